This design comes from an exercise in tuning for small area and a short achievable clock period on the open sky130 flow, not from production work.
RTL that was checked went through simulation tests only; none was proved equivalent to the original.
Order is by start time. A run may have started before the one above it ended, and the first run may already hold edits.
The series may have gaps, and a smaller design here may also do less where the tests do not look.
No functional check of the RTL was part of runs 2 to 5.

$ cat run.sh
#!/bin/bash
# synth_recipe.tcl (not shown) runs the flow's synth.tcl, then flattens the netlist and writes it again
# the make line also repeats each setting of config.mk as NAME=value (left out here)
make -C /OpenROAD-flow-scripts/flow DESIGN_CONFIG=/design/flow/config.mk WORK_HOME=/design/flow/orfs CLKGATE_MAP_FILE= SYNTH_SCRIPT=/design/flow/synth_recipe.tcl finish
$ cat config.mk
export PLATFORM = sky130hd
export DESIGN_NAME = instr_fetch
export DESIGN_NICKNAME = instr_fetch
export VERILOG_FILES = /design/flow/design.v
export SDC_FILE = /design/flow/constraint.sdc
export NUM_CORES = 4
export LEC_CHECK = 0
export CAP_MARGIN = 20
export CORE_MARGIN = 2
export CORE_UTILIZATION = 45
export SLEW_MARGIN = 20
$ cat constraint.sdc
create_clock -name core_clock -period 6.0 [get_ports {Clock}]
set_input_delay 1.2000 -clock core_clock [delete_from_list [all_inputs] [get_ports {Clock}]]
set_output_delay 1.2000 -clock core_clock [all_outputs]
set_load 0.01 [all_outputs]
$ cat design.v
module instr_fetch #(
  parameter int         AW      = 8,
  parameter logic [3:0] HALT_OP = 4'hF,
  parameter logic [3:0] JMP_OP  = 4'hE
) (
  input  logic              Clock,
  input  logic              Reset,
  input  logic              Start,
  input  logic              LoadEn,
  input  logic [AW-1:0]     LoadAddr,
  input  logic [15:0]   LoadData,
  input  logic              Stall,
  output logic [15:0]   Instruction,
  output logic              InstrValid,
  output logic [AW-1:0]     PC,
  output logic              Halted
);
  typedef enum logic [1:0] {
    IDLE = 2'd0,
    RUN  = 2'd1,
    HALT = 2'd2
  } state_t;
  state_t            state;
  state_t            state_next;
  logic [AW-1:0]     pc_next;
  logic [15:0]   instr_next;
  logic              valid_next;
  logic              halted_next;
  logic              mem_we;
  logic [15:0]   word;
  logic [3:0]        opcode;
  logic [15:0]   mem [2**AW];
  assign word   = mem[PC];
  assign opcode = word[15 -: 4];
  assign mem_we = LoadEn && (state != RUN);
  always_ff @(posedge Clock) begin
    if (mem_we) begin
      mem[LoadAddr] <= LoadData;
    end
  end
  always_comb begin
    state_next  = state;
    pc_next     = PC;
    instr_next  = Instruction;
    valid_next  = InstrValid;
    halted_next = Halted;
    case (state)
      IDLE, HALT: begin
        valid_next = 1'b0;
        if (Start) begin
          state_next  = RUN;
          pc_next     = '0;
          halted_next = 1'b0;
        end
      end
      RUN: begin
        if (!Stall) begin
          if (opcode == JMP_OP) begin
            pc_next    = word[AW-1:0];
            valid_next = 1'b0;
          end else if (opcode == HALT_OP) begin
            state_next  = HALT;
            halted_next = 1'b1;
            valid_next  = 1'b0;
          end else begin
            instr_next = word;
            valid_next = 1'b1;
            pc_next    = PC + AW'(1);
          end
        end
      end
      default: begin
        state_next  = IDLE;
        pc_next     = '0;
        valid_next  = 1'b0;
        halted_next = 1'b0;
      end
    endcase
  end
  always_ff @(posedge Clock or negedge Reset) begin
    if (!Reset) begin
      state       <= IDLE;
      PC          <= '0;
      Instruction <= '0;
      InstrValid  <= 1'b0;
      Halted      <= 1'b0;
    end else begin
      state       <= state_next;
      PC          <= pc_next;
      Instruction <= instr_next;
      InstrValid  <= valid_next;
      Halted      <= halted_next;
    end
  end
endmodule
==> impl_results.md, run 1 <==
- Die Area: 356000 um^2
- Pin count of the biggest net entering global routing: 225
- Status: finished clean
- RSZ-0062 raised after global routing: false
- Setup violations, final: 0
- Vias in the first global route: 78000
- CTS tree: done
- Placed cell count: 11700
- CP Launch Type: flip-flop
- Area growth syn-to-layout: 14.1%
- Worst path required time: 6860 ps
- Final #Nets: 7504
- Final WL: 444000 um
- Most common cell in the netlist: edfxtp_1
- Synth cell types: 70
- Initial core utilization: 0.453
- Syn Nets: 6904
- Clock Latency Late Sink: 960 ps
- I/O pin total: 55
- Yosys top cell by area: edfxtp_1
- Top cells by area, synth: edfxtp_1 (78%), mux4_2 (15%), mux2i_1 (0.77%), nor2_1 (0.71%), a22oi_1 (0.60%)
- Area share of the largest cell type after synthesis: 0.777
- Initial antenna violation count: 31
- Wire per inst: 35.8 um
- Clock Skew: 41.7 ps
- Routed Antenna Nets: 0
- Flops & latches, synth: 4123
- Drt initial violations: 11000
- Gp weighted congestion: 0.935
- Ratio of cells with drive above 1 in the final layout: 0.297
- Register area share after synthesis: 0.781
- Post-cts sizing count: 0
- F_max: 185 MHz
- Worst-Margin Slew: 1260 ps
- Clk sink count: 4123
- CTS root buffer: clkbuf_16
- Cts hold-fix bufs: 0
- Primary FF master, synth: edfxtp_1
- Max-cap violations: 0
- Most frequent cells after synthesis: edfxtp_1 (4096), mux4_2 (1061), nor2_1 (301)
- Ys Warns: 1
- Pins over their slew limit: 0
- Final Hold Vio Count: 0
- Vias post-DR: 78400
- Final Non-Filler Cells: 12400
- Part of the cycle the worst path needs: 0.903
- Core Region: 350000 um^2
- First-pass GRT wire length: 619000 um
- Crit path DAT: 6280 ps
- Max_slew headroom: 0.156
- I/O Buffers: 54
- Number of synthesized flops with an enable pin: 4096
- Placement Setup Slack: 721 ps
- H-tree depth: 5
- Mapped cell area: 158000 um^2
- Crit path max fanout: 30
- Clock-pin slew on the worst setup and hold paths: 60 ps
- Post-synthesis async set-or-reset flop share: 0.00655
- Chip height: 597 um
- Total CTS buffers: 418
- Row Count: 217
- Min Clock Period, post-route: 5420 ps
- Crit path kind: flip-flop to flip-flop
- Die X: 597 um
- DR vias/cell: 6.31
- Placed wire-length estimate: 265000 um
- Mean Syn Cell Area: 23.0 um^2
- Clk buf depth: 4
- Hold Path Class: input port to async pin
- Crit. End Element: flip-flop
- Drt pass-1 iters: 8
- Worst Slack Setup Final: 580 ps
- Setup TNS: 0 ps
- DRC: 0
- Setup slack, reg-to-reg: 580 ps
- Total global-route track usage: 0.249
- Grt total ovfl: 0
- Mapped Cells: 6874
- Post-CTS setup buffer count: 0
==> routing by layer <==
metal | wire (um) | track usage | vias up
met3 | 44400 | 0.0522 | 757
met2 | 209000 | 0.388 | 4188
met1 | 173000 | 0.347 | 42700
li1 | - | - | 30700
met4 | 18200 | 0.0925 | 14
met5 | 98 | 0 | -
==> layout by cell type, fill, tap and decap left out, types with 63 or more instances in the layout <==
cell	synthesis	layout
clkbuf_16	0	424
edfxtp_1	4096	4096
a22o_1	79	79
a22oi_1	126	126
mux2i_1	122	122
clkinv_1	1	121
nand2_1	124	121
clkbuf_1	164	93
mux4_2	1061	1061
nor2_1	301	196
a221oi_1	85	85
buf_12	5	63
buf_4	64	468
nor2_2	0	102
==> through the flow <==
stage,area [um^2],utilization,hold WS (ps)
after floorplan,158000,-,501
after global placement,168000,0.479,523
after detailed placement,168000,0.479,537
after CTS,181000,0.516,260
after global routing,181000,0.516,324
final,181000,0.516,307
==> cell families (layout without fill, tap and decap cells) <==
family,Yosys count,after routing,share of synthesized area
DFF,4123,4123,0.781
muxes,1222,1222,0.163
and+or+nand+nor,612,612,0.0171
AOI/OAI and AO/OA,501,501,0.0237
buffers and inverters,415,1351,0.0143
adders and majority gates,1,1,0.0000791
other,0,10,0
==> final cells by class <==
class,instances,area (um^2)
inverters,8,37.5
multi-input cells,2336,32700
flip-flops and latches,4123,124000
fillers,27000,169000
clock buffers,519,11000
repair buffers,587,5410
diodes,10,25.0
clock inverters,237,1980
well taps,4599,5750
==> critical path, cell delays in order, from the launching register on <==
cell and delay, ps:
dfrtp_4 1120, buf_4 340, mux4_2 520, mux2_2 280, a221oi_1 870, nor4_1 180, nor4_1 690, or4b_1 240
or2_0 220, or2_2 270, and2b_1 290, o221ai_1 250
==> final timing paths <==
| path | start | endpoint | depth (start not counted) |
|---|---|---|---|
| max | PC[0] | PC[3] | 11 |
| min | Reset | Instruction[15] | 1 |
| max reg2reg | PC[0] | PC[3] | 11 |
| min reg2reg | state[0] | state[0] | 1 |
| max in group asynchronous | Reset | PC[1] | 1 |
| min in group core_clock | state[0] | state[0] | 1 |
==> state kept, by name, indices dropped and copies added (netlist names) <==
signal / flops
Instruction: 16
mem: 4096
state: 1
Halted: 1
InstrValid: 1
PC: 8
Power of run 1 is not shown: the default activity estimate is doubtful for this run.
==> inputs of run 2 (changes only) <==
==> design.v (replaced) <==
module instr_fetch (
  input  logic        Clock,
  input  logic        Reset,
  input  logic        Start,
  input  logic        LoadEn,
  input  logic [7:0]  LoadAddr,
  input  logic [15:0] LoadData,
  input  logic        Stall,
  output logic [15:0] Instruction,
  output logic        InstrValid,
  output logic [7:0]  PC,
  output logic        Halted
);
  localparam logic [3:0] HALT_OP = 4'hF;
  localparam logic [3:0] JMP_OP  = 4'hE;
  logic               running;
  logic               wr_en;
  logic               wr_byp;     
  logic [7:0]         wr_addr;
  logic [15:0]        wr_data;
  logic               wr_en_k;
  logic [7:0]         wr_addr_n;
  always_ff @(posedge Clock) begin
    wr_en     <= LoadEn & ~running;
    wr_en_k   <= LoadEn & ~running;
    wr_byp    <= LoadEn & ~running & (LoadAddr == 8'd0);
    wr_addr   <= LoadAddr;
    wr_addr_n <= ~LoadAddr;
    wr_data   <= LoadData;
  end
  logic [255:0][15:0] store;
  logic [15:0]        wdec_hi, wdec_lo;
  logic [15:0]        kdec_hi, kdec_lo;
  always_comb begin
    wdec_hi = '0;
    wdec_lo = '0;
    kdec_hi = '0;
    kdec_lo = '0;
    wdec_hi[wr_addr[7:4]] = wr_en;
    wdec_lo[wr_addr[3:0]] = 1'b1;
    kdec_hi[~wr_addr_n[7:4]] = wr_en_k;
    kdec_lo[~wr_addr_n[3:0]] = 1'b1;
  end
  for (genvar i = 0; i < 256; i++) begin : g_row
    logic wsel, keep;
    assign wsel = wdec_hi[i / 16] & wdec_lo[i % 16];
    assign keep = ~(kdec_hi[i / 16] & kdec_lo[i % 16]);
    always_ff @(posedge Clock) begin
      store[i] <= (store[i] & {16{keep}}) | (wr_data & {16{wsel}});
    end
  end
  logic [15:0]        rd_hi, rd_lo;
  logic [255:0]       rsel;
  logic [15:0]        word;
  for (genvar i = 0; i < 256; i++) begin : g_rsel
    if (i == 0) begin : g_z
      assign rsel[i] = rd_hi[0] & rd_lo[0] & ~wr_byp;
    end else begin : g_nz
      assign rsel[i] = rd_hi[i / 16] & rd_lo[i % 16];
    end
  end
  for (genvar b = 0; b < 16; b++) begin : g_col
    logic [255:0] col;
    for (genvar i = 0; i < 256; i++) begin : g_bit
      assign col[i] = store[i][b] & rsel[i];
    end
    assign word[b] = (|col) | (wr_data[b] & wr_byp);
  end
  logic is_jmp, is_halt;
  assign is_jmp  = word[15:12] == JMP_OP;
  assign is_halt = word[15:12] == HALT_OP;
  logic [15:0] jhi, jlo;
  always_comb begin
    jhi = '0;
    jlo = '0;
    jhi[word[7:4]] = 1'b1;
    jlo[word[3:0]] = 1'b1;
  end
  always_ff @(posedge Clock) begin
    if (!running) begin
      rd_hi <= 16'd1;
      rd_lo <= 16'd1;
    end else if (!Stall && !is_halt) begin
      if (is_jmp) begin
        rd_hi <= jhi;
        rd_lo <= jlo;
      end else begin
        rd_lo <= {rd_lo[14:0], rd_lo[15]};
        if (rd_lo[15]) rd_hi <= {rd_hi[14:0], rd_hi[15]};
      end
    end
  end
  always_ff @(posedge Clock or negedge Reset) begin
    if (!Reset) begin
      running     <= 1'b0;
      PC          <= '0;
      Instruction <= '0;
      InstrValid  <= 1'b0;
      Halted      <= 1'b0;
    end else if (!running) begin
      InstrValid <= 1'b0;
      if (Start) begin
        running <= 1'b1;
        PC      <= '0;
        Halted  <= 1'b0;
      end
    end else if (!Stall) begin
      if (is_jmp) begin
        PC         <= word[7:0];
        InstrValid <= 1'b0;
      end else if (is_halt) begin
        running    <= 1'b0;
        Halted     <= 1'b1;
        InstrValid <= 1'b0;
      end else begin
        Instruction <= word;
        InstrValid  <= 1'b1;
        PC          <= PC + 8'd1;
      end
    end
  end
endmodule
==> impl_results.md, run 2 <==
- Status: aborted with a tool error
- Stage reached: 5_1_grt
- Error message: [ERROR GRT-0116] Global routing finished with congestion. Check the congestion regions in the DRC Viewer.
- Number of synthesized flops with an enable pin: 0 (-100%)
- Top cells by area, synth: dfxtp_1 (53%), a22o_1 (24%), a22oi_1 (4.9%), clkbuf_1 (3.3%), a32oi_1 (1.7%)
- H-tree depth: 5 (unchanged)
- CTS root buffer: clkbuf_16
- Total global-route track usage: 0.972
- I/O Buffers: 54 (unchanged)
- Flops & latches, synth: 4189 (+1.6%)
- Placed wire-length estimate: 1090000 um (+310%)
- Primary FF master, synth: dfxtp_1
- Clk buf depth: 4 (unchanged)
- Mapped Cells: 14400 (+110%)
- Pin count of the biggest net entering global routing: 113
- Cts hold-fix bufs: 0 (unchanged)
- Row Count: 216 (-0.46%)
- First-pass GRT wire length: 2310000 um
- Mapped cell area: 156000 um^2 (-1.3%)
- Initial core utilization: 0.452 (-0.000912)
- Post-synthesis async set-or-reset flop share: 0.00645 (-0.000103)
- Register area share after synthesis: 0.538 (-0.244)
- Dpl cell area: 171000 um^2 (+2.2%)
- Syn Nets: 14500 (+110%)
- Chip height: 593 um (-0.64%)
- Mean Syn Cell Area: 10.8 um^2 (-53%)
- Most frequent cells after synthesis: a22o_1 (4249), dfxtp_1 (4162), clkbuf_1 (1356)
- Die X: 593 um (-0.64%)
- Area share of the largest cell type after synthesis: 0.533 (-0.244)
- Clk sink count: 4189 (+1.6%)
- Vias in the first global route: 198000
- Gp weighted congestion: 1.47 (+57%)
- I/O pin total: 55 (unchanged)
- Synth cell types: 90 (+29%)
- Yosys top cell by area: dfxtp_1
- Grt total ovfl: 13900
- Placed cell count: 18900 (+62%)
- Ys Warns: 1 (unchanged)
- Most common cell in the netlist: a22o_1
- Total CTS buffers: 438 (+4.8%)
==> run 2: cell types whose count changed after synthesis, moves of 326 or more <==
cell / change
a22o_1: +4170
a22oi_1: +900
clkbuf_1: +1192
dfxtp_1: +4162
edfxtp_1: -4096
mux4_2: -1061
nand3_1: +326
==> run 2: worst max-delay path by stage <==
stage | to | startpoint | cells after the start
2_1_floorplan | rd_lo[4] | rd_lo[0] | 13
3_3_place_gp | rd_hi[11] | rd_hi[4] | 16
3_5_place_dp | rd_hi[4] | rd_hi[4] | 18
4_1_cts | rd_hi[4] | rd_hi[4] | 18
==> run 2: routing by layer <==
layer | global-route usage | overflow
met5 | 0.837 | 274
met3 | 0.926 | 2011
met4 | 0.965 | 2994
met1 | 0.960 | 2328
met2 | 1.04 | 6283
==> run 2: cell families after synthesis <==
family	count (synthesis)	share of synthesized area
AOI/OAI and AO/OA	6575	0.353
DFF	4189	0.538
and+or+nand+nor	1855	0.0601
buffers and inverters	1798	0.0468
adders and majority gates	18	0.00144
xor gates and xnor gates	11	0.000665
muxes	3	0.000208
==> run 2: timing repair <==
item | in CTS
setup endpoints to repair | 34
pin swaps | 0
setup buffers | 0
resized for setup | 4
gates cloned | 0
==> run 2: per-stage QoR <==
stage	TNS [ps]	setup WS, ps	hold slack, ps
after detailed placement	-6760	-556	447
after global placement	-44590	-1490	449
after CTS	0	54.9	470
after floorplan	0	2480	435
==> inputs of run 3 (changes only) <==
--- a/design.v
+++ b/design.v
@@ -28,9 +28,14 @@
     wr_addr_n <= ~LoadAddr;
     wr_data   <= LoadData;
   end
+  logic               phase;
   logic [255:0][15:0] store;
   logic [15:0]        wdec_hi, wdec_lo;
   logic [15:0]        kdec_hi, kdec_lo;
+  logic [15:0]        dd;
+  always_ff @(posedge Clock) begin
+    phase <= ~phase;
+  end
   always_comb begin
     wdec_hi = '0;
     wdec_lo = '0;
@@ -41,30 +46,27 @@
     kdec_hi[~wr_addr_n[7:4]] = wr_en_k;
     kdec_lo[~wr_addr_n[3:0]] = 1'b1;
   end
+  assign dd = wr_data ^ {16{phase}};
   for (genvar i = 0; i < 256; i++) begin : g_row
     logic wsel, keep;
     assign wsel = wdec_hi[i / 16] & wdec_lo[i % 16];
     assign keep = ~(kdec_hi[i / 16] & kdec_lo[i % 16]);
     always_ff @(posedge Clock) begin
-      store[i] <= (store[i] & {16{keep}}) | (wr_data & {16{wsel}});
+      store[i] <= ~((store[i] | {16{wsel}}) & (dd | {16{keep}}));
     end
   end
   logic [15:0]        rd_hi, rd_lo;
   logic [255:0]       rsel;
   logic [15:0]        word;
   for (genvar i = 0; i < 256; i++) begin : g_rsel
-    if (i == 0) begin : g_z
-      assign rsel[i] = rd_hi[0] & rd_lo[0] & ~wr_byp;
-    end else begin : g_nz
-      assign rsel[i] = rd_hi[i / 16] & rd_lo[i % 16];
-    end
+    assign rsel[i] = rd_hi[i / 16] & rd_lo[i % 16];
   end
   for (genvar b = 0; b < 16; b++) begin : g_col
     logic [255:0] col;
     for (genvar i = 0; i < 256; i++) begin : g_bit
       assign col[i] = store[i][b] & rsel[i];
     end
-    assign word[b] = (|col) | (wr_data[b] & wr_byp);
+    assign word[b] = wr_byp ? wr_data[b] : ((|col) ^ phase);
   end
   logic is_jmp, is_halt;
   assign is_jmp  = word[15:12] == JMP_OP;
--- a/config.mk
+++ b/config.mk
@@ -7,5 +7,6 @@
 export LEC_CHECK = 0
 export CAP_MARGIN = 20
 export CORE_MARGIN = 2
-export CORE_UTILIZATION = 45
+export CORE_UTILIZATION = 30
+export SETUP_SLACK_MARGIN = 2.5
 export SLEW_MARGIN = 20
==> impl_results.md, run 3 <==
- Clk sink count: 4190 (+0.024%)
- Post-synthesis mux area share: 0.000905 (+0.000697)
- Gp weighted congestion: 1.40 (-4.9%)
- Pin count of the biggest net entering global routing: 128
- Largest family of logic cells by synthesized area: compound AO/OA/AOI/OAI gates
- Syn Nets: 14800 (+1.8%)
- Initial core utilization: 0.301 (-0.150)
- Most frequent cells after synthesis: o22ai_1 (4417), dfxtp_1 (4163), clkbuf_1 (1264)
- Ys Warns: 1 (unchanged)
- Post-synthesis async set-or-reset flop share: 0.00644 (about the same)
- Simple-gate share of the synthesized area: 0.0725 (+0.0125)
- Area share of the largest cell type after synthesis: 0.569 (+0.0354)
- Mapped Cells: 14700 (+1.9%)
- Total CTS buffers: 437 (-0.23%)
- Error message: [ERROR GRT-0116] Global routing finished with congestion. Check the congestion regions in the DRC Viewer.
- Vias in the first global route: 184000
- Synth cell types: 80 (-11%)
- Placement Setup Slack: -252 ps (+304 ps)
- Register area share after synthesis: 0.573 (+0.0357)
- Clk buf depth: 4 (unchanged)
- Die X: 703 um (+18%)
- Placed cell count: 21700 (+15%)
- Post-synthesis xor/xnor area fraction: 0.00219 (+0.00153)
- Mean Syn Cell Area: 9.96 um^2 (-7.9%)
- First-pass GRT wire length: 2170000 um
- Top cells by area, synth: dfxtp_1 (57%), o22ai_1 (19%), a22oi_1 (5.9%), clkbuf_1 (3.2%), nand3_1 (2.3%)
- Cts hold-fix bufs: 0 (unchanged)
- Most common cell in the netlist: o22ai_1
- Chip height: 703 um (+18%)
- Primary FF master, synth: dfxtp_1
- I/O Buffers: 54 (unchanged)
- Stage reached: 5_1_grt
- I/O pin total: 55 (unchanged)
- Grt total ovfl: 200
- Adder-Cell Fraction of Synth Area: 0.00137 (-0.0000754)
- Total global-route track usage: 0.674
- Status: aborted with a tool error
- Mapped cell area: 147000 um^2 (-6.2%)
- Yosys top cell by area: dfxtp_1
- H-tree depth: 5 (unchanged)
- CTS root buffer: clkbuf_16
- Number of synthesized flops with an enable pin: 0 (unchanged)
- Placed wire-length estimate: 1030000 um (-5.8%)
- Post-synthesis compound-gate area fraction: 0.299 (-0.0540)
- Dpl cell area: 171000 um^2 (about the same)
- Flops & latches, synth: 4190 (+0.024%)
- Row Count: 256 (+19%)
run 3: repair_timing:
action | CTS
setup buffers | 175
pin swaps | 153
endpoints found under the hold margin | 0
gates cloned | 12
setup endpoints to repair | 920
resized for setup | 540
run 3: layer usage:
layer	GRT overflow	global-route usage
met1	9	0.671
met3	25	0.646
met2	82	0.744
met5	2	0.513
met4	82	0.611
run 3: worst min path at each step:
stage,startpoint,endpoint,slack (ps)
CTS,Reset,Instruction[9],250
global placement,store[2653],store[2653],410
floorplan,store[1015],store[1015],400
detailed placement,store[659],store[659],420
run 3: stage by stage:
stage	utilization	hold slack, ps
4_1_cts	0.393	252
3_5_place_dp	0.352	420
3_3_place_gp	0.347	413
2_1_floorplan	-	404
run 3: logic make-up after synthesis:
family | after synthesis
muxes | 13
and+or+nand+nor | 2110
buffers and inverters | 1815
AOI/OAI and AO/OA | 6538
xor gates and xnor gates | 35
adders and majority gates | 16
DFF | 4190
==> inputs of run 4 (changes only) <==
--- a/config.mk
+++ b/config.mk
@@ -8,5 +8,4 @@
 export CAP_MARGIN = 20
 export CORE_MARGIN = 2
 export CORE_UTILIZATION = 30
-export SETUP_SLACK_MARGIN = 2.5
 export SLEW_MARGIN = 20
==> impl_results.md, run 4 <==
- Mapped Cells: 14700 (unchanged)
- Vias in the first global route: 240000
- Clk sink count: 4190 (unchanged)
- Syn Nets: 14800 (unchanged)
- Cts hold-fix bufs: 0 (unchanged)
- Post-synthesis async set-or-reset flop share: 0.00644 (unchanged)
- Yosys top cell by area: dfxtp_1
- Ys Warns: 1 (unchanged)
- Status: aborted with a tool error
- First-pass GRT wire length: 2750000 um
- Most frequent cells after synthesis: o22ai_1 (4417), dfxtp_1 (4163), clkbuf_1 (1264)
- Stage reached: 5_1_grt
- Placed wire-length estimate: 1120000 um (+8.8%)
- Most common cell in the netlist: o22ai_1
- CTS root buffer: clkbuf_16
- I/O pin total: 55 (unchanged)
- Grt total ovfl: 16200
- Gp weighted congestion: 1.62 (+16%)
- Total global-route track usage: 0.819
- H-tree depth: 5 (unchanged)
- Synth cell types: 80 (unchanged)
- Die X: 703 um (unchanged)
- Register area share after synthesis: 0.573 (unchanged)
- Mapped cell area: 147000 um^2 (unchanged)
- Number of synthesized flops with an enable pin: 0 (unchanged)
- Row Count: 256 (unchanged)
- Top cells by area, synth: dfxtp_1 (57%), o22ai_1 (19%), a22oi_1 (5.9%), clkbuf_1 (3.2%), nand3_1 (2.3%)
- Total CTS buffers: 415 (-5.0%)
- Error message: [ERROR GRT-0116] Global routing finished with congestion. Check the congestion regions in the DRC Viewer.
- Mean Syn Cell Area: 9.96 um^2 (unchanged)
- I/O Buffers: 54 (unchanged)
- Clk buf depth: 4 (unchanged)
- Placement Setup Slack: -2740 ps (-2490 ps)
- Primary FF master, synth: dfxtp_1
- Chip height: 703 um (unchanged)
- Initial core utilization: 0.301 (unchanged)
- Flops & latches, synth: 4190 (unchanged)
- Pin count of the biggest net entering global routing: 121
- Area share of the largest cell type after synthesis: 0.569 (unchanged)
-- run 4: cell counts after synthesis --
No cell type changed its count.
-- run 4: cell families after synthesis --
group | count (synthesis) | synth area share
AO/OA/AOI/OAI | 6538 | 0.299
AND/OR/NAND/NOR | 2110 | 0.0725
adder cells (fa/ha/maj) | 16 | 0.00137
multiplexers | 13 | 0.000905
XOR/XNOR | 35 | 0.00219
buffers and inverters | 1815 | 0.0505
flip-flops | 4190 | 0.573
-- run 4: worst max-delay path by stage --
| stage | startpoint | endpoint | slack (ps) | cells past startpoint |
|---|---|---|---|---|
| 4_1_cts | rd_lo[11] | rd_hi[4] | 2 | 25 |
| 2_1_floorplan | rd_hi[1] | rd_hi[2] | 2230 | 16 |
| 3_3_place_gp | rd_lo[12] | rd_hi[10] | -3200 | 21 |
| 3_5_place_dp | rd_lo[12] | rd_hi[10] | -2740 | 21 |
-- run 4: metal layers --
layer  overflow  track usage
met2       6909        0.890
met1       2927        0.833
met5        306        0.635
met3       2806        0.763
met4       3212        0.764
-- run 4: through the flow --
step	instance area, um^2	std cells
4_1_cts	184000	22300
3_3_place_gp	167000	21500
3_5_place_dp	168000	21500
2_1_floorplan	147000	14700
-- run 4: what timing repair did --
action                                  4_1_cts
resized for setup                           124
setup buffers                                33
pin swaps                                    24
endpoints found under the setup margin       38
cloned                                        0
==> inputs of run 5 (changes only) <==
--- a/design.v
+++ b/design.v
@@ -1,3 +1,21 @@
+module if_cell (
+  input  logic Clock,
+  input  logic wsel,    
+  input  logic keep,    
+  input  logic dd,      
+  output logic q
+);
+  always_ff @(posedge Clock) begin
+    q <= ~((q | wsel) & (dd | keep));
+  end
+endmodule
+module if_col (
+  input  logic [255:0] q,
+  input  logic [255:0] rsel,
+  output logic         y
+);
+  assign y = |(q & rsel);
+endmodule
 module instr_fetch (
   input  logic        Clock,
   input  logic        Reset,
@@ -18,56 +36,53 @@
   logic               wr_byp;     
   logic [7:0]         wr_addr;
   logic [15:0]        wr_data;
-  logic               wr_en_k;
-  logic [7:0]         wr_addr_n;
+  logic               phase;
   always_ff @(posedge Clock) begin
-    wr_en     <= LoadEn & ~running;
-    wr_en_k   <= LoadEn & ~running;
-    wr_byp    <= LoadEn & ~running & (LoadAddr == 8'd0);
-    wr_addr   <= LoadAddr;
-    wr_addr_n <= ~LoadAddr;
-    wr_data   <= LoadData;
+    wr_en   <= LoadEn & ~running;
+    wr_byp  <= LoadEn & ~running & (LoadAddr == 8'd0);
+    wr_addr <= LoadAddr;
+    wr_data <= LoadData;
+    phase   <= ~phase;
   end
-  logic               phase;
-  logic [255:0][15:0] store;
-  logic [15:0]        wdec_hi, wdec_lo;
-  logic [15:0]        kdec_hi, kdec_lo;
-  logic [15:0]        dd;
-  always_ff @(posedge Clock) begin
-    phase <= ~phase;
-  end
+  logic [15:0]  wdec_hi, wdec_lo;
+  logic [255:0] wsel, keep;
+  logic [15:0]  dd;
   always_comb begin
     wdec_hi = '0;
     wdec_lo = '0;
-    kdec_hi = '0;
-    kdec_lo = '0;
     wdec_hi[wr_addr[7:4]] = wr_en;
     wdec_lo[wr_addr[3:0]] = 1'b1;
-    kdec_hi[~wr_addr_n[7:4]] = wr_en_k;
-    kdec_lo[~wr_addr_n[3:0]] = 1'b1;
+  end
+  for (genvar i = 0; i < 256; i++) begin : g_wsel
+    assign wsel[i] = wdec_hi[i / 16] & wdec_lo[i % 16];
+    assign keep[i] = ~wsel[i];
   end
   assign dd = wr_data ^ {16{phase}};
-  for (genvar i = 0; i < 256; i++) begin : g_row
-    logic wsel, keep;
-    assign wsel = wdec_hi[i / 16] & wdec_lo[i % 16];
-    assign keep = ~(kdec_hi[i / 16] & kdec_lo[i % 16]);
-    always_ff @(posedge Clock) begin
-      store[i] <= ~((store[i] | {16{wsel}}) & (dd | {16{keep}}));
-    end
-  end
-  logic [15:0]        rd_hi, rd_lo;
-  logic [255:0]       rsel;
-  logic [15:0]        word;
+  logic [15:0]  rd_hi, rd_lo;
+  logic [255:0] rsel;
   for (genvar i = 0; i < 256; i++) begin : g_rsel
     assign rsel[i] = rd_hi[i / 16] & rd_lo[i % 16];
   end
+  logic [255:0][15:0] cells;
+  logic [15:0][255:0] cols;
+  logic [15:0]        raw;
+  logic [15:0]        word;
+  for (genvar i = 0; i < 256; i++) begin : g_word
+    for (genvar b = 0; b < 16; b++) begin : g_bit
+      if_cell u_cell (
+        .Clock (Clock),
+        .wsel  (wsel[i]),
+        .keep  (keep[i]),
+        .dd    (dd[b]),
+        .q     (cells[i][b])
+      );
+      assign cols[b][i] = cells[i][b];
+    end
+  end
   for (genvar b = 0; b < 16; b++) begin : g_col
-    logic [255:0] col;
-    for (genvar i = 0; i < 256; i++) begin : g_bit
-      assign col[i] = store[i][b] & rsel[i];
-    end
-    assign word[b] = wr_byp ? wr_data[b] : ((|col) ^ phase);
+    if_col u_col (.q(cols[b]), .rsel(rsel), .y(raw[b]));
   end
+  assign word = wr_byp ? wr_data : (raw ^ {16{phase}});
   logic is_jmp, is_halt;
   assign is_jmp  = word[15:12] == JMP_OP;
   assign is_halt = word[15:12] == HALT_OP;
--- a/config.mk
+++ b/config.mk
@@ -7,5 +7,7 @@
 export LEC_CHECK = 0
 export CAP_MARGIN = 20
 export CORE_MARGIN = 2
-export CORE_UTILIZATION = 30
+export CORE_UTILIZATION = 40
+export SETUP_SLACK_MARGIN = 3.0
 export SLEW_MARGIN = 20
+export SYNTH_HIERARCHICAL = 1
==> impl_results.md, run 5 <==
- Placement Setup Slack: 95.0 ps (+2830 ps)
- Mapped cell area: 140000 um^2 (-4.7%)
- Largest register FFs: 4096
- Syn Nets: 12100 (-18%)
- Clock Latency Late Sink: 1000 ps
- Grt total ovfl: 0
- Synth cell types: 64 (-20%)
- Die X: 595 um (-15%)
- Row Count: 216 (-16%)
- Reg area: 84000 um^2
- Chip height: 595 um (-15%)
- Crit path DAT: 5540 ps
- F_max: 216 MHz
- Post-synthesis async set-or-reset flop share: 0.00646 (+0.0000123)
- Flops & latches, synth: 4182 (-0.19%)
- Register area share after synthesis: 0.601 (+0.0273)
- Final #Nets: 13200
- Core Region: 347000 um^2
- Most frequent cells after synthesis: dfxtp_1 (4155), o22ai_1 (4100), a22o_1 (1031)
- Top cells by area, synth: dfxtp_1 (60%), o22ai_1 (18%), a22o_1 (6.5%), a221oi_2 (5.5%), a221oi_1 (3.2%)
- FILL cells: 30000
- Vias in the first global route: 119000
- Crit path kind: flip-flop to flip-flop
- CTS root buffer: clkbuf_16
- Min Clock Period, post-route: 4630 ps
- First-pass GRT wire length: 844000 um
- Worst-Margin Slew: 1330 ps
- I/O Buffers: 54 (unchanged)
- Commonest non-fill, non-tap cells in the layout: dfxtp_1 (4117), o22ai_1 (4096), a22o_1 (1028)
- Area of the multi-input gates: 60400 um^2
- DR vias/cell: 6.98
- Die Area: 354000 um^2
- Ratio of cells with drive above 1 in the final layout: 0.220
- Setup violations, final: 0
- Worst Slack Setup Final: 1370 ps
- Vias post-DR: 126000
- Crit. End Element: flip-flop
- CP Launch Type: flip-flop
- Drt initial violations: 15300
- WP buf/inv: 5
- Post-Route Utilization: 0.501
- Number of synthesized flops with an enable pin: 0 (unchanged)
- Area growth syn-to-layout: 24.5%
- Area share of the largest cell type after synthesis: 0.596 (+0.0271)
- Mean Syn Cell Area: 11.6 um^2 (+17%)
- Status: finished clean
- Pin count of the biggest net entering global routing: 133
- Placed wire-length estimate: 374000 um (-67%)
- Yosys top cell by area: dfxtp_1
- Mapped Cells: 12000 (-18%)
- Final Hold Vio Count: 0
- Initial antenna violation count: 40
- Initial core utilization: 0.403 (+0.101)
- Crit path max fanout: 9
- I/O pin total: 55 (unchanged)
- Hold Path Class: flip-flop to flip-flop
- Final WL: 591000 um
- Max_slew headroom: 0.113
- Part of the cycle the worst path needs: 0.771
- Primary FF master, synth: dfxtp_1
- Most common cell after layout, fill and taps aside: dfxtp_1
- Clock-pin slew on the worst setup and hold paths: 60 ps
- DRC: 0
- Gp weighted congestion: 0.976 (-40%)
- Clk buf depth: 4 (unchanged)
- Clock Skew: 73.3 ps
- Max-cap violations: 0
- Ys Warns: 8 (+7)
- Worst path required time: 6910 ps
- Wire per inst: 32.7 um
- Largest reg by FF count: g_word.g_bit.u_cell.q
- Total CTS buffers: 419 (+0.96%)
- Drt pass-1 iters: 9
- Total global-route track usage: 0.316
- Pins over their slew limit: 0
- Worst-path cell chain: buf_12, and2_4, buf_8, a22o_4, a221oi_4, nand4_1, nor4_4, nand4_1, buf_6, nor4b_4, a311o_2, and3_4, buf_12, nand2b_4, buf_6, or3_1, a31oi_1
- Clk sink count: 4182 (-0.19%)
- Most common cell in the netlist: dfxtp_1
- CP max-delay cell: nor4_4
- H-tree depth: 5 (unchanged)
- Routed Antenna Nets: 0
- CTS tree: done
- CP delay by family, top: simple AND/OR/NAND/NOR gates
- RSZ-0062 raised after global routing: true
- Worst path max stage delay: 650 ps
## run 5: cell types whose count changed after synthesis, moves of 201 or more
cell	before	now
nand3_1	668	15
buf_2	237	11
a32oi_1	212	4
buf_1	202	1
a221oi_1	62	512
clkbuf_1	1264	119
a22o_1	70	1031
o22ai_1	4417	4100
a22oi_1	1144	1
a221oi_2	1	512
## run 5: area by class of cell
class                   count  area share
diodes                     37    0.000533
clock buffers             588      0.0698
clock inverters           188      0.0137
inverters                  29     0.00101
multi-input cells        7672       0.348
flip-flops and latches   4182       0.483
well taps                4578      0.0329
repair buffers            832      0.0513
repair inverters            2   0.0000720
## run 5: worst reg2reg max path, stage by stage, from the launching register on
cell and delay, ps:
dfxtp_4 460, buf_12 230, and2_4 170, buf_8 130
a22o_4 240, a221oi_4 210, nand4_1 460, nor4_4 650
nand4_1 230, buf_6 190, nor4b_4 300, a311o_2 230
and3_4 240, buf_12 110, nand2b_4 60, buf_6 120
or3_1 350, a31oi_1 170
## run 5: final timing paths
| path | start | end | slack [ps] | cells after the start |
|---|---|---|---|---|
| min in group asynchronous | Reset | Instruction[8] | 600 | 2 |
| hold / removal | g_word[227].g_bit[6].u_cell.q | g_word[227].g_bit[6].u_cell.q | 440 | 1 |
| hold reg to reg | g_word[227].g_bit[6].u_cell.q | g_word[227].g_bit[6].u_cell.q | 440 | 1 |
| setup / recovery | rd_hi[11] | rd_hi[13] | 1370 | 17 |
| setup reg to reg | rd_hi[11] | rd_hi[13] | 1370 | 17 |
| max in group asynchronous | Reset | PC[1] | 5110 | 2 |
## run 5: metrics by stage
step / hold slack, ps / area [um^2] / instances / setup TNS (ps)
after global placement: 429 / 150000 / 17000 / -308
after global routing: 452 / 174000 / 18100 / 0
after floorplan: 422 / 140000 / 12000 / 0
after CTS: 445 / 171000 / 18000 / 0
final: 441 / 174000 / 18100 / 0
after detailed placement: 437 / 150000 / 17000 / 0
## run 5: logic make-up after synthesis
| logic type | after synthesis | synth area share |
|---|---|---|
| AOI/OAI and AO/OA | 6315 | 0.342 |
| DFF | 4182 | 0.601 |
| and+or+nand+nor | 1300 | 0.0478 |
| buffers and inverters | 172 | 0.00544 |
| xor gates and xnor gates | 38 | 0.00244 |
| muxes | 9 | 0.000905 |
| adders and majority gates | 8 | 0.000717 |
## run 5: what timing repair did
item	CTS	global route
hold endpoints to repair	0	0
pin swaps	172	143
gates cloned	5	5
setup endpoints to repair	4181	4136
setup buffers	189	107
hold buffers	0	0
resized for setup	1104	382
## run 5: layer usage
metal,track usage,share of wire,vias to the layer above
li1,-,-,53700
met1,0.405,0.39,63300
met2,0.469,0.43,7513
met3,0.0820,0.11,1810
met4,0.208,0.074,22
met5,0,0.00023,-
## run 5: modules after synthesis (local to each module, per instance)
module	cells	area (um^2)	times used
if_cell	2	26.3	4096
if_col	149	1450	16
instr_fetch	1448	8740	1
Power of run 5 is not shown: the default activity estimate is doubtful for this run.
==> inputs of run 6 (changes only) <==
--- a/design.v
+++ b/design.v
@@ -12,9 +12,10 @@
 module if_col (
   input  logic [255:0] q,
   input  logic [255:0] rsel,
+  input  logic         extra,
   output logic         y
 );
-  assign y = |(q & rsel);
+  assign y = (|(q & rsel)) | extra;
 endmodule
 module instr_fetch (
   input  logic        Clock,
@@ -29,8 +30,6 @@
   output logic [7:0]  PC,
   output logic        Halted
 );
-  localparam logic [3:0] HALT_OP = 4'hF;
-  localparam logic [3:0] JMP_OP  = 4'hE;
   logic               running;
   logic               wr_en;
   logic               wr_byp;     
@@ -47,11 +46,9 @@
   logic [15:0]  wdec_hi, wdec_lo;
   logic [255:0] wsel, keep;
   logic [15:0]  dd;
-  always_comb begin
-    wdec_hi = '0;
-    wdec_lo = '0;
-    wdec_hi[wr_addr[7:4]] = wr_en;
-    wdec_lo[wr_addr[3:0]] = 1'b1;
+  for (genvar k = 0; k < 16; k++) begin : g_wdec
+    assign wdec_hi[k] = wr_en & (wr_addr[7:4] == 4'(k));
+    assign wdec_lo[k] = (wr_addr[3:0] == 4'(k));
   end
   for (genvar i = 0; i < 256; i++) begin : g_wsel
     assign wsel[i] = wdec_hi[i / 16] & wdec_lo[i % 16];
@@ -61,7 +58,11 @@
   logic [15:0]  rd_hi, rd_lo;
   logic [255:0] rsel;
   for (genvar i = 0; i < 256; i++) begin : g_rsel
-    assign rsel[i] = rd_hi[i / 16] & rd_lo[i % 16];
+    if (i == 0) begin : g_z
+      assign rsel[i] = rd_hi[0] & rd_lo[0] & ~wr_byp;
+    end else begin : g_nz
+      assign rsel[i] = rd_hi[i / 16] & rd_lo[i % 16];
+    end
   end
   logic [255:0][15:0] cells;
   logic [15:0][255:0] cols;
@@ -80,32 +81,35 @@
     end
   end
   for (genvar b = 0; b < 16; b++) begin : g_col
-    if_col u_col (.q(cols[b]), .rsel(rsel), .y(raw[b]));
+    if_col u_col (.q(cols[b]), .rsel(rsel), .extra(dd[b] & wr_byp), .y(raw[b]));
   end
-  assign word = wr_byp ? wr_data : (raw ^ {16{phase}});
-  logic is_jmp, is_halt;
-  assign is_jmp  = word[15:12] == JMP_OP;
-  assign is_halt = word[15:12] == HALT_OP;
+  assign word = raw ^ {16{phase}};
+  logic spec, is_jmp, is_halt;
+  logic adv, step, jump, hold;
   logic [15:0] jhi, jlo;
-  always_comb begin
-    jhi = '0;
-    jlo = '0;
-    jhi[word[7:4]] = 1'b1;
-    jlo[word[3:0]] = 1'b1;
+  assign spec    = word[15] & word[14] & word[13];
+  assign is_jmp  = spec & ~word[12];
+  assign is_halt = spec & word[12];
+  assign adv     = running & ~Stall;
+  assign step    = adv & ~spec;
+  assign jump    = adv & is_jmp;
+  assign hold    = running & (Stall | is_halt);
+  for (genvar k = 0; k < 16; k++) begin : g_jdec
+    assign jhi[k] = (word[7:4] == 4'(k));
+    assign jlo[k] = (word[3:0] == 4'(k));
+  end
+  logic [15:0] rd_hi_n, rd_lo_n;
+  for (genvar k = 0; k < 16; k++) begin : g_rdn
+    localparam int KM = (k + 15) % 16;
+    assign rd_lo_n[k] = (~running & (k == 0)) | (hold & rd_lo[k]) |
+                        (step & rd_lo[KM]) | (jump & jlo[k]);
+    assign rd_hi_n[k] = (~running & (k == 0)) |
+                        ((hold | (step & ~rd_lo[15])) & rd_hi[k]) |
+                        (step & rd_lo[15] & rd_hi[KM]) | (jump & jhi[k]);
   end
   always_ff @(posedge Clock) begin
-    if (!running) begin
-      rd_hi <= 16'd1;
-      rd_lo <= 16'd1;
-    end else if (!Stall && !is_halt) begin
-      if (is_jmp) begin
-        rd_hi <= jhi;
-        rd_lo <= jlo;
-      end else begin
-        rd_lo <= {rd_lo[14:0], rd_lo[15]};
-        if (rd_lo[15]) rd_hi <= {rd_hi[14:0], rd_hi[15]};
-      end
-    end
+    rd_hi <= rd_hi_n;
+    rd_lo <= rd_lo_n;
   end
   always_ff @(posedge Clock or negedge Reset) begin
     if (!Reset) begin
==> impl_results.md, run 6 <==
- Crit path max fanout: 17 (+8)
- R2r startpoint: rd_lo[11]
- I/O Buffers: 54 (unchanged)
- F_max: 234 MHz (+8.2%)
- DRC: 0 (unchanged)
- Initial antenna violation count: 40 (unchanged)
- Yosys top cell by area: dfxtp_1
- Commonest non-fill, non-tap cells in the layout: dfxtp_1 (4117), o22ai_1 (4101), a22oi_1 (796)
- Hold Path Class: flip-flop to flip-flop
- Row Count: 214 (-0.93%)
- Max-cap violations: 0 (unchanged)
- FILL cells: 29900 (-0.48%)
- Clock Latency Late Sink: 1020 ps (+20 ps)
- Worst Slack Setup Final: 1720 ps (+351 ps)
- Ys Warns: 8 (unchanged)
- Drt pass-1 iters: 7 (-2)
- First-pass GRT wire length: 857000 um (+1.6%)
- Largest reg by FF count: g_word.g_bit.u_cell.q
- RSZ-0062 raised after global routing: true
- Part of the cycle the worst path needs: 0.713 (-0.0585)
- Ratio of cells with drive above 1 in the final layout: 0.168 (-0.0521)
- Initial core utilization: 0.402 (-0.00102)
- Worst path max stage delay: 590 ps (-60 ps)
- DR vias/cell: 7.08 (+1.4%)
- Largest register FFs: 4096 (unchanged)
- Placement Setup Slack: 432 ps (+337 ps)
- Synth cell types: 58 (-9.4%)
- Die X: 588 um (-1.1%)
- Routed Antenna Nets: 0 (unchanged)
- Most common cell in the netlist: dfxtp_1
- Clk sink count: 4182 (unchanged)
- Total global-route track usage: 0.333 (+0.0166)
- Worst Hold End: g_word[255].g_bit[8].u_cell.q
- Max_slew headroom: 0.0994 (-0.0136)
- Crit path kind: flip-flop to flip-flop
- Top cells by area, synth: dfxtp_1 (61%), o22ai_1 (19%), a22oi_1 (4.7%), a22o_1 (3.7%), a221oi_1 (3.5%)
- Worst R2R End: PC[3]
- Mean Syn Cell Area: 11.3 um^2 (-2.8%)
- CTS tree: done
- I/O pin total: 55 (unchanged)
- H-tree depth: 5 (unchanged)
- Final Hold Vio Count: 0 (unchanged)
- Mapped cell area: 136000 um^2 (-2.3%)
- Flops & latches, synth: 4182 (unchanged)
- Min Clock Period, post-route: 4280 ps (-351 ps)
- Final #Nets: 13100 (-0.89%)
- Hold Path Stages: 1 (unchanged)
- Clock Skew: 91.9 ps (+18.6 ps)
- CP Launch Type: flip-flop
- Wire per inst: 34.0 um (+4.1%)
- Worst path required time: 6920 ps (about the same)
- Area growth syn-to-layout: 22.4%
- Total CTS buffers: 422 (+0.72%)
- Pin count of the biggest net entering global routing: 146 (+9.8%)
- Most common cell after layout, fill and taps aside: dfxtp_1
- Vias in the first global route: 118000 (-1.1%)
- Register area share after synthesis: 0.615 (+0.0139)
- Worst-path cell chain: and2_1, buf_6, a221oi_4, nand4_1, nor4_4, buf_4, nand4_1, nor4b_4, buf_4, o22ai_4, buf_6, o211ai_1, o2bb2ai_1
- WP buf/inv: 4 (-1)
- Die Area: 346000 um^2 (-2.2%)
- Number of synthesized flops with an enable pin: 0 (unchanged)
- Placed wire-length estimate: 390000 um (+4.3%)
- Status: finished clean
- Setup TNS: 0 ps (unchanged)
- Worst-Margin Slew: 1340 ps (+14.1 ps)
- Syn Nets: 12100 (+0.51%)
- Setup slack, reg-to-reg: 1720 ps (+350 ps)
- Drt initial violations: 18700 (+22%)
- CP delay by family, top: simple AND/OR/NAND/NOR gates
- Hold Crit Start: g_word[255].g_bit[8].u_cell.q
- CTS root buffer: clkbuf_16
- Clock-pin slew on the worst setup and hold paths: 70 ps (about the same)
- Pins over their slew limit: 0 (unchanged)
- Primary FF master, synth: dfxtp_1
- Crit path depth: 13 (-4)
- Mapped Cells: 12100 (+0.57%)
- Core Region: 340000 um^2 (-2.0%)
- Most frequent cells after synthesis: dfxtp_1 (4155), o22ai_1 (4102), a22oi_1 (848)
- R2R depth: 13 (-4)
- Gp weighted congestion: 1.01 (+3.3%)
- Post-synthesis async set-or-reset flop share: 0.00646 (unchanged)
- Area share of the largest cell type after synthesis: 0.610 (+0.0137)
- Crit. End Element: flip-flop
- Setup violations, final: 0 (unchanged)
- Vias post-DR: 127000 (+0.46%)
- Clk buf depth: 4 (unchanged)
- Chip height: 588 um (-1.1%)
- Grt total ovfl: 0 (unchanged)
- Crit path DAT: 5200 ps (-340 ps)
- CP max-delay cell: nor4_4
- Final WL: 610000 um (+3.2%)
- Cts hold-fix bufs: 0 (unchanged)
-- run 6: area by class of cell --
class,instances,area (um^2),area share
antenna,26,65.1,0.000390
clock buffer,620,12600,0.0753
clock inverter,157,1970,0.0118
inverter,134,901,0.00539
multi-input combinational,7676,55600,0.333
sequential,4182,84000,0.503
tap,4536,5680,0.0340
timing repair buffer,612,6170,0.0369
-- run 6: routing by layer --
| metal | vias up | track usage | wire, um | part of all wire |
|---|---|---|---|---|
| li1 | 53200 | - | - | - |
| met1 | 63600 | 0.436 | 238000 | 0.39 |
| met2 | 8294 | 0.472 | 250000 | 0.41 |
| met3 | 1792 | 0.114 | 79600 | 0.13 |
| met4 | 34 | 0.198 | 42300 | 0.069 |
| met5 | - | 0.00629 | 606 | 0.00099 |
-- run 6: worst max-delay path by stage --
stage	start	end
CTS	rd_lo[9]	rd_hi[7]
global route	rd_lo[11]	rd_hi[2]
floorplan	phase	rd_hi[1]
finish	rd_lo[11]	PC[3]
detailed placement	rd_lo[8]	rd_hi[1]
global placement	rd_lo[14]	Instruction[3]
-- run 6: cell families (layout without fill, tap and decap cells) --
family	Yosys count	count (layout)	share of synthesized area
simple gates	1379	1381	0.0560
other cells	0	26	0
xor+xnor	31	31	0.00199
buf+inv	239	1523	0.00676
compound gates	6246	6247	0.319
mux	15	16	0.00115
fa+ha+maj	1	1	0.0000917
flops	4182	4182	0.615
-- run 6: metrics by stage --
step                hold slack [ps]  instance area, um^2  instances   util
global placement                429               146000      16900  0.429
floorplan                       421               137000      12100      -
detailed placement              437               146000      16900  0.429
finish                          440               167000      17900  0.491
CTS                             445               165000      17900  0.486
global route                    451               167000      17900  0.491
-- run 6: what timing repair did --
item,4_1_cts,5_1_grt
pin swaps,126,111
cloned,6,9
setup endpoints to repair,3926,1793
resized for setup,912,309
setup buffers,157,50
-- run 6: modules after synthesis, one instance, submodules excluded --
| module | cells inside | copies in the design |
|---|---|---|
| if_col | 160 | 16 |
| if_cell | 2 | 4096 |
| instr_fetch | 1341 | 1 |
Power of run 6 is not shown: the default activity estimate is doubtful for this run.
==> inputs of run 7 (changes only) <==
--- a/config.mk
+++ b/config.mk
@@ -7,7 +7,9 @@
 export LEC_CHECK = 0
 export CAP_MARGIN = 20
 export CORE_MARGIN = 2
-export CORE_UTILIZATION = 40
+export CORE_UTILIZATION = 55
+export CTS_CLUSTER_DIAMETER = 80
+export CTS_CLUSTER_SIZE = 22
 export SETUP_SLACK_MARGIN = 3.0
 export SLEW_MARGIN = 20
 export SYNTH_HIERARCHICAL = 1
==> impl_results.md, run 7 <==
- Ys Warns: 8 (unchanged)
- Total global-route track usage: 0.441 (+0.108)
- Largest register FFs: 4096 (unchanged)
- Most common cell in the netlist: dfxtp_1
- Worst path max stage delay: 640 ps (+50 ps)
- Clk sink count: 4182 (unchanged)
- Clock-pin slew on the worst setup and hold paths: 90 ps (+20 ps)
- Clock Latency Late Sink: 930 ps (-90 ps)
- Pins over their slew limit: 0 (unchanged)
- Vias in the first global route: 115000 (-2.7%)
- Post-synthesis async set-or-reset flop share: 0.00646 (unchanged)
- Area of the multi-input gates: 55100 um^2 (-0.98%)
- Core Region: 246000 um^2 (-27%)
- CP Launch Type: flip-flop
- Mapped Cells: 12100 (unchanged)
- Crit. End Element: flip-flop
- Vias post-DR: 125000 (-1.2%)
- Reg area: 84000 um^2 (about the same)
- Crit-path most repeated cell: buf_12
- H-tree depth: 4 (-1)
- Adder-Cell Fraction of Synth Area: 0.0000917 (unchanged)
- Pin count of the biggest net entering global routing: 145 (-0.68%)
- Clk buf depth: 3 (-1)
- Critical path launch point: rd_lo[7]
- CTS root buffer: clkbuf_16
- Register area share after synthesis: 0.615 (unchanged)
- R2r startpoint: rd_lo[7]
- Clock Skew: 56.3 ps (-35.6 ps)
- Top cells by area, synth: dfxtp_1 (61%), o22ai_1 (19%), a22oi_1 (4.7%), a22o_1 (3.7%), a221oi_1 (3.5%)
- CP delay by family, top: simple AND/OR/NAND/NOR gates
- Primary FF master, synth: dfxtp_1
- Drt pass-1 iters: 8 (+1)
- Area share of the largest cell type after synthesis: 0.610 (unchanged)
- Ratio of cells with drive above 1 in the final layout: 0.127 (-0.0407)
- Chip height: 502 um (-15%)
- Wire per inst: 36.1 um (+6.1%)
- Number of synthesized flops with an enable pin: 0 (unchanged)
- DR vias/cell: 7.77 (+9.8%)
- Final #Nets: 12800 (-1.9%)
- Worst R2R End: rd_lo[2]
- Die X: 502 um (-15%)
- Worst-path cell chain: buf_8, and2_4, a22oi_1, nand4_1, nor4_4, and3_4, nand4_1, nor4b_4, buf_6, buf_12, buf_12, nor3_4, buf_12, a221o_1
- CP max-delay cell: nor4_4
- Die Area: 252000 um^2 (-27%)
- Setup slack, reg-to-reg: 1800 ps (+70 ps)
- Max_slew headroom: 0.0972 (-0.00224)
- First-pass GRT wire length: 825000 um (-3.8%)
- Yosys top cell by area: dfxtp_1
- Post-synthesis xor/xnor area fraction: 0.00199 (unchanged)
- Crit path depth: 14 (+1)
- Row Count: 182 (-15%)
- Flops & latches, synth: 4182 (unchanged)
- Syn Nets: 12100 (unchanged)
- Worst path required time: 6780 ps (-140 ps)
- RSZ-0062 raised after global routing: true
- Commonest non-fill, non-tap cells in the layout: dfxtp_1 (4117), o22ai_1 (4099), a22oi_1 (829)
- Final Hold Vio Count: 0 (unchanged)
- Setup violations, final: 0 (unchanged)
- Mapped cell area: 136000 um^2 (unchanged)
- Initial antenna violation count: 49 (+23%)
- Initial core utilization: 0.554 (+0.152)
- Worst-Margin Slew: 1350 ps (+9.73 ps)
- DRC: 0 (unchanged)
- I/O Buffers: 54 (unchanged)
- Routed Antenna Nets: 0 (unchanged)
- Status: finished clean
- Mean Syn Cell Area: 11.3 um^2 (unchanged)
- Placed wire-length estimate: 377000 um (-3.2%)
- Crit path kind: flip-flop to flip-flop
- Largest reg by FF count: g_word.g_bit.u_cell.q
- CP Capture Point: rd_lo[2]
- Gp weighted congestion: 1.03 (+2.6%)
- I/O pin total: 55 (unchanged)
- Post-synthesis compound-gate area fraction: 0.319 (unchanged)
- Most common cell after layout, fill and taps aside: dfxtp_1
- Cts hold-fix bufs: 0 (unchanged)
- Most frequent cells after synthesis: dfxtp_1 (4155), o22ai_1 (4102), a22oi_1 (848)
- Crit path max fanout: 16 (-1)
- Hold Path Class: flip-flop to flip-flop
- Drt initial violations: 18600 (-0.27%)
- Min Clock Period, post-route: 4200 ps (-72.5 ps)
- Final WL: 582000 um (-4.6%)
- R2R depth: 14 (+1)
- F_max: 238 MHz (+1.7%)
- Max-cap violations: 0 (unchanged)
- CTS tree: done
- Setup TNS: 0 ps (unchanged)
- Total CTS buffers: 209 (-50%)
- Synth cell types: 58 (unchanged)
- Area growth syn-to-layout: 13.9%
- Part of the cycle the worst path needs: 0.701 (-0.0121)
- Simple-gate share of the synthesized area: 0.0560 (unchanged)
- Grt total ovfl: 0 (unchanged)
- Largest family of logic cells by synthesized area: compound AO/OA/AOI/OAI gates
- Post-synthesis mux area share: 0.00115 (unchanged)
- FILL cells: 19900 (-33%)
- WP buf/inv: 5 (+1)
- Crit path DAT: 4990 ps (-210 ps)
run 7: cell counts after synthesis:
Identical to the previous run, type by type.
run 7: what timing repair did:
action | 4_1_cts | 5_1_grt
setup endpoints to repair | 3327 | 2078
resized for setup | 898 | 129
setup buffers | 163 | 38
gates cloned | 11 | 4
pin swaps | 116 | 44
run 7: cells by family after synthesis:
family                     after synthesis
DFF                                   4182
xor gates and xnor gates                31
adders and majority gates                1
buffers and inverters                  239
muxes                                   15
AOI/OAI and AO/OA                     6246
and+or+nand+nor                       1379
run 7: layout make-up:
| cell class | instances | share of cell area |
|---|---|---|
| Sequential cell | 4182 | 0.541 |
| Multi-Input combinational cell | 7675 | 0.355 |
| Timing Repair Buffer | 576 | 0.0363 |
| Clock buffer | 224 | 0.0349 |
| Tap cell | 3312 | 0.0267 |
| Inverter | 134 | 0.00515 |
| Clock inverter | 15 | 0.00130 |
| Antenna cell | 25 | 0.000403 |
run 7: worst min-delay path by stage:
stage | startpoint | cells after the start | slack, ps | end
finish | g_word[208].g_bit[2].u_cell.q | 1 | 450 | g_word[208].g_bit[2].u_cell.q
global route | g_word[237].g_bit[4].u_cell.q | 1 | 450 | g_word[237].g_bit[4].u_cell.q
CTS | g_word[63].g_bit[7].u_cell.q | 1 | 450 | g_word[63].g_bit[7].u_cell.q
detailed placement | g_word[24].g_bit[10].u_cell.q | 1 | 440 | g_word[24].g_bit[10].u_cell.q
global placement | g_word[135].g_bit[7].u_cell.q | 1 | 430 | g_word[135].g_bit[7].u_cell.q
floorplan | g_word[24].g_bit[0].u_cell.q | 1 | 420 | g_word[24].g_bit[0].u_cell.q
run 7: modules after synthesis, one instance, submodules excluded:
| module | area [um^2] | flops+latches | cells inside |
|---|---|---|---|
| instr_fetch | 8130 | 86 | 1341 |
| if_col | 1290 | 0 | 160 |
| if_cell | 26.3 | 1 | 2 |
run 7: layer usage:
layer  wire length [um]  global-route usage  vias up
met4              42500               0.263       34
li1                   -                   -    52400
met3              79200               0.148     1845
met2             239000               0.622     8573
met1             222000               0.584    62600
met5                314             0.00309        -
run 7: through the flow:
step                      cells  setup WS [ps]  hold WS [ps]  instance area, um^2   util
final                     16100           1800           446               155000  0.631
after global routing      16100           1860           455               155000  0.630
after CTS                 16100           2150           449               154000  0.626
after detailed placement  15700            752           437               144000  0.584
after global placement    15700            284           429               144000  0.584
after floorplan           12100            291           421               137000      -
run 7: worst register-to-register path, delay by kind of cell, from the launching register on:
family | cells | cell delay [ps]
and+or+nand+nor | 7 | 2210
buffers and inverters | 5 | 810
AOI/OAI and AO/OA | 2 | 570
DFF | 1 | 490
Power of run 7 is not shown: the default activity estimate is doubtful for this run.
==> inputs of run 8 (changes only) <==
--- a/design.v
+++ b/design.v
@@ -9,13 +9,19 @@
     q <= ~((q | wsel) & (dd | keep));
   end
 endmodule
-module if_col (
-  input  logic [255:0] q,
-  input  logic [255:0] rsel,
-  input  logic         extra,
-  output logic         y
+module if_rsel (
+  input  logic [15:0]  hi,
+  input  logic [15:0]  lo,
+  input  logic         byp,
+  output logic [255:0] rsel
 );
-  assign y = (|(q & rsel)) | extra;
+  for (genvar i = 0; i < 256; i++) begin : g_rsel
+    if (i == 0) begin : g_z
+      assign rsel[i] = hi[0] & lo[0] & ~byp;
+    end else begin : g_nz
+      assign rsel[i] = hi[i / 16] & lo[i % 16];
+    end
+  end
 endmodule
 module instr_fetch (
   input  logic        Clock,
@@ -57,13 +63,7 @@
   assign dd = wr_data ^ {16{phase}};
   logic [15:0]  rd_hi, rd_lo;
   logic [255:0] rsel;
-  for (genvar i = 0; i < 256; i++) begin : g_rsel
-    if (i == 0) begin : g_z
-      assign rsel[i] = rd_hi[0] & rd_lo[0] & ~wr_byp;
-    end else begin : g_nz
-      assign rsel[i] = rd_hi[i / 16] & rd_lo[i % 16];
-    end
-  end
+  if_rsel u_rsel (.hi(rd_hi), .lo(rd_lo), .byp(wr_byp), .rsel(rsel));
   logic [255:0][15:0] cells;
   logic [15:0][255:0] cols;
   logic [15:0]        raw;
@@ -81,7 +81,7 @@
     end
   end
   for (genvar b = 0; b < 16; b++) begin : g_col
-    if_col u_col (.q(cols[b]), .rsel(rsel), .extra(dd[b] & wr_byp), .y(raw[b]));
+    assign raw[b] = (|(cols[b] & rsel)) | (dd[b] & wr_byp);
   end
   assign word = raw ^ {16{phase}};
   logic spec, is_jmp, is_halt;
==> impl_results.md, run 8 <==
- Status: aborted with a tool error
- Stage reached: 5_1_grt
- Error message: [ERROR GRT-0116] Global routing finished with congestion. Check the congestion regions in the DRC Viewer.
- Total global-route track usage: 1.10
- Post-synthesis async set-or-reset flop share: 0.00646 (unchanged)
- Flops & latches, synth: 4182 (unchanged)
- Area share of the largest cell type after synthesis: 0.605 (-0.00439)
- Total CTS buffers: 212 (+1.4%)
- Number of synthesized flops with an enable pin: 0 (unchanged)
- CTS root buffer: clkbuf_16
- Placed cell count: 16800 (+7.3%)
- Yosys top cell by area: dfxtp_1
- Most frequent cells after synthesis: dfxtp_1 (4155), o22ai_1 (4097), a22oi_1 (1142)
- I/O pin total: 55 (unchanged)
- Top cells by area, synth: dfxtp_1 (61%), o22ai_1 (19%), a22oi_1 (6.2%), a22o_1 (2.9%), a221oi_1 (2.9%)
- Clk buf depth: 3 (unchanged)
- Placed wire-length estimate: 924000 um (+150%)
- Syn Nets: 12600 (+3.9%)
- Clk sink count: 4182 (unchanged)
- Gp weighted congestion: 1.62 (+57%)
- Primary FF master, synth: dfxtp_1
- Ys Warns: 8 (unchanged)
- H-tree depth: 4 (unchanged)
- Chip height: 504 um (+0.36%)
- Mean Syn Cell Area: 10.9 um^2 (-3.0%)
- Most common cell in the netlist: dfxtp_1
- Mapped Cells: 12600 (+3.9%)
- Synth cell types: 62 (+6.9%)
- Initial core utilization: 0.553 (-0.00107)
- Pin count of the biggest net entering global routing: 135
- Grt total ovfl: 27400
- Mapped cell area: 137000 um^2 (+0.73%)
- Row Count: 183 (+0.55%)
- I/O Buffers: 54 (unchanged)
- Vias in the first global route: 177000
- Cts hold-fix bufs: 0 (unchanged)
- First-pass GRT wire length: 1890000 um
- Die X: 504 um (+0.36%)
- Register area share after synthesis: 0.610 (-0.00443)
run 8: logic make-up after synthesis:
logic type                 count (synthesis)  synth area share
buffers and inverters                    857            0.0252
and+or+nand+nor                         1243            0.0500
muxes                                     10          0.000801
xor gates and xnor gates                  31           0.00211
DFF                                     4182             0.610
adders and majority gates                  1         0.0000910
AOI/OAI and AO/OA                       6236             0.312
run 8: Yosys stat by module, one instance, submodules excluded:
module,cell area (um^2),cells,flip-flops and latches
if_cell,26.3,2,1
if_rsel,1930,288,0
instr_fetch,27900,4080,86
run 8: what timing repair did:
action	CTS
gates resized for setup	486
gates cloned	3
setup endpoints to repair	3436
pin swaps	101
setup buffers	67
run 8: layer usage:
layer | track usage | overflow
met1 | 1.05 | 5547
met2 | 1.24 | 14000
met3 | 1.02 | 3606
met4 | 1.06 | 3762
met5 | 0.944 | 455
run 8: stage by stage:
step | area, um^2 | hold WS, ps | setup slack, ps
3_5_place_dp | 152000 | 437 | -728
4_1_cts | 161000 | 449 | 1220
2_1_floorplan | 138000 | 422 | 206
3_3_place_gp | 151000 | 429 | -1560
run 8: worst min path at each step:
stage,from,to,slack (ps),cells after the start
CTS,g_word[71].g_bit[6].u_cell.q,g_word[71].g_bit[6].u_cell.q,450,1
global placement,g_word[154].g_bit[9].u_cell.q,g_word[154].g_bit[9].u_cell.q,430,1
floorplan,g_word[107].g_bit[6].u_cell.q,g_word[107].g_bit[6].u_cell.q,420,1
detailed placement,g_word[123].g_bit[6].u_cell.q,g_word[123].g_bit[6].u_cell.q,440,1
==> inputs of run 9 (changes only) <==
--- a/design.v
+++ b/design.v
@@ -9,19 +9,13 @@
     q <= ~((q | wsel) & (dd | keep));
   end
 endmodule
-module if_rsel (
-  input  logic [15:0]  hi,
-  input  logic [15:0]  lo,
-  input  logic         byp,
-  output logic [255:0] rsel
+module if_col (
+  input  logic [255:0] q,
+  input  logic [255:0] rsel,
+  input  logic         extra,
+  output logic         y
 );
-  for (genvar i = 0; i < 256; i++) begin : g_rsel
-    if (i == 0) begin : g_z
-      assign rsel[i] = hi[0] & lo[0] & ~byp;
-    end else begin : g_nz
-      assign rsel[i] = hi[i / 16] & lo[i % 16];
-    end
-  end
+  assign y = (|(q & rsel)) | extra;
 endmodule
 module instr_fetch (
   input  logic        Clock,
@@ -63,7 +57,13 @@
   assign dd = wr_data ^ {16{phase}};
   logic [15:0]  rd_hi, rd_lo;
   logic [255:0] rsel;
-  if_rsel u_rsel (.hi(rd_hi), .lo(rd_lo), .byp(wr_byp), .rsel(rsel));
+  for (genvar i = 0; i < 256; i++) begin : g_rsel
+    if (i == 0) begin : g_z
+      assign rsel[i] = rd_hi[0] & rd_lo[0] & ~wr_byp;
+    end else begin : g_nz
+      assign rsel[i] = rd_hi[i / 16] & rd_lo[i % 16];
+    end
+  end
   logic [255:0][15:0] cells;
   logic [15:0][255:0] cols;
   logic [15:0]        raw;
@@ -81,7 +81,7 @@
     end
   end
   for (genvar b = 0; b < 16; b++) begin : g_col
-    assign raw[b] = (|(cols[b] & rsel)) | (dd[b] & wr_byp);
+    if_col u_col (.q(cols[b]), .rsel(rsel), .extra(dd[b] & wr_byp), .y(raw[b]));
   end
   assign word = raw ^ {16{phase}};
   logic spec, is_jmp, is_halt;
@@ -101,20 +101,32 @@
   logic [15:0] rd_hi_n, rd_lo_n;
   for (genvar k = 0; k < 16; k++) begin : g_rdn
     localparam int KM = (k + 15) % 16;
-    assign rd_lo_n[k] = (~running & (k == 0)) | (hold & rd_lo[k]) |
-                        (step & rd_lo[KM]) | (jump & jlo[k]);
-    assign rd_hi_n[k] = (~running & (k == 0)) |
+    assign rd_lo_n[k] = (~running & ((k == 0) ? Start : (~Start & rd_lo[k]))) |
+                        (hold & rd_lo[k]) | (step & rd_lo[KM]) | (jump & jlo[k]);
+    assign rd_hi_n[k] = (~running & ((k == 0) ? Start : (~Start & rd_hi[k]))) |
                         ((hold | (step & ~rd_lo[15])) & rd_hi[k]) |
                         (step & rd_lo[15] & rd_hi[KM]) | (jump & jhi[k]);
   end
-  always_ff @(posedge Clock) begin
-    rd_hi <= rd_hi_n;
-    rd_lo <= rd_lo_n;
+  always_ff @(posedge Clock or negedge Reset) begin
+    if (!Reset) begin
+      rd_hi <= 16'd1;
+      rd_lo <= 16'd1;
+    end else begin
+      rd_hi <= rd_hi_n;
+      rd_lo <= rd_lo_n;
+    end
+  end
+  for (genvar j = 0; j < 4; j++) begin : g_enc
+    logic [15:0] mask;
+    for (genvar k = 0; k < 16; k++) begin : g_m
+      assign mask[k] = ((k >> j) & 1) != 0;
+    end
+    assign PC[j]     = |(rd_lo & mask);
+    assign PC[j + 4] = |(rd_hi & mask);
   end
   always_ff @(posedge Clock or negedge Reset) begin
     if (!Reset) begin
       running     <= 1'b0;
-      PC          <= '0;
       Instruction <= '0;
       InstrValid  <= 1'b0;
       Halted      <= 1'b0;
@@ -122,12 +134,10 @@
       InstrValid <= 1'b0;
       if (Start) begin
         running <= 1'b1;
-        PC      <= '0;
         Halted  <= 1'b0;
       end
     end else if (!Stall) begin
       if (is_jmp) begin
-        PC         <= word[7:0];
         InstrValid <= 1'b0;
       end else if (is_halt) begin
         running    <= 1'b0;
@@ -136,7 +146,6 @@
       end else begin
         Instruction <= word;
         InstrValid  <= 1'b1;
-        PC          <= PC + 8'd1;
       end
     end
   end
==> impl_results.md, run 9 <==
- Drt pass-1 iters: 9
- Row Count: 182 (-0.55%)
- F_max: 213 MHz
- Ratio of cells with drive above 1 in the final layout: 0.125
- Crit path max fanout: 16
- Most frequent cells after synthesis: dfxtp_1 (4123), o22ai_1 (4111), a22oi_1 (848)
- Mapped Cells: 12100 (-4.0%)
- Commonest non-fill, non-tap cells in the layout: dfxtp_1 (4116), o22ai_1 (4101), a22oi_1 (843)
- Final WL: 579000 um
- Grt total ovfl: 0
- Final Hold Vio Count: 0
- DRC: 0
- Die X: 501 um (-0.48%)
- Chip height: 501 um (-0.48%)
- CP Launch Type: flip-flop
- Area growth syn-to-layout: 13.9%
- Vias in the first global route: 114000
- Total global-route track usage: 0.440
- Most common cell after layout, fill and taps aside: dfxtp_1
- Largest reg by FF count: g_word.g_bit.u_cell.q
- CTS tree: done
- Hold Path Class: flip-flop to flip-flop
- DR vias/cell: 7.76
- Clock Latency Late Sink: 920 ps
- Clock Skew: 38.2 ps
- Crit path depth: 13
- I/O Buffers: 54 (unchanged)
- Initial core utilization: 0.553 (+0.000686)
- Mapped cell area: 136000 um^2 (-0.97%)
- Area of the multi-input gates: 53900 um^2
- Wire per inst: 36.2 um
- Total CTS buffers: 208 (-1.9%)
- Clock-pin slew on the worst setup and hold paths: 100 ps
- Yosys top cell by area: dfxtp_1
- Synth cell types: 50 (-19%)
- Cts hold-fix bufs: 0 (unchanged)
- Ys Warns: 8 (unchanged)
- Worst-Margin Slew: 1190 ps
- Min Clock Period, post-route: 4690 ps
- Crit. End Element: flip-flop
- Initial antenna violation count: 49
- Placed wire-length estimate: 368000 um (-60%)
- Final instance area: 155000 um^2
- Mean Syn Cell Area: 11.3 um^2 (+3.2%)
- R2R depth: 13
- Worst R2R End: rd_hi[11]
- Number of synthesized flops with an enable pin: 0 (unchanged)
- Crit path kind: flip-flop to flip-flop
- Pin count of the biggest net entering global routing: 126
- Dpl cell area: 143000 um^2 (-5.9%)
- WP buf/inv: 2
- Clk buf depth: 3 (unchanged)
- Setup slack, reg-to-reg: 1310 ps
- Wire length on met1: 217000 um
- CP delay by family, top: simple AND/OR/NAND/NOR gates
- Die Area: 251000 um^2
- Largest register FFs: 4096
- Met2 wire length: 243000 um
- Setup violations, final: 0
- CP Capture Point: rd_hi[11]
- Met3 WL: 72000 um
- CP max-delay cell: nor4_1
- Core Region: 246000 um^2
- Top cells by area, synth: dfxtp_1 (61%), o22ai_1 (19%), a22oi_1 (4.7%), a22o_1 (3.7%), a221oi_1 (3.5%)
- Routed Antenna Nets: 0
- Vias post-DR: 124000
- Max_slew headroom: 0.200
- Flops & latches, synth: 4174 (-0.19%)
- Worst path max stage delay: 800 ps
- Primary FF master, synth: dfxtp_1
- Clk sink count: 4174 (-0.19%)
- Highest metal used: met5
- First-pass GRT wire length: 819000 um
- Area share of the largest cell type after synthesis: 0.606 (+0.00124)
- Most common cell in the netlist: dfxtp_1
- Part of the cycle the worst path needs: 0.781
- Placed cell count: 15500 (-7.9%)
- Syn Nets: 12100 (-4.0%)
- Post-synthesis async set-or-reset flop share: 0.0122 (+0.00576)
- Reg area: 84000 um^2
- Final Non-Filler Cells: 16000
- Status: finished clean
- Drt initial violations: 17100
- R2r startpoint: rd_hi[3]
- Worst-path cell chain: buf_12, and2_1, a22o_1, a221oi_2, nand3_1, nor4_1, and3_1, nand4_1, buf_4, nor3b_1, a21oi_2, nor3_1, a221o_1
- Critical path launch point: rd_hi[3]
- CTS root buffer: clkbuf_16
- Max-cap violations: 0
- Crit path DAT: 5550 ps
- Setup TNS: 0 ps
- Worst path required time: 6860 ps
- Pins over their slew limit: 0
- Register area share after synthesis: 0.616 (+0.00572)
- I/O pin total: 55 (unchanged)
- FILL cells: 19700
- Final #Nets: 12700
- RSZ-0062 raised after global routing: true
- Gp weighted congestion: 1.03 (-36%)
- H-tree depth: 4 (unchanged)
-- run 9: per-module statistics from Yosys, one instance, submodules excluded --
| module | flops+latches | area, um^2 | cells | times used |
|---|---|---|---|---|
| instr_fetch | 78 | 7780 | 1304 | 1 |
| if_col | 0 | 1290 | 160 | 16 |
| if_cell | 1 | 26.3 | 2 | 4096 |
-- run 9: area by class of cell --
cell class	count	share of cell area
Sequential cell	4174	0.542
Multi-Input combinational cell	7562	0.348
Timing Repair Buffer	567	0.0403
Clock buffer	221	0.0344
Tap cell	3220	0.0260
Inverter	195	0.00835
Clock inverter	15	0.00115
Antenna cell	40	0.000646
-- run 9: worst min-delay path by stage --
stage	from	endpoint	slack [ps]	cells past startpoint
detailed placement	g_word[24].g_bit[13].u_cell.q	g_word[24].g_bit[13].u_cell.q	440	1
floorplan	g_word[24].g_bit[0].u_cell.q	g_word[24].g_bit[0].u_cell.q	420	1
finish	g_word[208].g_bit[6].u_cell.q	g_word[208].g_bit[6].u_cell.q	440	1
global route	g_word[212].g_bit[15].u_cell.q	g_word[212].g_bit[15].u_cell.q	460	1
global placement	g_word[148].g_bit[6].u_cell.q	g_word[148].g_bit[6].u_cell.q	430	1
CTS	g_word[34].g_bit[6].u_cell.q	g_word[34].g_bit[6].u_cell.q	450	1
-- run 9: repair_timing --
item	in CTS	in global routing
cloned	16	7
setup endpoints to repair	4059	1770
setup buffers	174	44
resized for setup	799	232
pin swaps	109	39
-- run 9: logic make-up after synthesis --
logic type                Yosys count  synth area share
AOI/OAI and AO/OA                6230             0.319
DFF                              4174             0.616
and+or+nand+nor                  1295            0.0538
buffers and inverters             322           0.00903
xor gates and xnor gates           31           0.00199
muxes                               4          0.000294
-- run 9: per-stage QoR --
stage                     setup slack, ps   util  hold slack (ps)
final                                1310  0.630              445
after global routing                 1520  0.630              456
after CTS                            1760  0.624              449
after detailed placement              481  0.582              437
after global placement               -237  0.582              429
after floorplan                       110      -              421
-- run 9: per-layer routing --
| layer | up-vias | global-route usage |
|---|---|---|
| met1 | 61900 | 0.572 |
| met3 | 1807 | 0.130 |
| met4 | 28 | 0.299 |
| li1 | 52100 | - |
| met5 | - | 0 |
| met2 | 8329 | 0.629 |
Power of run 9 is not shown: the default activity estimate is doubtful for this run.
==> inputs of run 10 (changes only) <==
--- a/config.mk
+++ b/config.mk
@@ -10,6 +10,7 @@
 export CORE_UTILIZATION = 55
 export CTS_CLUSTER_DIAMETER = 80
 export CTS_CLUSTER_SIZE = 22
-export SETUP_SLACK_MARGIN = 3.0
+export PLACE_DENSITY = 0.68
+export SETUP_SLACK_MARGIN = 3.5
 export SLEW_MARGIN = 20
 export SYNTH_HIERARCHICAL = 1
==> impl_results.md, run 10 <==
- Status: complete, but fails checks
- SO Faults: max-capacitance violations, max-slew violations
- Drt initial violations: 23800 (+40%)
- Mean Syn Cell Area: 11.3 um^2 (unchanged)
- Ys Warns: 8 (unchanged)
- Crit. End Element: flip-flop
- DR vias/cell: 8.12 (+4.6%)
- Register area share after synthesis: 0.616 (unchanged)
- F_max: 207 MHz (-3.1%)
- Core Region: 246000 um^2 (unchanged)
- Crit path max fanout: 16 (unchanged)
- Clock Latency Late Sink: 950 ps (+30 ps)
- Initial core utilization: 0.553 (unchanged)
- Vias in the first global route: 113000 (-0.72%)
- Met2 wire length: 263000 um (+8.5%)
- Total CTS buffers: 210 (+0.96%)
- Final #Nets: 13400 (+4.9%)
- Final Non-Filler Cells: 16600 (+4.0%)
- Most common cell in the netlist: dfxtp_1
- Largest register FFs: 4096 (unchanged)
- Crit path DAT: 5670 ps (+120 ps)
- RSZ-0062 raised after global routing: true
- Pin count of the biggest net entering global routing: 142 (+13%)
- Met3 WL: 110000 um (+52%)
- Mapped cell area: 136000 um^2 (unchanged)
- Wire length on met1: 229000 um (+5.9%)
- First-pass GRT wire length: 788000 um (-3.9%)
- H-tree depth: 4 (unchanged)
- Max-cap violations: 1 (+1)
- Row Count: 182 (unchanged)
- Crit path kind: flip-flop to flip-flop
- Clk sink count: 4174 (unchanged)
- Mapped Cells: 12100 (unchanged)
- Gp weighted congestion: 1.02 (-1.1%)
- Synth cell types: 50 (unchanged)
- Most common cell after layout, fill and taps aside: dfxtp_1
- Number of synthesized flops with an enable pin: 0 (unchanged)
- Worst Slack Setup Final: 1160 ps (-150 ps)
- Ratio of cells with drive above 1 in the final layout: 0.242 (+0.117)
- Part of the cycle the worst path needs: 0.806 (+0.0250)
- Die X: 501 um (unchanged)
- Vias post-DR: 135000 (+8.8%)
- Setup violations, final: 0 (unchanged)
- Primary FF master, synth: dfxtp_1
- Highest metal used: met5
- CP Launch Type: flip-flop
- FILL cells: 17100 (-13%)
- Syn Nets: 12100 (unchanged)
- I/O Buffers: 54 (unchanged)
- Worst-Margin Slew: 1760 ps (+573 ps)
- Area growth syn-to-layout: 27.4%
- Routed Antenna Nets: 0 (unchanged)
- Die Area: 251000 um^2 (unchanged)
- Final WL: 676000 um (+17%)
- Cts hold-fix bufs: 0 (unchanged)
- Placement Setup Slack: -11.0 ps (-492 ps)
- Commonest non-fill, non-tap cells in the layout: dfxtp_1 (4116), o22ai_1 (3232), a22oi_1 (836)
- Placed cell count: 15500 (+0.13%)
- Min Hold Slack: 425 ps (-19.6 ps)
- Clk buf depth: 3 (unchanged)
- Pins over their slew limit: 2 (+2)
- Total global-route track usage: 0.418 (-0.0221)
- Clock Skew: 37.0 ps (-1.16 ps)
- Hold Path Class: input port to async pin
- Most frequent cells after synthesis: dfxtp_1 (4123), o22ai_1 (4111), a22oi_1 (848)
- Top cells by area, synth: dfxtp_1 (61%), o22ai_1 (19%), a22oi_1 (4.7%), a22o_1 (3.7%), a221oi_1 (3.5%)
- Chip height: 501 um (unchanged)
- Yosys top cell by area: dfxtp_1
- Initial antenna violation count: 57 (+16%)
- Grt total ovfl: 0 (unchanged)
- DRC: 0 (unchanged)
- Placed wire-length estimate: 358000 um (-2.7%)
- CTS tree: done
- Clock-pin slew on the worst setup and hold paths: 100 ps (about the same)
- Setup TNS: 0 ps (unchanged)
- Largest reg by FF count: g_word.g_bit.u_cell.q
- Wire per inst: 40.7 um (+12%)
- Post-synthesis async set-or-reset flop share: 0.0122 (unchanged)
- Drt pass-1 iters: 13 (+4)
- Worst path required time: 6830 ps (-30 ps)
- Min Clock Period, post-route: 4840 ps (+150 ps)
- Final Hold Vio Count: 0 (unchanged)
- Flops & latches, synth: 4174 (unchanged)
- I/O pin total: 55 (unchanged)
- Max_slew headroom: -0.186 (-0.386)
- CTS root buffer: clkbuf_16
- Area share of the largest cell type after synthesis: 0.606 (unchanged)
## run 10: layer usage
| metal | vias up | track usage |
|---|---|---|
| li1 | 53400 | - |
| met1 | 66000 | 0.560 |
| met2 | 12100 | 0.597 |
| met3 | 3428 | 0.109 |
| met4 | 28 | 0.266 |
| met5 | - | 0 |
## run 10: Yosys stat by module, one instance, submodules excluded
module | flip-flops and latches | cell area, um^2
if_cell | 1 | 26.3
if_col | 0 | 1290
instr_fetch | 78 | 7780
## run 10: cell type report
cell class / count / area, um^2 / area share
timing repair inverter: 56 / 405 / 0.00234
sequential: 4174 / 83900 / 0.484
clock inverter: 19 / 218 / 0.00126
antenna: 53 / 133 / 0.000765
inverter: 195 / 1440 / 0.00831
multi-input combinational: 7561 / 61100 / 0.352
clock buffer: 227 / 5460 / 0.0315
timing repair buffer: 1132 / 16700 / 0.0961
tap: 3220 / 4030 / 0.0232
## run 10: what timing repair did
item / in CTS / in global routing
pin swaps: 43 / 93
cloned: 2 / 308
setup buffers: 87 / 444
endpoints found under the setup margin: 4168 / 4173
gates resized for setup: 344 / 2554
## run 10: worst max-delay path, stage by stage, from the launching register on
cell      delay [ps]
dfrtp_4          670
buf_4            250
and2_2           340
a221oi_1         650
nand4_1          450
nor4_1          1440
nand4_1          420
xnor2_1          350
o21ai_0          110
## run 10: stage by stage
stage,cell area [um^2],utilization
floorplan,136000,-
global placement,143000,0.582
detailed placement,143000,0.582
CTS,151000,0.614
global route,173000,0.705
finish,173000,0.705
## run 10: path summary, 6_finish.rpt
check,start,endpoint,slack (ps),cells past startpoint
setup / recovery,rd_lo[15],Instruction[11],1160,8
hold / removal,Reset,rd_hi[6],430,2
setup reg to reg,rd_lo[15],Instruction[11],1160,8
hold reg to reg,g_word[227].g_bit[10].u_cell.q,g_word[227].g_bit[10].u_cell.q,450,1
max in group asynchronous,Reset,rd_lo[4],4940,2
min in group core_clock,g_word[227].g_bit[10].u_cell.q,g_word[227].g_bit[10].u_cell.q,450,1
## run 10: cells by family (layout without fill, tap and decap cells)
family,count (synthesis),count (layout),synth area share
mux,4,4,0.000294
simple gates,1295,1296,0.0538
flops,4174,4174,0.616
xor+xnor,31,31,0.00199
other cells,0,53,0
compound gates,6230,6230,0.319
buf+inv,322,1629,0.00903
Power of run 10 is not shown: the default activity estimate is doubtful for this run.
==> inputs of run 11 (changes only) <==
--- a/design.v
+++ b/design.v
@@ -6,7 +6,7 @@
   output logic q
 );
   always_ff @(posedge Clock) begin
-    q <= ~((q | wsel) & (dd | keep));
+    q <= (q & keep) | (dd & wsel);
   end
 endmodule
 module if_col (
@@ -35,13 +35,11 @@
   logic               wr_byp;     
   logic [7:0]         wr_addr;
   logic [15:0]        wr_data;
-  logic               phase;
   always_ff @(posedge Clock) begin
     wr_en   <= LoadEn & ~running;
     wr_byp  <= LoadEn & ~running & (LoadAddr == 8'd0);
     wr_addr <= LoadAddr;
     wr_data <= LoadData;
-    phase   <= ~phase;
   end
   logic [15:0]  wdec_hi, wdec_lo;
   logic [255:0] wsel, keep;
@@ -54,7 +52,7 @@
     assign wsel[i] = wdec_hi[i / 16] & wdec_lo[i % 16];
     assign keep[i] = ~wsel[i];
   end
-  assign dd = wr_data ^ {16{phase}};
+  assign dd = wr_data;
   logic [15:0]  rd_hi, rd_lo;
   logic [255:0] rsel;
   for (genvar i = 0; i < 256; i++) begin : g_rsel
@@ -83,7 +81,7 @@
   for (genvar b = 0; b < 16; b++) begin : g_col
     if_col u_col (.q(cols[b]), .rsel(rsel), .extra(dd[b] & wr_byp), .y(raw[b]));
   end
-  assign word = raw ^ {16{phase}};
+  assign word = raw;
   logic spec, is_jmp, is_halt;
   logic adv, step, jump, hold;
   logic [15:0] jhi, jlo;
--- a/config.mk
+++ b/config.mk
@@ -10,7 +10,6 @@
 export CORE_UTILIZATION = 55
 export CTS_CLUSTER_DIAMETER = 80
 export CTS_CLUSTER_SIZE = 22
-export PLACE_DENSITY = 0.68
-export SETUP_SLACK_MARGIN = 3.5
+export SETUP_SLACK_MARGIN = 3.0
 export SLEW_MARGIN = 20
 export SYNTH_HIERARCHICAL = 1
==> impl_results.md, run 11 <==
- Status: finished clean
- Grt total ovfl: 0 (unchanged)
- Total global-route track usage: 0.441 (+0.0233)
- Worst-Margin Slew: 1200 ps (-558 ps)
- Chip height: 519 um (+3.6%)
- Part of the cycle the worst path needs: 0.700 (-0.106)
- Clk buf depth: 4 (+1)
- Max-cap violations: 0 (-1)
- Vias in the first global route: 116000 (+3.1%)
- Core Region: 265000 um^2 (+7.6%)
- Worst path required time: 6840 ps (about the same)
- Flops & latches, synth: 4173 (-0.024%)
- Register area share after synthesis: 0.573 (-0.0424)
- Clock Skew: 44.2 ps (+7.21 ps)
- Post-synthesis async set-or-reset flop share: 0.0122 (about the same)
- Most common cell in the netlist: a22o_1
- Mapped cell area: 146000 um^2 (+7.4%)
- R2r startpoint: rd_hi[10]
- Gp weighted congestion: 1.01 (-0.82%)
- RSZ-0062 raised after global routing: true
- Initial antenna violation count: 52 (-8.8%)
- Worst-path cell chain: buf_12, and2_4, a22o_1, a221oi_2, nand4_1, nor4_4, buf_4, nand4_1, and4_2, o31a_2, a221o_1
- Commonest non-fill, non-tap cells in the layout: a22o_1 (4672), dfxtp_1 (4100), a22oi_1 (839)
- CTS root buffer: clkbuf_16
- Mapped Cells: 12000 (-0.48%)
- Worst path max stage delay: 660 ps (-780 ps)
- Primary FF master, synth: dfxtp_1
- Wire per inst: 38.3 um (-5.8%)
- Syn Nets: 12000 (-0.48%)
- FILL cells: 20800 (+22%)
- Area share of the largest cell type after synthesis: 0.565 (-0.0417)
- Clock-pin slew on the worst setup and hold paths: 90 ps (about the same)
- Area growth syn-to-layout: 13.2%
- Die Area: 270000 um^2 (+7.3%)
- CP Launch Type: flip-flop
- Dpl cell area: 154000 um^2 (+7.5%)
- Ratio of cells with drive above 1 in the final layout: 0.129 (-0.113)
- Pins over their slew limit: 0 (-2)
- Setup TNS: 0 ps (unchanged)
- Final #Nets: 12700 (-4.8%)
- Largest reg by FF count: g_word.g_bit.u_cell.q
- Setup violations, final: 0 (unchanged)
- H-tree depth: 4 (unchanged)
- Crit. End Element: flip-flop
- I/O Buffers: 54 (unchanged)
- Routed Antenna Nets: 0 (unchanged)
- Cts hold-fix bufs: 0 (unchanged)
- Hold Path Class: input port to async pin
- Post-Route Utilization: 0.625 (-0.0802)
- Total CTS buffers: 214 (+1.9%)
- CP max-delay cell: nor4_4
- Most common cell after layout, fill and taps aside: a22o_1
- Mean Syn Cell Area: 12.2 um^2 (+7.9%)
- Largest register FFs: 4096 (unchanged)
- Crit path kind: flip-flop to flip-flop
- Most frequent cells after synthesis: a22o_1 (4673), dfxtp_1 (4122), a22oi_1 (848)
- DRC: 0 (unchanged)
- Critical path launch point: rd_hi[10]
- First-pass GRT wire length: 879000 um (+12%)
- Yosys top cell by area: dfxtp_1
- Final WL: 624000 um (-7.8%)
- Min Clock Period, post-route: 4200 ps (-637 ps)
- Synth cell types: 61 (+22%)
- Drt pass-1 iters: 10 (-3)
- Row Count: 189 (+3.8%)
- Ys Warns: 8 (unchanged)
- Initial core utilization: 0.552 (-0.00121)
- Vias post-DR: 126000 (-6.4%)
- Crit path DAT: 5040 ps (-630 ps)
- Clk sink count: 4173 (-0.024%)
- Crit path max fanout: 8 (-8)
- Crit-path most repeated cell: nand4_1
- Die X: 519 um (+3.6%)
- CTS tree: done
- Clock Latency Late Sink: 970 ps (+20 ps)
- DR vias/cell: 7.76 (-4.5%)
- Drt initial violations: 19000 (-20%)
- Top cells by area, synth: dfxtp_1 (56%), a22o_1 (28%), a22oi_1 (4.4%), a221oi_1 (3.3%), nand4_1 (1.4%)
- Placed wire-length estimate: 405000 um (+13%)
- Number of synthesized flops with an enable pin: 0 (unchanged)
- Pin count of the biggest net entering global routing: 127 (-11%)
- Final Hold Vio Count: 0 (unchanged)
- Final instance area: 165000 um^2 (-4.6%)
- I/O pin total: 55 (unchanged)
- R2R depth: 11 (+3)
- F_max: 238 MHz (+15%)
- Max_slew headroom: 0.194 (+0.380)
[run 11: Yosys stat by module (local to each module, per instance)]
| module | cell area (um^2) | copies in the design | flops+latches |
|---|---|---|---|
| instr_fetch | 7550 | 1 | 77 |
| if_cell | 28.8 | 4096 | 1 |
| if_col | 1290 | 16 | 0 |
[run 11: through the flow]
stage / cells / setup slack [ps] / hold WS, ps
6_report: 16300 / 1800 / 362
5_1_grt: 16300 / 1870 / 423
4_1_cts: 16200 / 2060 / 362
3_5_place_dp: 15800 / 576 / 470
3_3_place_gp: 15800 / 560 / 466
2_1_floorplan: 12000 / 2810 / 455
[run 11: timing repair]
action | CTS | global route
gates cloned | 3 | 3
setup buffers | 145 | 56
gates resized for setup | 742 | 212
pin swaps | 96 | 60
endpoints found under the setup margin | 3933 | 1744
[run 11: per-layer routing]
| layer | routed length, um | GRT usage |
|---|---|---|
| met5 | 199 | 0 |
| met4 | 48900 | 0.298 |
| met3 | 80000 | 0.131 |
| met2 | 254000 | 0.606 |
| met1 | 241000 | 0.595 |
[run 11: critical path, delay by kind of cell (launching register included)]
kind | cells | cell delay [ps]
and+or+nand+nor | 5 | 1950
AOI/OAI and AO/OA | 4 | 1110
DFF | 1 | 580
buffers and inverters | 2 | 400
[run 11: worst paths after layout]
path | endpoint | slack (ps)
setup / recovery | rd_hi[3] | 1800
hold / removal | rd_hi[14] | 360
setup reg to reg | rd_hi[3] | 1800
hold reg to reg | g_word[246].g_bit[8].u_cell.q | 490
max in group asynchronous | rd_lo[11] | 5060
min in group core_clock | g_word[246].g_bit[8].u_cell.q | 490
[run 11: layout make-up]
cell class | count | area [um^2] | area share
clock buffer | 240 | 5620 | 0.0340
sequential | 4173 | 84000 | 0.508
timing repair buffer | 599 | 5620 | 0.0340
clock inverter | 13 | 126 | 0.000764
multi-input combinational | 7683 | 65400 | 0.396
antenna | 39 | 97.6 | 0.000590
inverter | 13 | 93.8 | 0.000568
tap | 3533 | 4420 | 0.0267
[run 11: cells by family (layout without fill, tap and decap cells)]
group                  count (synthesis)  count (layout)  share of synthesized area
flip-flops                          4173            4173                      0.573
AND/OR/NAND/NOR                     1470            1473                     0.0549
other                                  0              39                          0
buffers and inverters                146             865                    0.00410
multiplexers                          13              13                    0.00100
AO/OA/AOI/OAI                       6196            6197                      0.367
Power of run 11 is not shown: the default activity estimate is doubtful for this run.
==> inputs of run 12 (changes only) <==
--- a/design.v
+++ b/design.v
@@ -6,8 +6,31 @@
   output logic q
 );
   always_ff @(posedge Clock) begin
-    q <= (q & keep) | (dd & wsel);
+    q <= ~((q | wsel) & (dd | keep));
   end
+endmodule
+module if_or8 (
+  input  logic [7:0] q,
+  input  logic [7:0] s,
+  output logic       y
+);
+  logic [3:0] p_n;
+  for (genvar i = 0; i < 4; i++) begin : g_p
+    assign p_n[i] = ~((q[2*i] & s[2*i]) | (q[2*i+1] & s[2*i+1]));
+  end
+  assign y = ~&p_n;
+endmodule
+module if_nand4 (
+  input  logic [3:0] a,
+  output logic       y
+);
+  assign y = ~&a;
+endmodule
+module if_nor2 (
+  input  logic [1:0] a,
+  output logic       y_n
+);
+  assign y_n = ~|a;
 endmodule
 module if_col (
   input  logic [255:0] q,
@@ -15,7 +38,23 @@
   input  logic         extra,
   output logic         y
 );
-  assign y = (|(q & rsel)) | extra;
+  logic [31:0]  l2;      
+  logic [15:0]  l3_n;    
+  logic [3:0]   l4;      
+  logic [1:0]   l5_n;    
+  for (genvar i = 0; i < 32; i++) begin : g_l2
+    if_or8 u (.q(q[8*i +: 8]), .s(rsel[8*i +: 8]), .y(l2[i]));
+  end
+  for (genvar i = 0; i < 16; i++) begin : g_l3
+    if_nor2 u (.a(l2[2*i +: 2]), .y_n(l3_n[i]));
+  end
+  for (genvar i = 0; i < 4; i++) begin : g_l4
+    if_nand4 u (.a(l3_n[4*i +: 4]), .y(l4[i]));
+  end
+  for (genvar i = 0; i < 2; i++) begin : g_l5
+    if_nor2 u (.a(l4[2*i +: 2]), .y_n(l5_n[i]));
+  end
+  assign y = ~(l5_n[0] & l5_n[1]) | extra;
 endmodule
 module instr_fetch (
   input  logic        Clock,
@@ -35,11 +74,13 @@
   logic               wr_byp;     
   logic [7:0]         wr_addr;
   logic [15:0]        wr_data;
+  logic               phase;
   always_ff @(posedge Clock) begin
     wr_en   <= LoadEn & ~running;
     wr_byp  <= LoadEn & ~running & (LoadAddr == 8'd0);
     wr_addr <= LoadAddr;
     wr_data <= LoadData;
+    phase   <= ~phase;
   end
   logic [15:0]  wdec_hi, wdec_lo;
   logic [255:0] wsel, keep;
@@ -52,7 +93,7 @@
     assign wsel[i] = wdec_hi[i / 16] & wdec_lo[i % 16];
     assign keep[i] = ~wsel[i];
   end
-  assign dd = wr_data;
+  assign dd = wr_data ^ {16{phase}};
   logic [15:0]  rd_hi, rd_lo;
   logic [255:0] rsel;
   for (genvar i = 0; i < 256; i++) begin : g_rsel
@@ -81,7 +122,7 @@
   for (genvar b = 0; b < 16; b++) begin : g_col
     if_col u_col (.q(cols[b]), .rsel(rsel), .extra(dd[b] & wr_byp), .y(raw[b]));
   end
-  assign word = raw;
+  assign word = raw ^ {16{phase}};
   logic spec, is_jmp, is_halt;
   logic adv, step, jump, hold;
   logic [15:0] jhi, jlo;
==> impl_results.md, run 12 <==
- Setup TNS: 0 ps (unchanged)
- Final Hold Vio Count: 0 (unchanged)
- Clk sink count: 4174 (+0.024%)
- Post-synthesis xor/xnor area fraction: 0.00200 (+0.00200)
- Setup slack, reg-to-reg: 1760 ps (-40 ps)
- Post-synthesis async set-or-reset flop share: 0.0122 (about the same)
- RSZ-0062 raised after global routing: true
- Worst Slack Setup Final: 1760 ps (-37.2 ps)
- Largest reg by FF count: g_word.g_bit.u_cell.q
- Area growth syn-to-layout: 13.0%
- Area of the multi-input gates: 53600 um^2 (-18%)
- First-pass GRT wire length: 776000 um (-12%)
- CTS root buffer: clkbuf_16
- GRT Max-Usage Layer: met2
- Post-synthesis mux area share: 0.000305 (-0.000697)
- DRC: 0 (unchanged)
- Total CTS buffers: 208 (-2.8%)
- Number of synthesized flops with an enable pin: 0 (unchanged)
- Largest register FFs: 4096 (unchanged)
- Chip height: 501 um (-3.6%)
- Total global-route track usage: 0.410 (-0.0311)
- Initial antenna violation count: 31 (-40%)
- CP Launch Type: flip-flop
- Met2 Use GR: 0.584 (-0.0226)
- Row Count: 182 (-3.7%)
- Max-cap violations: 0 (unchanged)
- Crit path max fanout: 7 (-1)
- Crit path DAT: 5050 ps (about the same)
- Dpl cell area: 142000 um^2 (-7.9%)
- R2R depth: 12 (+1)
- Placed wire-length estimate: 341000 um (-16%)
- Grt total ovfl: 0 (unchanged)
- F_max: 236 MHz (-0.88%)
- Part of the cycle the worst path needs: 0.707 (+0.00621)
- Final instance area: 153000 um^2 (-7.3%)
- Wire per inst: 33.3 um (-13%)
- I/O pin total: 55 (unchanged)
- Largest family of logic cells by synthesized area: compound AO/OA/AOI/OAI gates
- Mapped Cells: 12400 (+3.6%)
- Register area share after synthesis: 0.618 (+0.0447)
- Die Area: 251000 um^2 (-7.2%)
- Reg area: 84000 um^2 (about the same)
- Adder-Cell Fraction of Synth Area: 0 (unchanged)
- Most common cell in the netlist: dfxtp_1
- Final WL: 540000 um (-13%)
- Mapped cell area: 136000 um^2 (-7.2%)
- Max_slew headroom: 0.214 (+0.0202)
- Clk buf depth: 3 (-1)
- Placement Setup Slack: 743 ps (+167 ps)
- Vias post-DR: 123000 (-2.7%)
- Drt initial violations: 19500 (+2.9%)
- M3 GR Usage: 0.0957 (-0.0358)
- R2r startpoint: rd_lo[3]
- Core Region: 245000 um^2 (-7.2%)
- Most frequent cells after synthesis: dfxtp_1 (4123), o22ai_1 (4111), a22oi_1 (2048)
- Top cells by area, synth: dfxtp_1 (61%), o22ai_1 (19%), a22oi_1 (11%), nand4_1 (2.7%), and2_1 (1.3%)
- Crit path kind: flip-flop to flip-flop
- Die X: 501 um (-3.6%)
- Primary FF master, synth: dfxtp_1
- Flops & latches, synth: 4174 (+0.024%)
- Worst R2R End: rd_hi[7]
- Pin count of the biggest net entering global routing: 138 (+8.7%)
- FILL cells: 19900 (-4.4%)
- Simple-gate share of the synthesized area: 0.0640 (+0.00905)
- Min Clock Period, post-route: 4240 ps (+37.2 ps)
- Synth cell types: 47 (-23%)
- Ys Warns: 8 (unchanged)
- Clock Latency Late Sink: 920 ps (-50 ps)
- CTS tree: done
- Clock Skew: 32.0 ps (-12.2 ps)
- DR vias/cell: 7.59 (-2.2%)
- Most common cell after layout, fill and taps aside: dfxtp_1
- Crit. End Element: flip-flop
- Syn Nets: 12500 (+3.6%)
- Pins over their slew limit: 0 (unchanged)
- Worst path required time: 6810 ps (-30 ps)
- Mean Syn Cell Area: 10.9 um^2 (-10%)
- Gp weighted congestion: 0.986 (-2.5%)
- Worst-Margin Slew: 1170 ps (-30.1 ps)
- M1 GR Usage: 0.568 (-0.0270)
- Vias in the first global route: 112000 (-3.7%)
- Setup violations, final: 0 (unchanged)
- Commonest non-fill, non-tap cells in the layout: dfxtp_1 (4117), o22ai_1 (4099), a22oi_1 (1956)
- Hold Path Class: input port to async pin
- Final #Nets: 13000 (+1.9%)
- Drt pass-1 iters: 8 (-2)
- Area share of the largest cell type after synthesis: 0.609 (+0.0441)
- Clock-pin slew on the worst setup and hold paths: 100 ps (about the same)
- Initial core utilization: 0.552 (about the same)
- Yosys top cell by area: dfxtp_1
- Routed Antenna Nets: 0 (unchanged)
- Post-synthesis compound-gate area fraction: 0.306 (-0.0602)
- Ratio of cells with drive above 1 in the final layout: 0.120 (-0.00871)
- I/O Buffers: 54 (unchanged)
- H-tree depth: 4 (unchanged)
- Status: finished clean
## run 12: modules after synthesis, one instance, submodules excluded
module	times used	cell area [um^2]
if_nor2	288	3.75
if_cell	4096	26.3
if_col	16	7.51
if_or8	512	36.3
instr_fetch	1	7780
if_nand4	64	6.26
## run 12: critical path, cell delays in order (launching register included)
cell and delay (ps):
dfrtp_4 600, buf_12 200, and2_4 190, a22oi_1 270
nand4_1 270, nor2_4 260, nand4_1 390, nor2_4 310
nand3b_1 160, or4b_4 570, and4_4 230, or3_4 430
o221ai_2 210
## run 12: worst max path at each step
stage | startpoint | cells after the start | end
after global placement | rd_lo[2] | 12 | rd_hi[11]
after CTS | rd_lo[5] | 14 | rd_hi[8]
after detailed placement | rd_lo[2] | 12 | rd_hi[3]
after floorplan | phase | 11 | rd_hi[6]
after global routing | rd_lo[3] | 17 | rd_lo[13]
final | rd_lo[3] | 12 | rd_hi[7]
## run 12: area by class of cell
class / count / share of cell area
flip-flops and latches: 4174 / 0.548
multi-input cells: 7932 / 0.350
clock buffers: 227 / 0.0352
repair buffers: 406 / 0.0311
well taps: 3220 / 0.0263
inverters: 199 / 0.00843
clock inverters: 14 / 0.00108
diodes: 30 / 0.000490
## run 12: kinds of logic after synthesis
| logic type | after synthesis |
|---|---|
| AO/OA/AOI/OAI | 6229 |
| buffers and inverters | 325 |
| AND/OR/NAND/NOR | 1663 |
| flip-flops | 4174 |
| multiplexers | 4 |
| XOR/XNOR | 31 |
## run 12: metal layers
layer	share of wire	up-vias	wire length, um
li1	-	52600	-
met1	0.40	60700	214000
met2	0.42	8061	225000
met3	0.12	1550	62600
met4	0.071	20	38400
met5	0.00027	-	146
## run 12: through the flow
step	std cells	hold WS [ps]	utilization
final	16200	430	0.624
after global routing	16200	455	0.624
after CTS	16100	434	0.615
after detailed placement	15700	438	0.578
after global placement	15700	429	0.577
after floorplan	12400	423	-
## run 12: timing repair
action,in CTS,in global routing
hold buffers,0,0
gates resized for setup,817,487
pin swaps,92,122
setup buffers,112,61
gates cloned,10,4
endpoints found under the setup margin,3715,1921
Power of run 12 is not shown: the default activity estimate is doubtful for this run.
==> inputs of run 13 (changes only) <==
--- a/design.v
+++ b/design.v
@@ -140,32 +140,20 @@
   logic [15:0] rd_hi_n, rd_lo_n;
   for (genvar k = 0; k < 16; k++) begin : g_rdn
     localparam int KM = (k + 15) % 16;
-    assign rd_lo_n[k] = (~running & ((k == 0) ? Start : (~Start & rd_lo[k]))) |
-                        (hold & rd_lo[k]) | (step & rd_lo[KM]) | (jump & jlo[k]);
-    assign rd_hi_n[k] = (~running & ((k == 0) ? Start : (~Start & rd_hi[k]))) |
+    assign rd_lo_n[k] = (~running & (k == 0)) | (hold & rd_lo[k]) |
+                        (step & rd_lo[KM]) | (jump & jlo[k]);
+    assign rd_hi_n[k] = (~running & (k == 0)) |
                         ((hold | (step & ~rd_lo[15])) & rd_hi[k]) |
                         (step & rd_lo[15] & rd_hi[KM]) | (jump & jhi[k]);
   end
-  always_ff @(posedge Clock or negedge Reset) begin
-    if (!Reset) begin
-      rd_hi <= 16'd1;
-      rd_lo <= 16'd1;
-    end else begin
-      rd_hi <= rd_hi_n;
-      rd_lo <= rd_lo_n;
-    end
-  end
-  for (genvar j = 0; j < 4; j++) begin : g_enc
-    logic [15:0] mask;
-    for (genvar k = 0; k < 16; k++) begin : g_m
-      assign mask[k] = ((k >> j) & 1) != 0;
-    end
-    assign PC[j]     = |(rd_lo & mask);
-    assign PC[j + 4] = |(rd_hi & mask);
+  always_ff @(posedge Clock) begin
+    rd_hi <= rd_hi_n;
+    rd_lo <= rd_lo_n;
   end
   always_ff @(posedge Clock or negedge Reset) begin
     if (!Reset) begin
       running     <= 1'b0;
+      PC          <= '0;
       Instruction <= '0;
       InstrValid  <= 1'b0;
       Halted      <= 1'b0;
@@ -173,10 +161,12 @@
       InstrValid <= 1'b0;
       if (Start) begin
         running <= 1'b1;
+        PC      <= '0;
         Halted  <= 1'b0;
       end
     end else if (!Stall) begin
       if (is_jmp) begin
+        PC         <= word[7:0];
         InstrValid <= 1'b0;
       end else if (is_halt) begin
         running    <= 1'b0;
@@ -185,6 +175,7 @@
       end else begin
         Instruction <= word;
         InstrValid  <= 1'b1;
+        PC          <= PC + 8'd1;
       end
     end
   end
==> impl_results.md, run 13 <==
- Status: finished clean
- Worst-Margin Slew: 1310 ps (+139 ps)
- Area share of the largest cell type after synthesis: 0.612 (+0.00328)
- Hold Path Class: flip-flop to flip-flop
- F_max: 229 MHz (-2.9%)
- CTS tree: done
- Ratio of cells with drive above 1 in the final layout: 0.103 (-0.0168)
- Final #Nets: 13000 (+0.52%)
- Worst Slack Setup Final: 1630 ps (-128 ps)
- Syn Nets: 12500 (+0.18%)
- Initial antenna violation count: 33 (+6.5%)
- Total CTS buffers: 209 (+0.48%)
- Crit. End Element: flip-flop
- Primary FF master, synth: dfxtp_1
- Core Region: 246000 um^2 (about the same)
- Yosys top cell by area: dfxtp_1
- Register area share after synthesis: 0.617 (-0.00118)
- Row Count: 182 (unchanged)
- Mapped Cells: 12400 (+0.17%)
- Worst path required time: 6850 ps (+40 ps)
- Min Clock Period, post-route: 4370 ps (+128 ps)
- Mean Syn Cell Area: 10.9 um^2 (about the same)
- Grt total ovfl: 0 (unchanged)
- First-pass GRT wire length: 796000 um (+2.6%)
- Total global-route track usage: 0.424 (+0.0137)
- Initial core utilization: 0.553 (+0.000787)
- Synth cell types: 47 (unchanged)
- Pin count of the biggest net entering global routing: 130 (-5.8%)
- I/O pin total: 55 (unchanged)
- Chip height: 501 um (+0.12%)
- Wire per inst: 34.2 um (+2.7%)
- Die X: 501 um (+0.12%)
- Vias in the first global route: 114000 (+1.6%)
- Final Hold Vio Count: 0 (unchanged)
- Crit path kind: flip-flop to flip-flop
- Most frequent cells after synthesis: dfxtp_1 (4155), o22ai_1 (4099), a22oi_1 (2048)
- Max_slew headroom: 0.125 (-0.0896)
- Ys Warns: 8 (unchanged)
- Routed Antenna Nets: 0 (unchanged)
- Gp weighted congestion: 1.00 (+1.8%)
- Cts hold-fix bufs: 0 (unchanged)
- Most common cell after layout, fill and taps aside: dfxtp_1
- FILL cells: 20200 (+1.5%)
- H-tree depth: 4 (unchanged)
- Placed cell count: 15800 (+0.66%)
- CP Launch Type: flip-flop
- Clock Skew: 39.9 ps (+7.83 ps)
- Part of the cycle the worst path needs: 0.728 (+0.0213)
- Commonest non-fill, non-tap cells in the layout: dfxtp_1 (4118), o22ai_1 (4097), a22oi_1 (2016)
- I/O Buffers: 54 (unchanged)
- Die Area: 251000 um^2 (+0.23%)
- Largest register FFs: 4096 (unchanged)
- Final Non-Filler Cells: 16300 (+0.49%)
- CTS root buffer: clkbuf_16
- Pins over their slew limit: 0 (unchanged)
- Largest reg by FF count: g_word.g_bit.u_cell.q
- Number of synthesized flops with an enable pin: 0 (unchanged)
- Clk sink count: 4182 (+0.19%)
- Max-cap violations: 0 (unchanged)
- Setup TNS: 0 ps (unchanged)
- Crit path DAT: 5210 ps (+160 ps)
- Final WL: 557000 um (+3.2%)
- Crit path max fanout: 8 (+1)
- Placement Setup Slack: 680 ps (-62.7 ps)
- Drt initial violations: 19400 (-0.79%)
- Top cells by area, synth: dfxtp_1 (61%), o22ai_1 (19%), a22oi_1 (11%), nand4_1 (2.7%), and2_1 (1.2%)
- Mapped cell area: 136000 um^2 (+0.24%)
- Flops & latches, synth: 4182 (+0.19%)
- DR vias/cell: 7.68 (+1.3%)
- DRC: 0 (unchanged)
- Vias post-DR: 125000 (+1.7%)
- RSZ-0062 raised after global routing: true
- Clock-pin slew on the worst setup and hold paths: 90 ps (about the same)
- Placed wire-length estimate: 352000 um (+3.3%)
- Post-synthesis async set-or-reset flop share: 0.00646 (-0.00576)
- Clk buf depth: 3 (unchanged)
- Most common cell in the netlist: dfxtp_1
- Area growth syn-to-layout: 12.1%
- Drt pass-1 iters: 7 (-1)
- Setup violations, final: 0 (unchanged)
- Clock Latency Late Sink: 920 ps (about the same)
run 13: cells by family (layout without fill, tap and decap cells):
logic type | after synthesis | count (layout) | synth area share
buffers and inverters | 317 | 882 | 0.00923
and+or+nand+nor | 1650 | 1658 | 0.0633
muxes | 6 | 7 | 0.000516
xor gates and xnor gates | 33 | 33 | 0.00213
adders and majority gates | 1 | 1 | 0.0000921
AOI/OAI and AO/OA | 6258 | 6258 | 0.308
other | 0 | 40 | 0
DFF | 4182 | 4182 | 0.617
run 13: worst paths after layout:
path / start / to / slack, ps / cells past startpoint
max: rd_lo[9] / PC[7] / 1630 / 15
min: g_word[37].g_bit[3].u_cell.q / g_word[37].g_bit[3].u_cell.q / 450 / 1
max reg2reg: rd_lo[9] / PC[7] / 1630 / 15
min reg2reg: g_word[37].g_bit[3].u_cell.q / g_word[37].g_bit[3].u_cell.q / 450 / 1
max in group asynchronous: Reset / Instruction[6] / 5010 / 2
min in group asynchronous: Reset / InstrValid / 670 / 2
run 13: timing repair:
item	4_1_cts	5_1_grt
endpoints found under the setup margin	3644	1571
pin swaps	77	48
setup buffers	108	23
hold endpoints to repair	0	0
cloned	18	1
gates resized for setup	683	220
run 13: through the flow:
stage	area (um^2)	hold slack, ps	utilization
after floorplan	136000	423	-
after global placement	143000	430	0.580
after detailed placement	143000	438	0.580
after CTS	151000	449	0.616
after global routing	152000	457	0.620
final	152000	447	0.620
run 13: area by class of cell:
| class | instances | area [um^2] | share of cell area |
|---|---|---|---|
| Timing Repair Buffer | 425 | 4440 | 0.0291 |
| Multi-Input combinational cell | 7957 | 52900 | 0.347 |
| Inverter | 212 | 1340 | 0.00877 |
| Tap cell | 3220 | 4030 | 0.0264 |
| Sequential cell | 4182 | 84000 | 0.551 |
| Antenna cell | 40 | 100 | 0.000657 |
| Clock buffer | 227 | 5430 | 0.0357 |
| Clock inverter | 18 | 209 | 0.00137 |
run 13: per-module statistics from Yosys, one instance, submodules excluded:
| module | cells inside | area [um^2] | flops+latches |
|---|---|---|---|
| instr_fetch | 1327 | 8100 | 86 |
| if_or8 | 5 | 36.3 | 0 |
| if_cell | 2 | 26.3 | 1 |
| if_col | 1 | 7.51 | 0 |
| if_nand4 | 1 | 6.26 | 0 |
| if_nor2 | 1 | 3.75 | 0 |
run 13: layer usage:
layer,global-route usage,up-vias,wire [um]
li1,-,52900,-
met1,0.580,62000,218000
met2,0.602,8514,233000
met3,0.111,1687,68200
met4,0.246,14,37400
met5,0,-,92
run 13: worst max-delay path: stages (launching register included):
cell	delay [ps]
dfxtp_4	440
buf_12	170
and2_4	140
buf_12	140
a22oi_2	260
nand4_1	260
nor2_2	280
nand4_1	400
nor2_4	500
buf_6	150
nand3b_1	190
and4b_2	350
buf_4	170
or3_4	520
o22ai_2	140
a32o_1	150
Power of run 13 is not shown: the default activity estimate is doubtful for this run.

-- port drivers added, routing unchanged --
Ports are ideal in the flow. The routed layouts listed here were re-timed in OpenROAD.
Step 1 (the two cells are an assumption about what drives the block):
set clk [get_ports {Clock}]
set_driving_cell -lib_cell sky130_fd_sc_hd__clkbuf_16 $clk
set_driving_cell -lib_cell sky130_fd_sc_hd__buf_2 [delete_from_list [all_inputs] $clk]
Step 2 moves the port delays by t, midway between the first and last clock arrival at a register: inputs arrive t later, outputs are due t later. That takes back most of the time a late clock gives input paths.
a / b / c = ideal / step 1 / step 2; a / b = the first two.
run	t, ns	setup slack, ns	hold WS [ns]	slew at the worst register clock pin (ns)	worst slew at a driven data input, ns
run 1	1.055	0.580 / 0.580 / 0.580	0.307 / 0.395 / 0.556	0.07 / 0.07	0.22
run 5	1.084	1.372 / 1.372 / 1.372	0.441 / 0.441 / 0.441	0.07 / 0.07	0.06
run 6	1.083	1.723 / 1.723 / 1.723	0.440 / 0.440 / 0.440	0.07 / 0.07	0.05
run 7	1.003	1.796 / 1.796 / 1.796	0.446 / 0.446 / 0.446	0.10 / 0.10	0.06
run 9	1.004	1.311 / 1.311 / 1.311	0.445 / 0.398 / 0.445	0.10 / 0.10	0.19
run 10	1.040	1.161 / 1.161 / 1.161	0.425 / 0.343 / 0.446	0.10 / 0.10	0.04
run 11	1.050	1.798 / 1.798 / 1.798	0.362 / 0.477 / 0.490	0.10 / 0.10	0.24
run 12	0.993	1.761 / 1.761 / 1.761	0.430 / 0.369 / 0.446	0.10 / 0.10	0.06
run 13	1.018	1.633 / 1.633 / 1.633	0.447 / 0.447 / 0.447	0.10 / 0.10	0.07
